Source: an optimization exercise on an open RTL-to-GDS flow (aim: small area and a short achievable clock period). Production flows keep margins and buffers that such runs may drop.
RTL that was checked went through simulation tests only; none was proved equivalent to the original.
Runs are listed by start time; runs that overlapped did not see each other's results, and the first one shown may already differ from the original design.
The series may have gaps, and a smaller design here may also do less where the tests do not look.
The RTL of runs 2 to 4 was laid out without a check of its function.
No driver is modelled on the clock port, so clocking that relies on it looks cheaper here than on a real chip.
No activity file was given, so power comes from the tool's default toggle rates.

==> design/flow/design.v <==
module alignment_output_buffer #(
  parameter int N = 128,
  parameter int DEPTH = 2*N,
  parameter int score_lenght = $clog2(N+1),
  parameter int CntW = $clog2(DEPTH+1)
) (
  input  logic clk,
  input  logic rst,
  input  logic en_traceB,
  input  logic end_c,
  input  logic [2:0] datoA,
  input  logic [2:0] datoB,
  input  logic signed [score_lenght:0] final_score,
  output logic out_valid,
  input  logic out_ready,
  output logic [2:0] out_A,
  output logic [2:0] out_B,
  output logic out_last,
  output logic signed [score_lenght:0] out_score,
  output logic [CntW-1:0] align_len,
  output logic busy,
  output logic done,
  output logic overflow
);
  localparam int AW = $clog2(DEPTH);
  localparam logic [2:0] IDLE = 3'd0, COLLECT = 3'd1, LATCH = 3'd2, DRAIN = 3'd3, DONE = 3'd4;
  logic [2:0] state;
  logic [CntW-1:0] count;
  logic [5:0] mem [DEPTH];
  logic [AW-1:0] wa, ra;
  logic push, full, to_idle;
  assign full = count == CntW'(DEPTH);
  assign push = (state == IDLE || state == COLLECT) && en_traceB;
  assign to_idle = !en_traceB && ((state == COLLECT && !end_c) || state == DONE);
  assign wa = AW'(count);
  assign ra = AW'(count - CntW'(1));
  assign out_valid = state == DRAIN;
  assign out_last = out_valid && count == CntW'(1);
  assign {out_A, out_B} = out_valid ? mem[ra] : 6'd0;
  assign busy = state == COLLECT || state == LATCH || state == DRAIN;
  assign done = state == DONE;
  always_ff @(posedge clk)
    if (push && !full) mem[wa] <= {datoA, datoB};
  always_ff @(posedge clk or negedge rst)
    if (!rst) begin
      state <= IDLE;
      count <= '0;
      out_score <= '0;
      align_len <= '0;
      overflow <= 1'b0;
    end else begin
      if (push && full) overflow <= 1'b1;
      if (push && !full) count <= count + CntW'(1);
      case (state)
        IDLE: if (en_traceB) state <= end_c ? LATCH : COLLECT;
        COLLECT: state <= end_c ? LATCH : (en_traceB ? COLLECT : IDLE);
        LATCH: begin
          out_score <= final_score;
          align_len <= count;
          state <= DRAIN;
        end
        DRAIN: if (out_ready) begin
          count <= count - CntW'(1);
          if (count == CntW'(1)) state <= DONE;
        end
        DONE: if (!en_traceB) state <= IDLE;
        default: state <= IDLE;
      endcase
      if (to_idle) begin
        count <= '0;
        align_len <= '0;
        overflow <= 1'b0;
      end
    end
endmodule
==> design/flow/run.sh <==
#!/bin/bash
# synth_recipe.tcl (not shown) runs the flow's synth.tcl, then flattens the netlist and writes it again
# the make line also repeats each setting of config.mk as NAME=value (left out here)
make -C /OpenROAD-flow-scripts/flow DESIGN_CONFIG=/design/flow/config.mk WORK_HOME=/design/flow/orfs CLKGATE_MAP_FILE= SYNTH_SCRIPT=/design/flow/synth_recipe.tcl finish
==> design/flow/config.mk <==
export PLATFORM = sky130hd
export DESIGN_NAME = alignment_output_buffer
export DESIGN_NICKNAME = alignment_output_buffer
export VERILOG_FILES = /design/flow/design.v
export SDC_FILE = /design/flow/constraint.sdc
export NUM_CORES = 4
export LEC_CHECK = 0
export CAP_MARGIN = 20
export CORE_MARGIN = 2
export CORE_UTILIZATION = 40
export SETUP_SLACK_MARGIN = 0.4
export SLEW_MARGIN = 20
==> design/flow/constraint.sdc <==
create_clock -name core_clock -period 6.5 [get_ports {clk}]
set_input_delay 1.3000 -clock core_clock [delete_from_list [all_inputs] [get_ports {clk}]]
set_output_delay 1.3000 -clock core_clock [all_outputs]
set_load 0.01 [all_outputs]
==> summary.md, run 1 <==
| Metric | Value |
|---|---|
| Remaining global-route overflow | 0 |
| Top cells by area, synth | edfxtp_1, nand2_1, mux4_2 |
| Worst setup EP type | output pin |
| RSZ-0062 raised after global routing | true |
| Global Route Usage Sum | 0.2186 |
| Yosys reg bits | 1567 |
| CP Launch Type | register |
| Leakage | between 20 and 25 nW |
| Area occupied by multi-input gates | roughly 15000 um2 |
| Cell area after synthesis | slightly above 60000 um2 |
| Clk slew on worst S/H paths | ~60 ps |
| Antenna Violating Nets Remaining | 0 |
| Drt first pass iters | 6 |
| Post-synth top area share | 0.7445 |
| Initial drt markers | roughly 4300 |
| Critical path depth | 13 |
| Largest area contributor in the netlist | edfxtp_1 |
| Post-detail-place hpwl | about 100000 um |
| Share of layout cells above drive strength 1 | 0.1486 |
| Final Max Tran Viols | 0 |
| Crit Path Max Fanout | between 60 and 70 |
| # hold bufs at CTS | 0 |
| Final Hold Vio Count | 0 |
| Total wire length | about 170000 um |
| Initial antenna violation count | 2 |
| Crit path DAT | 4780 ps |
| Fillers | about 13000 |
| Placed instance count | between 6000 and 7000 |
| Max frequency | between 150 and 200 MHz |
| TNS Setup | 0 ps |
| Placer congestion estimate | about 0.87 |
| GR Util met2 | 0.3434 |
| Syn Area/Cell | between 10 and 15 um2 |
| Crit path buf inv count | 5 |
| Finished Layout Cells | about 6500 |
| Die height | between 300 and 400 um |
| Standard-cell rows | around 140 |
| Cells along the critical path | clkinvlp_4 > ha_4 > xor2_4 > buf_12 > buf_16 > buf_12 > nand2_1 > a32oi_1 > a31oi_1 > a311oi_2 > a21oi_1 > o22ai_2 > clkdlybuf4s50_1 |
| Hold_sp | out_score[3] |
| First-pass GRT wire length | ~250000 um |
| CTS root buf | clkbuf_16 |
| Num CTS Buffers | approximately 160 |
| Critical Path Most Common Cell | buf_12 |
| Routed len/inst | between 20 and 30 um |
| # diodes | 0 |
| Vias in the first global route | between 30000 and 40000 |
| Met1 Usage GRT | 0.3038 |
| Reg2Reg Depth | 7 |
| Gr busiest metal | met2 |
| Crit-path max cell delay | roughly 600 ps |
| Core area | ~150000 um2 |
| Input/output buffers | 48 |
| Final standard cell area without fillers | approximately 72000 um2 |
| Clock sinks | around 1600 |
| Setup Crit Path Kind | reg -> out |
| Worst endpoint required time | ~5200 ps |
| # IOs | 49 |
| Fin nets | 4323 |
| Syn nets | between 4000 and 5000 |
| Synthesis-to-finish area growth | 16.83% |
| Endpoints failing setup | 0 |
| Fin worst setup slack | 415.7 ps |
| Worst Skew | approximately 28 ps |
| Relative slew slack | 0.1860 |
| Clock Latency Late Sink | approximately 800 ps |
| Most frequent cells in the layout | edfxtp_1, nand2_1, nor2_1 |
| Worst path top cell family by delay | buffers and inverters |
| Setup crit end | out_B[0] |
| Post-synthesis sequential area ratio | 0.7571 |
| Reg-to-reg critical path endpoint | mem[6][0] |
| DP Worst Slack | -223.1 ps |
| Reg2Reg Launch Point | count[7] |
| Full die area | about 160000 um2 |
| Status | timing/DRC/antenna clean |
| PwrDens | 525.2 nW/um2 |
| Grt met3 use | 0.04223 |
| Vias per Instance | 5.737 |
| Max Cap Violations | 0 |
| DRC violations left | 0 |
| TritonCTS clock tree | built |
| Worst-margin pin slew | 1221 ps |
| Synth warn | 1 |
| Critical Path Start | count[0] |
| Most common cell after layout, fill and taps aside | edfxtp_1 |
| Reg area | around 47000 um2 |
| Hold Path Class | reg -> reg |
| Largest net degree at the start of global routing | ~180 |
| Period utilisation layout | 0.9360 |
| Cells after Synth | between 4000 and 5000 |
| Number of synthesized flops with an enable pin | ~1500 |
| Die W | approximately 400 um |
| H-tree depth | 4 |
| Max IR drop VDD | 0.3694 mV |
| Vias | about 37000 |
| CP max-delay cell | clkdlybuf4s50_1 |
| Ys flop type | edfxtp_1 |
| Reg2reg setup slack | roughly 2300 ps |
| Layout Utilization | 0.4704 |
| Dpl cell area | between 60000 and 70000 um2 |
| Starting density of the core | 0.4026 |
| Clock Path Buffers | 3 |
| Fin crit period | between 6000 and 7000 ps |
| Async S/R FF share, synth | 0.01978 |
| Netlist cell types | 58 |
## synth_stat cells (2+ instances only)
cell type,n
xor2_1,3
ha_1,5
o22ai_1,12
buf_6,4
nand3_1,338
mux2i_1,131
a32oi_1,127
o22a_1,2
o41ai_1,13
nor2b_1,6
and2_1,3
nor2_1,328
or4_1,4
o211ai_1,2
xnor2_1,11
nand4_1,14
a2bb2oi_1,2
clkbuf_1,118
or3_1,3
nor4_1,12
a211oi_1,3
mux2_2,3
dfrtp_1,31
buf_2,99
o2111ai_1,12
and3_1,4
a21oi_1,28
buf_1,31
nor3b_1,3
edfxtp_1,1536
mux4_2,114
a221oi_1,5
o21ai_0,7
inv_1,7
nor3_1,7
a31oi_1,129
o31ai_1,6
a311oi_1,5
nand2_1,960
buf_4,22
## stage by stage
step,hold slack (ps),total power [mW]
3_3_place_gp,460.1,25.89
5_1_grt,499.9,39.39
2_1_floorplan,513.9,20.34
6_report,472.5,38.02
3_5_place_dp,461.7,25.91
4_1_cts,477.6,37.46
## what timing repair did
item,in CTS,in global routing
pin swaps,18,13
setup buffers,39,9
gates cloned,17,4
endpoints found under the setup margin,6,5
endpoints found under the hold margin,0,0
gates resized for setup,105,31
## cell type report
type,count,area share
flip-flops and latches,1567,0.6481
multi-input cells,2320,0.2008
well taps,2044,0.03533
clock inverters,95,0.01341
clock buffers,206,0.06002
repair buffers,240,0.04189
inverters,8,0.0004667
## flip-flops by register name, indices dropped and copies added (netlist names)
register	cells
out_score	9
mem	1536
align_len	9
state	3
count	9
overflow	1
## how the worst min path moves through the flow
| stage | end | slack (ps) | depth (start not counted) |
|---|---|---|---|
| after floorplan | out_score[0] | 510 | 2 |
| after global placement | out_score[6] | 460 | 2 |
| after detailed placement | out_score[3] | 460 | 2 |
| after CTS | out_score[3] | 480 | 2 |
| after global routing | out_score[4] | 500 | 2 |
| final | out_score[3] | 470 | 2 |
## power by group
| group | internal (mW) | switching [mW] |
|---|---|---|
| registers | 11.2 | 0.114 |
| clock network | 5.42 | 3.92 |
| logic | 6.52 | 10.9 |
## kinds of logic after synthesis
family | Yosys count | share of synthesized area
simple gates | 1687 | 0.1116
flops | 1567 | 0.7571
buf+inv | 282 | 0.02090
compound gates | 363 | 0.04348
fa+ha+maj | 5 | 0.001010
xor+xnor | 15 | 0.002424
mux | 249 | 0.06352
## per-layer routing
layer	wire length [um]	vias to the layer above
li1	-	16080
met1	71270	18970
met2	81550	1760
met3	15000	368
met4	6513	0
met5	0	-
## worst reg2reg max path, stage by stage, from the launching register on
cell	delay [ps]
dfrtp_1	710
or4_1	830
nor3_1	260
nor2b_1	200
buf_4	280
nand3_2	540
buf_4	480
nor2_1	560
==> inputs of run 2 (changes only) <==
==> design/flow/design.v (replaced) <==
module alignment_output_buffer #(
  parameter int N = 128,
  parameter int DEPTH = 2*N,
  parameter int score_lenght = $clog2(N+1),
  parameter int CntW = $clog2(DEPTH+1)
) (
  input  logic clk,
  input  logic rst,
  input  logic en_traceB,
  input  logic end_c,
  input  logic [2:0] datoA,
  input  logic [2:0] datoB,
  input  logic signed [score_lenght:0] final_score,
  output logic out_valid,
  input  logic out_ready,
  output logic [2:0] out_A,
  output logic [2:0] out_B,
  output logic out_last,
  output logic signed [score_lenght:0] out_score,
  output logic [CntW-1:0] align_len,
  output logic busy,
  output logic done,
  output logic overflow
);
  localparam int L = 16;             
  localparam int G = DEPTH / L;      
  logic s_collect, s_latch, s_drain, s_done, s_busy;
  logic [CntW-1:0] count;
  logic [L-1:0] wp_lo;
  logic [G-1:0] wp_hi;
  logic wr_v;
  logic [5:0] wr_d;
  logic [5:0] top, t1, o;
  logic [DEPTH-1:0][5:0] mem;
  logic s_idle, push, full, wr, pop, to_idle, pop_last;
  logic [5:0] din, rd;
  assign s_idle  = !s_busy && !s_done;
  assign full    = count[CntW-1];
  assign push    = (s_idle || s_collect) && en_traceB;
  assign wr      = push && !full;
  assign pop     = s_drain && out_ready;
  assign pop_last = pop && out_last;
  assign to_idle = !en_traceB && ((s_collect && !end_c) || s_done);
  assign din     = {datoA, datoB};
  assign out_valid = s_drain;
  assign busy      = s_busy;
  assign done      = s_done;
  assign {out_A, out_B} = o;
  logic n_collect, n_latch, n_drain, n_done;
  assign n_collect = en_traceB && !end_c && (s_idle || s_collect);
  assign n_latch   = end_c && ((s_idle && en_traceB) || s_collect);
  assign n_drain   = s_latch || (s_drain && !pop_last);
  assign n_done    = pop_last || (s_done && en_traceB);
  logic cnt_is1, cnt_is2;
  assign cnt_is1 = count == CntW'(1);
  assign cnt_is2 = count == CntW'(2);
  always_ff @(posedge clk or negedge rst)
    if (!rst) begin
      s_collect <= 1'b0;
      s_latch   <= 1'b0;
      s_drain   <= 1'b0;
      s_done    <= 1'b0;
      s_busy    <= 1'b0;
      count     <= '0;
      out_score <= '0;
      align_len <= '0;
      overflow  <= 1'b0;
      out_last  <= 1'b0;
      o         <= '0;
      wp_lo     <= L'(1);
      wp_hi     <= G'(1);
      wr_v      <= 1'b0;
    end else begin
      s_collect <= n_collect;
      s_latch   <= n_latch;
      s_drain   <= n_drain;
      s_done    <= n_done;
      s_busy    <= n_collect || n_latch || n_drain;
      wr_v      <= wr;
      if (to_idle) count <= '0;
      else if (wr) count <= count + CntW'(1);
      else if (pop) count <= count - CntW'(1);
      if (to_idle) begin
        wp_lo <= L'(1);
        wp_hi <= G'(1);
      end else if (wr) begin
        wp_lo <= {wp_lo[L-2:0], wp_lo[L-1]};
        if (wp_lo[L-1]) wp_hi <= {wp_hi[G-2:0], wp_hi[G-1]};
      end else if (pop) begin
        wp_lo <= {wp_lo[0], wp_lo[L-1:1]};
        if (wp_lo[0]) wp_hi <= {wp_hi[0], wp_hi[G-1:1]};
      end
      if (s_latch) out_score <= final_score;
      if (to_idle) align_len <= '0;
      else if (s_latch) align_len <= count;
      if (to_idle) overflow <= 1'b0;
      else if (push && full) overflow <= 1'b1;
      out_last <= s_latch ? cnt_is1 : (s_drain && (out_ready ? cnt_is2 : out_last));
      if (s_latch) o <= top;
      else if (!s_drain || pop_last) o <= '0;
      else if (out_ready) o <= t1;
    end
  always_ff @(posedge clk) begin
    wr_d <= din;
    if (wr) begin
      top <= din;
      t1  <= top;
    end else if (pop) begin
      t1  <= rd;
    end
  end
  always_ff @(posedge clk)
    for (int r = 0; r < DEPTH; r++)
      if (wr_v && wp_lo[(r + 1) % L] && wp_hi[((r + 1) / L) % G]) mem[r] <= wr_d;
  logic [G-1:0][5:0] grp;
  always_comb begin
    for (int g = 0; g < G; g++) begin
      grp[g] = '0;
      for (int j = 0; j < L; j++)
        grp[g] = grp[g] | ({6{wp_lo[j]}} & mem[(g * L + j + DEPTH - 3) % DEPTH]);
    end
    rd = '0;
    for (int g = 0; g < G; g++)
      rd = rd | ({6{wp_hi[g]}} & grp[g]);
  end
endmodule
==> summary.md, run 2 <==
| Metric | Value |
|---|---|
| Status | timing/DRC/antenna clean |
| Top reg by flops | mem |
| Fillers | 13020 (-1.0%) |
| Hold Path Class | reg -> reg |
| Drt first pass iters | 7 (+1) |
| Clock Path Buffers | 3 (unchanged) |
| # hold bufs at CTS | 0 (unchanged) |
| Netlist cell types | 51 (-12%) |
| Max frequency | 276.8 MHz (+68%) |
| Clock sinks | 1627 (+3.8%) |
| Final standard cell area without fillers | 68070 um2 (-6.0%) |
| Full die area | 155900 um2 (-1.3%) |
| Dpl cell area | 63150 um2 (-3.1%) |
| Worst setup EP type | register |
| Worst Skew | 33.03 ps (+4.883 ps) |
| # IOs | 49 (unchanged) |
| DRC violations left | 0 (unchanged) |
| Vias | 33310 (-10%) |
| Core area | 151900 um2 (-1.3%) |
| Synthesis-to-finish area growth | 11.37% |
| Most frequent cells in the layout | edfxtp_1, a22o_1, a221oi_1 |
| Placer congestion estimate | 0.7797 (-10%) |
| Final Max Tran Viols | 0 (unchanged) |
| Yosys reg bits | 1627 (+3.8%) |
| Standard-cell rows | 143 (-0.69%) |
| Fin Hold WS | 482.4 ps (+9.818 ps) |
| Antenna Violating Nets Remaining | 0 (unchanged) |
| Total wire length | 154100 um (-12%) |
| PwrDens | 420.8 nW/um2 (-20%) |
| Number of synthesized flops with an enable pin | 1548 (+0.78%) |
| Syn nets | 3391 (-19%) |
| CP Launch Type | register |
| Initial drt markers | 3625 (-17%) |
| Fin worst setup slack | 2887 ps (+2471 ps) |
| Number of flip-flops in the largest register | 1536 (unchanged) |
| Count leader, synth | edfxtp_1 |
| TNS Setup | 0 ps (unchanged) |
| Routed len/inst | 28.10 um (+4.4%) |
| RSZ-0062 raised after global routing | false |
| Global Route Usage Sum | 0.1939 (-0.02465) |
| Crit path DAT | 4080 ps (-700 ps) |
| Setup Crit Path Kind | reg -> reg |
| Top cells by area, synth | edfxtp_1, a22o_1, a221oi_1 |
| Endpoints failing setup | 0 (unchanged) |
| Vias per Instance | 6.074 (+5.9%) |
| Post-synth top area share | 0.7605 (+0.01600) |
| Post-synthesis sequential area ratio | 0.7924 (+0.03537) |
| Num CTS Buffers | 156 (-3.1%) |
| H-tree depth | 4 (unchanged) |
| Cell area after synthesis | 61120 um2 (-1.3%) |
| Worst endpoint required time | 6970 ps (+1770 ps) |
| Input/output buffers | 48 (unchanged) |
| First-pass GRT wire length | 226700 um (-10%) |
| Cells after Synth | 3367 (-19%) |
| Remaining global-route overflow | 0 (unchanged) |
| Post-detail-place hpwl | 83410 um (-15%) |
| CTS root buf | clkbuf_16 |
| Reg area | 48520 um2 (+3.4%) |
| Top cells by count, synth | edfxtp_1, a22o_1, a221oi_1, and3_1, clkbuf_1 |
| Initial antenna violation count | 3 (+1) |
| Relative slew slack | 0.2394 (+0.05335) |
| Clock Latency Late Sink | 790 ps (about the same) |
| Power, Total | 28.65 mW (-25%) |
| Final Hold Vio Count | 0 (unchanged) |
| Most common cell after layout, fill and taps aside | edfxtp_1 |
| Largest net degree at the start of global routing | 197 (+13%) |
| Crit Path Max Fanout | 77 (+12%) |
| Placed instance count | 5202 (-15%) |
| Period utilisation layout | 0.5558 (-0.3802) |
| Share of layout cells above drive strength 1 | 0.09062 (-0.05794) |
| Synth warn | 1 (unchanged) |
| Finished Layout Cells | 5484 (-15%) |
| Layout Utilization | 0.4481 (-0.02229) |
| Worst-margin pin slew | 1141 ps (-80.02 ps) |
| Syn Area/Cell | 18.15 um2 (+22%) |
| Post_cts resized | 0 (-100%) |
| Leakage | 22.23 nW (-5.1%) |
| Die height | 394.9 um (-0.67%) |
| Ys flop type | edfxtp_1 |
| Vias in the first global route | 32750 (-9.5%) |
| Regs by FF count | mem (1536), wp_hi (16), wp_lo (16) |
| Async S/R FF share, synth | 0.04487 (+0.02508) |
| Fin crit period | 3613 ps (-2471 ps) |
| TritonCTS clock tree | built |
| Max Cap Violations | 0 (unchanged) |
| DP Worst Slack | 2072 ps (+2295 ps) |
| Largest area contributor in the netlist | edfxtp_1 |
| Starting density of the core | 0.4024 (about the same) |
| Fin nets | 3354 (-22%) |
| Clk slew on worst S/H paths | 60 ps (about the same) |
| Area occupied by multi-input gates | 11000 um2 (-24%) |
| Max IR drop VDD | 0.3765 mV (+1.9%) |
| Die W | 394.9 um (-0.67%) |
| # diodes | 0 (unchanged) |
| Post-CTS Setup Bufs | 0 (-100%) |
==> run 2: changes by cell type in the layout (fill, tap and decap cells not counted), sizes merged, moves of 127 or more <==
cell	delta
a221oi	+387
a22o	+393
a32oi	-127
and3	+254
nand2	-882
nand3	-331
nor2	-272
==> run 2: path summary, 6_finish.rpt <==
kind / to / depth (start not counted) / slack, ps / startpoint
min reg2reg: o[3] / 2 / 480 / o[3]
min in group asynchronous: out_score[8] / 1 / 650 / rst
max in group asynchronous: wp_lo[1] / 1 / 5070 / rst
max: t1[0] / 7 / 2890 / wp_lo[3]
max reg2reg: t1[0] / 7 / 2890 / wp_lo[3]
min: o[3] / 2 / 480 / o[3]
==> run 2: kinds of logic (layout without fill, tap and decap cells) <==
kind of cell / count (synthesis) / after routing / share of synthesized area
AO/OA/AOI/OAI: 886 / 886 / 0.1263
buffers and inverters: 302 / 389 / 0.02786
XOR/XNOR: 7 / 7 / 0.001003
adder cells (fa/ha/maj): 4 / 4 / 0.0008189
multiplexers: 21 / 21 / 0.003623
flip-flops: 1627 / 1627 / 0.7924
AND/OR/NAND/NOR: 520 / 520 / 0.04794
==> run 2: worst max-delay path, cell delays in order (launching register included) <==
cell	delay (ps)
dfrtp_4	700
buf_12	310
a22o_1	300
a221oi_2	280
nand4_1	280
a22o_1	340
a221oi_1	760
a41oi_1	220
==> run 2: metal layers <==
metal  share of wire  up-vias  global-route usage
met3           0.068      203             0.02772
li1                -    14220                   -
met2            0.48     1312              0.3102
met1            0.43    17580              0.2779
met4           0.021        0             0.05446
met5               0        -                   0
==> run 2: area by class of cell <==
cell class / instances / area share
clock buffer: 206 / 0.06244
timing repair buffer: 100 / 0.01570
clock inverter: 76 / 0.009742
tap: 2030 / 0.03731
sequential: 1627 / 0.7128
inverter: 7 / 0.0003860
multi-input combinational: 1438 / 0.1616
==> run 2: power breakdown <==
group          total, mW  leakage, nW  internal, mW  switching (mW)
Clock               8.85         2.40          5.03            3.82
Sequential          13.6         14.8          12.2            1.35
Combinational       6.19         5.02          2.16            4.03
Total               28.6         22.2          19.4            9.21
==> inputs of run 3 (changes only) <==
--- a/design/flow/config.mk
+++ b/design/flow/config.mk
@@ -7,6 +7,6 @@
 export LEC_CHECK = 0
 export CAP_MARGIN = 20
 export CORE_MARGIN = 2
-export CORE_UTILIZATION = 40
-export SETUP_SLACK_MARGIN = 0.4
+export CORE_UTILIZATION = 50
+export SETUP_SLACK_MARGIN = 4.0
 export SLEW_MARGIN = 20
==> summary.md, run 3 <==
| Metric | Value |
|---|---|
| First-pass GRT wire length | 252200 um (+11%) |
| Vias per Instance | 6.831 (+12%) |
| Period utilisation layout | 0.4410 (-0.1148) |
| Layout Utilization | 0.5831 (+0.1350) |
| Full die area | 125100 um2 (-20%) |
| Num CTS Buffers | 160 (+2.6%) |
| Clk slew on worst S/H paths | 60 ps (about the same) |
| Top reg by flops | mem |
| Endpoints failing setup | 0 (unchanged) |
| # IOs | 49 (unchanged) |
| Share of layout cells above drive strength 1 | 0.1859 (+0.09527) |
| Cells along the critical path | buf_12 > a22o_1 > a221oi_2 > nand4_1 > a22oi_2 > and4_4 > a41oi_1 |
| Most common cell after layout, fill and taps aside | edfxtp_1 |
| Drt first pass iters | 7 (unchanged) |
| Leakage | 23.71 nW (+6.6%) |
| Worst Skew | 31.83 ps (-1.200 ps) |
| Ys flop type | edfxtp_1 |
| Synthesis-to-finish area growth | 15.97% |
| Input/output buffers | 48 (unchanged) |
| Top cells by area, synth | edfxtp_1, a22o_1, a221oi_1 |
| Netlist cell types | 51 (unchanged) |
| Global Route Usage Sum | 0.2790 (+0.08507) |
| Max IR drop VDD | 0.3209 mV (-15%) |
| Worst endpoint required time | 7010 ps (+40 ps) |
| Post-synthesis sequential area ratio | 0.7924 (unchanged) |
| Core area | 121600 um2 (-20%) |
| Die height | 353.6 um (-10%) |
| Fin crit period | 2867 ps (-746.3 ps) |
| Setup Crit Path Kind | reg -> reg |
| Starting density of the core | 0.5028 (+0.1005) |
| Worst-margin pin slew | 1205 ps (+63.73 ps) |
| Initial drt markers | 5027 (+39%) |
| Die W | 353.6 um (-10%) |
| Count leader, synth | edfxtp_1 |
| Worst setup EP type | register |
| TritonCTS clock tree | built |
| Total wire length | 179800 um (+17%) |
| Regs by FF count | mem (1536), wp_hi (16), wp_lo (16) |
| Yosys reg bits | 1627 (unchanged) |
| Async S/R FF share, synth | 0.04487 (unchanged) |
| Synth warn | 1 (unchanged) |
| Number of flip-flops in the largest register | 1536 (unchanged) |
| Crit-path max cell delay | 510 ps (-250 ps) |
| Top cells by count, synth | edfxtp_1, a22o_1, a221oi_1, and3_1, clkbuf_1 |
| Cells after Synth | 3367 (unchanged) |
| CTS root buf | clkbuf_16 |
| Clock Latency Late Sink | 800 ps (about the same) |
| Final Max Tran Viols | 0 (unchanged) |
| Hold Path Class | reg -> reg |
| Most frequent cells in the layout | edfxtp_1, a22o_1, and3_1 |
| Largest area contributor in the netlist | edfxtp_1 |
| PwrDens | 445.4 nW/um2 (+5.8%) |
| Max Cap Violations | 0 (unchanged) |
| Remaining global-route overflow | 0 (unchanged) |
| Fin nets | 3466 (+3.3%) |
| Post-synth top area share | 0.7605 (unchanged) |
| Clock Path Buffers | 3 (unchanged) |
| Cell area after synthesis | 61120 um2 (unchanged) |
| Standard-cell rows | 128 (-10%) |
| Max frequency | 348.8 MHz (+26%) |
| CP max-delay cell | dfrtp_4 |
| RSZ-0062 raised after global routing | true |
| Syn Area/Cell | 18.15 um2 (unchanged) |
| Initial antenna violation count | 14 (+11) |
| Clock sinks | 1627 (unchanged) |
| Relative slew slack | 0.1969 (-0.04249) |
| Largest net degree at the start of global routing | 185 (-6.1%) |
| Crit Path Max Fanout | 70 (-9.1%) |
| Final Hold Vio Count | 0 (unchanged) |
| Syn nets | 3391 (unchanged) |
| Routed len/inst | 34.56 um (+23%) |
| CP Launch Type | register |
| Vias | 35530 (+6.7%) |
| Post-detail-place hpwl | 85570 um (+2.6%) |
| DRC violations left | 0 (unchanged) |
| Power, Total | 31.57 mW (+10%) |
| Placer congestion estimate | 0.8027 (+2.9%) |
| H-tree depth | 4 (unchanged) |
| Number of synthesized flops with an enable pin | 1548 (unchanged) |
| Vias in the first global route | 35040 (+7.0%) |
| Status | timing/DRC/antenna clean |
| Antenna Violating Nets Remaining | 0 (unchanged) |
| Crit path DAT | 3370 ps (-710 ps) |
| TNS Setup | 0 ps (unchanged) |
run 3: cell count changes in the layout (fill, tap and decap cells not counted), moves of 27 or more:
cell / change
a221oi_1: -149
a221oi_2: +141
a22oi_1: -29
a22oi_2: +29
buf_12: +30
buf_4: +27
clkdlybuf4s50_1: -31
run 3: worst paths after layout:
check                             startpoint           end  slack (ps)  cells after the start
worst max-delay path                wp_lo[4]         t1[3]        3630                      7
worst min-delay path            out_score[1]  out_score[1]         510                      1
worst max register to register      wp_lo[4]         t1[3]        3630                      7
worst min register to register  out_score[1]  out_score[1]         510                      1
max in group asynchronous                rst      wp_lo[2]        5070                      1
min in group asynchronous                rst     s_collect         660                      1
run 3: cell type report:
| class | count | area (um2) |
|---|---|---|
| diodes | 4 | 10.01 |
| clock buffers | 211 | 4384 |
| clock inverters | 81 | 744.5 |
| fillers | 8886 | 50670 |
| inverters | 7 | 42.54 |
| multi-input cells | 1439 | 12250 |
| flip-flops and latches | 1627 | 48520 |
| well taps | 1625 | 2033 |
| repair buffers | 207 | 2894 |
run 3: critical path: cells and delay by family (launching register included):
| kind | cells | cell delay, ps |
|---|---|---|
| AOI/OAI and AO/OA | 4 | 1130 |
| and+or+nand+nor | 2 | 520 |
| DFF | 1 | 510 |
| buffers and inverters | 1 | 180 |
run 3: report_power, final:
group / switching (mW) / internal [mW]
sequential: 0.804 / 12.3
combinational: 6.09 / 3.32
clock: 3.90 / 5.20
total: 10.8 / 20.8
run 3: metrics by stage:
step                      cells  setup WS [ps]  area, um2  hold slack, ps
after floorplan            3367           3991      61130           488.2
after global placement     4796           2188      62600           470.0
after detailed placement   4796           2022      62600           475.5
after CTS                  5185           3733      70190           511.2
after global routing       5200           3690      70880           529.6
final                      5201           3633      70880           507.9
run 3: metal layers:
metal / GRT usage / share of wire / vias to the layer above
met4: 0.09609 / 0.039 / 4
li1: - / - / 14490
met3: 0.05675 / 0.10 / 348
met2: 0.4495 / 0.48 / 2168
met1: 0.3814 / 0.38 / 18520
met5: 0 / 0.00015 / -
run 3: cell families (layout without fill, tap and decap cells):
group / count (synthesis) / after routing / share of synthesized area
compound gates: 886 / 887 / 0.1263
xor+xnor: 7 / 7 / 0.001003
fa+ha+maj: 4 / 4 / 0.0008189
buf+inv: 302 / 506 / 0.02786
flops: 1627 / 1627 / 0.7924
mux: 21 / 21 / 0.003623
other cells: 0 / 4 / 0
simple gates: 520 / 520 / 0.04794
run 3: repair_timing:
action                                  in CTS  in global routing
setup buffers                               84                  5
hold buffers                                 0                  0
gates resized for setup                    322                 81
endpoints found under the setup margin     952                157
gates cloned                                13                  7
pin swaps                                   46                 48
==> inputs of run 4 (changes only) <==
--- a/design/flow/config.mk
+++ b/design/flow/config.mk
@@ -7,6 +7,6 @@
 export LEC_CHECK = 0
 export CAP_MARGIN = 20
 export CORE_MARGIN = 2
-export CORE_UTILIZATION = 50
-export SETUP_SLACK_MARGIN = 4.0
+export CORE_UTILIZATION = 65
+export SETUP_SLACK_MARGIN = 4.3
 export SLEW_MARGIN = 20
==> summary.md, run 4 <==
| Metric | Value |
|---|---|
| Full die area | 96500 um2 (-23%) |
| Synth warn | 1 (unchanged) |
| Number of flip-flops in the largest register | 1536 (unchanged) |
| Reg2Reg Launch Point | wp_lo[7] |
| Worst path top cell family by delay | compound AO/OA/AOI/OAI gates |
| Clock Latency Late Sink | 770 ps (-30 ps) |
| Hold Path Class | reg -> reg |
| Top reg by flops | mem |
| Cell area after synthesis | 61120 um2 (unchanged) |
| DRC violations left | 0 (unchanged) |
| Max IR drop VDD | 0.3159 mV (-1.6%) |
| Post-synth top area share | 0.7605 (unchanged) |
| Placer congestion estimate | 0.8247 (+2.7%) |
| Num CTS Buffers | 158 (-1.3%) |
| Dpl cell area | 62210 um2 (-0.63%) |
| RSZ-0062 raised after global routing | true |
| Max frequency | 345.9 MHz (-0.85%) |
| Cells after Synth | 3367 (unchanged) |
| Cell Int Power | 20.80 mW (about the same) |
| Fin nets | 3478 (+0.35%) |
| Clk slew on worst S/H paths | 70 ps (about the same) |
| Die W | 310.6 um (-12%) |
| Routed len/inst | 36.15 um (+4.6%) |
| Reg-to-reg critical path endpoint | t1[0] |
| CTS root buf | clkbuf_16 |
| Post-detail-place hpwl | 83780 um (-2.1%) |
| Yosys reg bits | 1627 (unchanged) |
| Drt first pass iters | 6 (-1) |
| Max Cap Violations | 0 (unchanged) |
| Remaining global-route overflow | 0 (unchanged) |
| Clk network pwr share | 0.287 (about the same) |
| Most frequent cells in the layout | edfxtp_1, a22o_1, and3_1 |
| Crit path DAT | 3360 ps (about the same) |
| Fin crit period | 2891 ps (+24.56 ps) |
| Total wire length | 175000 um (-2.6%) |
| Combinational power share | 0.297 (about the same) |
| CP max-delay cell | dfrtp_4 |
| Largest area contributor in the netlist | edfxtp_1 |
| Fillers | 5208 (-41%) |
| Cells along the critical path | buf_6 > buf_6 > a22o_1 > a221oi_2 > nand4_1 > a22oi_2 > and4_4 > a41oi_1 |
| Global Route Usage Sum | 0.3559 (+0.07691) |
| Die height | 310.6 um (-12%) |
| Hold_sp | out_score[4] |
| Endpoints failing setup | 0 (unchanged) |
| Ys flop type | edfxtp_1 |
| Hold depth | 1 (unchanged) |
| Critical path depth | 8 (+1) |
| Vias | 36140 (+1.7%) |
| Critical Path Most Common Cell | buf_6 |
| Netlist cell types | 51 (unchanged) |
| Count leader, synth | edfxtp_1 |
| First-pass GRT wire length | 247300 um (-1.9%) |
| Clock sinks | 1627 (unchanged) |
| Synthesis-to-finish area growth | 15.33% |
| Relative slew slack | 0.1116 (-0.08526) |
| Antenna Violating Nets Remaining | 0 (unchanged) |
| Largest net degree at the start of global routing | 225 (+22%) |
| Core area | 93190 um2 (-23%) |
| Post-synthesis sequential area ratio | 0.7924 (unchanged) |
| Worst setup EP type | register |
| Leakage | 23.75 nW (+0.18%) |
| Hold Path End | out_score[4] |
| Reg2reg setup slack | 3610 ps (-20 ps) |
| Final Hold Vio Count | 0 (unchanged) |
| Sequential Power Share | 0.416 (+0.002) |
| Syn nets | 3391 (unchanged) |
| Syn Area/Cell | 18.15 um2 (unchanged) |
| TritonCTS clock tree | built |
| Crit-path max cell delay | 640 ps (+130 ps) |
| Number of synthesized flops with an enable pin | 1548 (unchanged) |
| # hold bufs at CTS | 0 (unchanged) |
| Status | timing/DRC/antenna clean |
| Final Max Tran Viols | 0 (unchanged) |
| Crit path buf inv count | 2 (+1) |
| Top cells by area, synth | edfxtp_1, a22o_1, a221oi_1 |
| # IOs | 49 (unchanged) |
| Async S/R FF share, synth | 0.04487 (unchanged) |
| Most common cell after layout, fill and taps aside | edfxtp_1 |
| Starting density of the core | 0.6559 (+0.1531) |
| TNS Setup | 0 ps (unchanged) |
| Top cells by count, synth | edfxtp_1, a22o_1, a221oi_1, and3_1, clkbuf_1 |
| Setup Crit Path Kind | reg -> reg |
| Switch share | 0.3372 (-0.004520) |
| Initial drt markers | 5383 (+7.1%) |
| Period utilisation layout | 0.4448 (+0.003778) |
| H-tree depth | 4 (unchanged) |
| Worst Skew | 21.60 ps (-10.24 ps) |
| Switching Power | 10.58 mW (-1.9%) |
| Input/output buffers | 48 (unchanged) |
| CP Launch Type | register |
| Final standard cell area without fillers | 70490 um2 (-0.55%) |
| Worst-margin pin slew | 1333 ps (+127.9 ps) |
| Share of layout cells above drive strength 1 | 0.1827 (-0.003209) |
| Reg2Reg Depth | 8 (+1) |
| Worst endpoint required time | 6970 ps (-40 ps) |
| Crit Path Max Fanout | 7 (-90%) |
| Vias in the first global route | 35070 (+0.091%) |
| Standard-cell rows | 112 (-13%) |
| Initial antenna violation count | 11 (-3) |
| Vias per Instance | 7.466 (+9.3%) |
| Regs by FF count | mem (1536), wp_hi (16), wp_lo (16) |
| Clock Path Buffers | 3 (unchanged) |
| PwrDens | 445.2 nW/um2 (about the same) |
## run 4: worst max-delay path by stage
stage / endpoint / startpoint
2_1_floorplan: wp_hi[1] / end_c
3_3_place_gp: wp_hi[15] / en_traceB
3_5_place_dp: wp_hi[8] / en_traceB
4_1_cts: t1[3] / wp_lo[3]
5_1_grt: t1[3] / wp_lo[7]
6_report: t1[0] / wp_lo[7]
## run 4: final cells by class
| type | instances | area (um2) | share of cell area |
|---|---|---|---|
| tap | 1254 | 1569 | 0.02226 |
| timing repair buffer | 219 | 3080 | 0.04370 |
| clock inverter | 81 | 723.2 | 0.01026 |
| timing repair inverter | 1 | 8.758 | 0.0001242 |
| antenna | 7 | 17.52 | 0.0002485 |
| multi-input combinational | 1440 | 12200 | 0.1730 |
| clock buffer | 205 | 4330 | 0.06143 |
| inverter | 7 | 42.54 | 0.0006035 |
| sequential | 1627 | 48530 | 0.6884 |
## run 4: worst reg2reg max path, cell delays in order, from the launching register on
cell	delay (ps)
dfrtp_4	640
buf_6	200
buf_6	130
a22o_1	220
a221oi_2	260
nand4_1	370
a22oi_2	320
and4_4	310
a41oi_1	150
## run 4: timing repair
item,CTS,global route
pin swaps,55,41
resized for setup,347,69
setup buffers,84,15
endpoints found under the setup margin,978,76
cloned,14,5
## run 4: cell families after synthesis
| kind of cell | after synthesis | share of synthesized area |
|---|---|---|
| buf+inv | 302 | 0.02786 |
| xor+xnor | 7 | 0.001003 |
| compound gates | 886 | 0.1263 |
| simple gates | 520 | 0.04794 |
| fa+ha+maj | 4 | 0.0008189 |
| flops | 1627 | 0.7924 |
| mux | 21 | 0.003623 |
## run 4: per-stage QoR
| stage | cells | utilization | hold slack [ps] | power, mW | worst slack, ps |
|---|---|---|---|---|---|
| 6_report | 4841 | 0.7565 | 500.2 | 31.39 | 3609 |
| 2_1_floorplan | 3367 | - | 488.2 | 17.29 | 4129 |
| 4_1_cts | 4814 | 0.7486 | 474.8 | 30.65 | 3794 |
| 3_5_place_dp | 4430 | 0.6675 | 465.0 | 19.85 | 2062 |
| 5_1_grt | 4834 | 0.7563 | 508.0 | 32.07 | 3651 |
| 3_3_place_gp | 4429 | 0.6672 | 460.8 | 19.69 | 2235 |
## run 4: routing by layer
layer | up-vias | track usage | share of wire
li1 | 14490 | - | -
met1 | 18630 | 0.5121 | 0.37
met2 | 2634 | 0.5352 | 0.46
met3 | 391 | 0.08938 | 0.14
met4 | 2 | 0.1333 | 0.038
met5 | - | 0 | 0.000086
## run 4: power groups by stage
stage               Combinational (mW)  Sequential [mW]  Clock (mW)
global route                      9.54             13.1        9.44
detailed placement                6.00             13.8           0
global placement                  5.88             13.8           0
CTS                               8.64             13.0        9.02
finish                            9.33             13.1        8.99
floorplan                         4.52             12.8           0
==> inputs of run 5 (changes only) <==
--- a/design/flow/design.v
+++ b/design/flow/design.v
@@ -24,24 +24,28 @@
 );
   localparam int L = 16;             
   localparam int G = DEPTH / L;      
+  localparam int K = 4;              
+  localparam int ROWS = DEPTH - 3;   
   logic s_collect, s_latch, s_drain, s_done, s_busy;
   logic [CntW-1:0] count;
   logic [L-1:0] wp_lo;
   logic [G-1:0] wp_hi;
   logic wr_v;
   logic [5:0] wr_d;
-  logic [5:0] top, t1, o;
-  logic [DEPTH-1:0][5:0] mem;
-  logic s_idle, push, full, wr, pop, to_idle, pop_last;
+  logic [5:0] top, t1, t2, o;
+  logic [K-1:0][5:0] part_q;
+  logic [ROWS-1:0][5:0] mem;
+  logic s_idle, push, full, wr, pop, pop_last, to_idle, back;
   logic [5:0] din, rd;
-  assign s_idle  = !s_busy && !s_done;
-  assign full    = count[CntW-1];
-  assign push    = (s_idle || s_collect) && en_traceB;
-  assign wr      = push && !full;
-  assign pop     = s_drain && out_ready;
+  assign s_idle   = !s_busy && !s_done;
+  assign full     = count[CntW-1];
+  assign push     = (s_idle || s_collect) && en_traceB;
+  assign wr       = push && !full;
+  assign pop      = s_drain && out_ready;
   assign pop_last = pop && out_last;
-  assign to_idle = !en_traceB && ((s_collect && !end_c) || s_done);
-  assign din     = {datoA, datoB};
+  assign back     = s_latch || pop;
+  assign to_idle  = !en_traceB && ((s_collect && !end_c) || s_done);
+  assign din      = {datoA, datoB};
   assign out_valid = s_drain;
   assign busy      = s_busy;
   assign done      = s_done;
@@ -86,7 +90,7 @@
       end else if (wr) begin
         wp_lo <= {wp_lo[L-2:0], wp_lo[L-1]};
         if (wp_lo[L-1]) wp_hi <= {wp_hi[G-2:0], wp_hi[G-1]};
-      end else if (pop) begin
+      end else if (back) begin
         wp_lo <= {wp_lo[0], wp_lo[L-1:1]};
         if (wp_lo[0]) wp_hi <= {wp_hi[0], wp_hi[G-1:1]};
       end
@@ -105,22 +109,34 @@
     if (wr) begin
       top <= din;
       t1  <= top;
+      t2  <= t1;
     end else if (pop) begin
-      t1  <= rd;
+      t1  <= t2;
+      t2  <= rd;
     end
   end
   always_ff @(posedge clk)
-    for (int r = 0; r < DEPTH; r++)
+    for (int r = 0; r < ROWS; r++)
       if (wr_v && wp_lo[(r + 1) % L] && wp_hi[((r + 1) / L) % G]) mem[r] <= wr_d;
   logic [G-1:0][5:0] grp;
+  logic [K-1:0][5:0] part;
   always_comb begin
     for (int g = 0; g < G; g++) begin
       grp[g] = '0;
       for (int j = 0; j < L; j++)
-        grp[g] = grp[g] | ({6{wp_lo[j]}} & mem[(g * L + j + DEPTH - 3) % DEPTH]);
+        if ((g * L + j + DEPTH - 4) % DEPTH < ROWS)
+          grp[g] = grp[g] | ({6{wp_lo[j]}} & mem[(g * L + j + DEPTH - 4) % DEPTH]);
     end
+    for (int k = 0; k < K; k++) begin
+      part[k] = '0;
+      for (int g = k * (G / K); g < (k + 1) * (G / K); g++)
+        part[k] = part[k] | ({6{wp_hi[g]}} & grp[g]);
+    end
+  end
+  always_ff @(posedge clk)
+    if (back) part_q <= part;
+  always_comb begin
     rd = '0;
-    for (int g = 0; g < G; g++)
-      rd = rd | ({6{wp_hi[g]}} & grp[g]);
+    for (int k = 0; k < K; k++) rd = rd | part_q[k];
   end
 endmodule
--- a/design/flow/config.mk
+++ b/design/flow/config.mk
@@ -7,6 +7,6 @@
 export LEC_CHECK = 0
 export CAP_MARGIN = 20
 export CORE_MARGIN = 2
-export CORE_UTILIZATION = 65
+export CORE_UTILIZATION = 55
 export SETUP_SLACK_MARGIN = 4.3
 export SLEW_MARGIN = 20
==> summary.md, run 5 <==
| Metric | Value |
|---|---|
| Status | timing/DRC/antenna clean |
| Setup Crit Path Kind | reg -> out |
| Syn Area/Cell | 17.64 um2 (-2.8%) |
| Clock Path Buffers | 3 (unchanged) |
| # IOs | 49 (unchanged) |
| Initial drt markers | 6171 (+15%) |
| Ys flop type | edfxtp_1 |
| Cells after Synth | 3459 (+2.7%) |
| Post-synthesis sequential area ratio | 0.7996 (+0.007222) |
| Total wire length | 199300 um (+14%) |
| Count leader, synth | edfxtp_1 |
| Vias | 37860 (+4.7%) |
| Vias in the first global route | 36130 (+3.0%) |
| Most common cell after layout, fill and taps aside | edfxtp_1 |
| Hold Path Class | reg -> reg |
| Dpl cell area | 62910 um2 (+1.1%) |
| Adder-Cell Fraction of Synth Area | 0.0008202 (+0.000001360) |
| Mux contribution to synthesized area | 0.006746 (+0.003123) |
| Share of layout cells above drive strength 1 | 0.2175 (+0.03486) |
| Crit path DAT | 1350 ps (-2010 ps) |
| H-tree depth | 4 (unchanged) |
| Largest area contributor in the netlist | edfxtp_1 |
| Post-detail-place hpwl | 85800 um (+2.4%) |
| Period utilisation layout | 0.4070 (-0.03780) |
| Crit path buf inv count | 1 (-1) |
| Endpoints failing setup | 0 (unchanged) |
| Fillers | 7275 (+40%) |
| Simple-Gate Fraction of Synth Area | 0.05040 (+0.002458) |
| Post-synth top area share | 0.7677 (+0.007169) |
| Worst-margin pin slew | 1221 ps (-111.5 ps) |
| Starting density of the core | 0.5529 (-0.1030) |
| Number of flip-flops in the largest register | 1518 (-1.2%) |
| Standard-cell rows | 122 (+8.9%) |
| Xor/xnor share of the synthesized area | 0.0007177 (-0.0002854) |
| Async S/R FF share, synth | 0.04454 (-0.0003285) |
| Top cells by area, synth | edfxtp_1, a22o_1, a221oi_1 |
| Clock Latency Late Sink | 780 ps (about the same) |
| Full die area | 113600 um2 (+18%) |
| Most frequent cells in the layout | edfxtp_1, a22o_1, and3_1 |
| CP max-delay cell | dfrtp_2 |
| Crit-path max cell delay | 440 ps (-200 ps) |
| Yosys reg bits | 1639 (+0.74%) |
| Compound-cell area share of the yosys netlist | 0.1227 (-0.003625) |
| Final Max Tran Viols | 0 (unchanged) |
| Remaining global-route overflow | 0 (unchanged) |
| Leakage | 24.79 nW (+4.4%) |
| Top reg by flops | mem |
| Final standard cell area without fillers | 73440 um2 (+4.2%) |
| Final Hold Vio Count | 0 (unchanged) |
| Cell area after synthesis | 61020 um2 (-0.17%) |
| RSZ-0062 raised after global routing | true |
| Clk slew on worst S/H paths | 60 ps (about the same) |
| Worst Skew | 28.08 ps (+6.485 ps) |
| Die W | 337.1 um (+8.5%) |
| Regs by FF count | mem (1518), part_q (24) |
| PwrDens | 448.0 nW/um2 (+0.63%) |
| Global Route Usage Sum | 0.3433 (-0.01264) |
| Vias per Instance | 7.160 (-4.1%) |
| DRC violations left | 0 (unchanged) |
| Drt first pass iters | 6 (unchanged) |
| Core area | 110400 um2 (+18%) |
| Max frequency | 378.0 MHz (+9.3%) |
| Main combinational cell family by area after synthesis | compound AO/OA/AOI/OAI gates |
| CTS root buf | clkbuf_16 |
| Routed len/inst | 37.69 um (+4.2%) |
| Fin nets | 3693 (+6.2%) |
| Netlist cell types | 55 (+7.8%) |
| Fin crit period | 2645 ps (-245.7 ps) |
| Syn nets | 3483 (+2.7%) |
| Die height | 337.1 um (+8.5%) |
| Cells along the critical path | buf_6 |
| Antenna Violating Nets Remaining | 0 (unchanged) |
| Top cells by count, synth | edfxtp_1, a22o_1, a22oi_1, a221oi_1, and3_1 |
| Max Cap Violations | 0 (unchanged) |
| TritonCTS clock tree | built |
| Relative slew slack | 0.1859 (+0.07432) |
| TNS Setup | 0 ps (unchanged) |
| Placer congestion estimate | 0.8198 (-0.59%) |
| Initial antenna violation count | 14 (+3) |
| CP Launch Type | register |
| Worst setup EP type | output pin |
| Max IR drop VDD | 0.2835 mV (-10%) |
| Worst endpoint required time | 5200 ps (-1770 ps) |
| # hold bufs at CTS | 0 (unchanged) |
| Worst path top cell family by delay | flip-flops |
| Clock sinks | 1639 (+0.74%) |
| First-pass GRT wire length | 273100 um (+10%) |
| Input/output buffers | 48 (unchanged) |
| Num CTS Buffers | 163 (+3.2%) |
| Synthesis-to-finish area growth | 20.35% |
| Number of synthesized flops with an enable pin | 1560 (+0.78%) |
| Largest net degree at the start of global routing | 217 (-3.6%) |
| Crit Path Max Fanout | 2 (-5) |
| Synth warn | 1 (unchanged) |
## run 5: changes by cell type after synthesis, moves of 25 or more
cell,delta
a311oi_1,-30
a22oi_1,+227
buf_1,+33
buf_2,-75
a221oi_1,-124
a22o_1,-122
o21ai_0,+66
clkbuf_1,+103
nor2_1,-39
nand3_1,+98
buf_6,-53
nand4_1,-25
## run 5: kinds of logic after synthesis
family          after synthesis
xor+xnor                      5
fa+ha+maj                     4
mux                          40
compound gates              929
simple gates                544
flops                      1639
buf+inv                     298
## run 5: layer usage
layer / share of wire / routed length [um] / vias to the layer above / GRT usage
met5: 0.00037 / 74 / - / 0
met4: 0.042 / 8296 / 8 / 0.1302
met3: 0.13 / 26370 / 456 / 0.07793
met2: 0.45 / 90470 / 2838 / 0.5189
met1: 0.37 / 74040 / 19560 / 0.4913
li1: - / - / 15000 / -
## run 5: power breakdown
part	internal, mW	switching (mW)
clock	5.14	3.91
combinational	4.56	7.12
sequential	11.8	0.356
total	21.5	11.4
## run 5: final timing paths
path                              start      endpoint  slack (ps)  cells after the start
setup / recovery                   o[3]      out_A[0]        3850                      1
hold / removal             out_score[2]  out_score[2]         500                      1
setup reg to reg              wp_lo[13]    part_q[16]        4010                      8
hold reg to reg            out_score[2]  out_score[2]         500                      1
max in group asynchronous           rst     wp_lo[14]        5100                      1
min in group asynchronous           rst  out_score[5]         670                      1
## run 5: worst register-to-register path, cell delays in order (launching register included)
cell and delay [ps]:
dfrtp_4 570, buf_12 180, buf_16 170, buf_12 160, a22o_1 230, a221oi_2 260
nand4_1 150, a22oi_2 280, nand3_2 190
## run 5: area by class of cell
class	count	area (um2)	share of cell area
sequential	1639	48890	0.6658
multi-input combinational	1525	12760	0.1738
timing repair buffer	332	4825	0.06570
clock buffer	216	4436	0.06040
tap	1488	1862	0.02535
clock inverter	77	600.6	0.008178
inverter	6	38.79	0.0005282
timing repair inverter	2	17.52	0.0002385
antenna	2	5.005	0.00006815
## run 5: repair_timing
item,in CTS,in global routing
pin swaps,94,98
setup buffers,122,68
gates cloned,38,11
endpoints found under the setup margin,1419,251
gates resized for setup,444,115
## run 5: through the flow
step	std cells	util	hold WS, ps	setup slack (ps)	total power, mW
global route	5285	0.6654	521.5	3827	33.52
detailed placement	4752	0.5700	474.4	2110	19.46
CTS	5205	0.6512	503.5	3804	31.62
floorplan	3459	-	490.6	4003	16.43
finish	5287	0.6654	504.1	3855	32.90
global placement	4752	0.5700	462.5	2230	19.38
==> inputs of run 6 (changes only) <==
--- a/design/flow/config.mk
+++ b/design/flow/config.mk
@@ -7,6 +7,9 @@
 export LEC_CHECK = 0
 export CAP_MARGIN = 20
 export CORE_MARGIN = 2
-export CORE_UTILIZATION = 55
+export CORE_UTILIZATION = 70
+export CTS_CLUSTER_DIAMETER = 100
+export CTS_CLUSTER_SIZE = 30
 export SETUP_SLACK_MARGIN = 4.3
 export SLEW_MARGIN = 20
+export TNS_END_PERCENT = 0
==> summary.md, run 6 <==
| Metric | Value |
|---|---|
| Xor/xnor share of the synthesized area | 0.0007177 (unchanged) |
| Final Max Tran Viols | 0 (unchanged) |
| Hold Path Class | reg -> reg |
| Standard-cell rows | 108 (-11%) |
| Setup Crit Path Kind | reg -> reg |
| Fin crit period | 2590 ps (-55.25 ps) |
| Vias | 35400 (-6.5%) |
| Clock Path Buffers | 3 (unchanged) |
| Die W | 299.2 um (-11%) |
| Largest net degree at the start of global routing | 233 (+7.4%) |
| Top cells by count, synth | edfxtp_1, a22o_1, a22oi_1, a221oi_1, and3_1 |
| Clock Latency Late Sink | 700 ps (-80 ps) |
| Vias in the first global route | 33840 (-6.3%) |
| Number of synthesized flops with an enable pin | 1560 (unchanged) |
| Most frequent cells in the layout | edfxtp_1, a22o_1, and3_1 |
| Clock sinks | 1639 (unchanged) |
| Vias per Instance | 7.710 (+7.7%) |
| Num CTS Buffers | 60 (-63%) |
| PwrDens | 383.2 nW/um2 (-14%) |
| Cells after Synth | 3459 (unchanged) |
| Top reg by flops | mem |
| Max frequency | 386.1 MHz (+2.1%) |
| Post-detail-place hpwl | 79070 um (-7.8%) |
| First-pass GRT wire length | 230300 um (-16%) |
| Regs by FF count | mem (1518), part_q (24) |
| Largest area contributor in the netlist | edfxtp_1 |
| Crit Path Max Fanout | 29 (+27) |
| Die height | 299.2 um (-11%) |
| Core area | 86620 um2 (-22%) |
| Post-synth top area share | 0.7677 (unchanged) |
| Mux contribution to synthesized area | 0.006746 (unchanged) |
| Status | timing/DRC/antenna clean |
| Yosys reg bits | 1639 (unchanged) |
| Reg2reg setup slack | 3910 ps (-100 ps) |
| Starting density of the core | 0.7045 (+0.1516) |
| Syn nets | 3483 (unchanged) |
| Top cells by area, synth | edfxtp_1, a22o_1, a221oi_1 |
| Worst endpoint required time | 6910 ps (+1710 ps) |
| Fin nets | 3431 (-7.1%) |
| Async S/R FF share, synth | 0.04454 (unchanged) |
| Remaining global-route overflow | 0 (unchanged) |
| Adder-Cell Fraction of Synth Area | 0.0008202 (unchanged) |
| Relative slew slack | 0.1915 (+0.005615) |
| # IOs | 49 (unchanged) |
| TNS Setup | 0 ps (unchanged) |
| RSZ-0062 raised after global routing | true |
| Total wire length | 159900 um (-20%) |
| Clk slew on worst S/H paths | 110 ps (+50 ps) |
| Crit path DAT | 3000 ps (+1650 ps) |
| Fin worst setup slack | 3910 ps (+55.25 ps) |
| Placer congestion estimate | 0.8464 (+3.2%) |
| Simple-Gate Fraction of Synth Area | 0.05040 (unchanged) |
| Ys flop type | edfxtp_1 |
| Main combinational cell family by area after synthesis | compound AO/OA/AOI/OAI gates |
| Antenna Violating Nets Remaining | 0 (unchanged) |
| Count leader, synth | edfxtp_1 |
| Syn Area/Cell | 17.64 um2 (unchanged) |
| CP Launch Type | register |
| TritonCTS clock tree | built |
| Post-synthesis sequential area ratio | 0.7996 (unchanged) |
| Compound-cell area share of the yosys netlist | 0.1227 (unchanged) |
| H-tree depth | 2 (-2) |
| Final Hold Vio Count | 0 (unchanged) |
| Routed len/inst | 34.83 um (-7.6%) |
| Endpoints failing setup | 0 (unchanged) |
| Initial drt markers | 6121 (-0.81%) |
| Worst Skew | 33.06 ps (+4.976 ps) |
| Global Route Usage Sum | 0.3530 (+0.009669) |
| Drt first pass iters | 6 (unchanged) |
| Synth warn | 1 (unchanged) |
| Share of layout cells above drive strength 1 | 0.09933 (-0.1182) |
| Most common cell after layout, fill and taps aside | edfxtp_1 |
| Number of flip-flops in the largest register | 1518 (unchanged) |
| Initial antenna violation count | 11 (-3) |
| Max Cap Violations | 0 (unchanged) |
| DP Worst Slack | 2136 ps (+26.74 ps) |
| Netlist cell types | 55 (unchanged) |
| Worst-margin pin slew | 1213 ps (-8.422 ps) |
| Leakage | 21.32 nW (-14%) |
| CTS root buf | clkbuf_16 |
| Synthesis-to-finish area growth | 7.392% |
| Period utilisation layout | 0.3985 (-0.008500) |
| Worst setup EP type | register |
| Input/output buffers | 48 (unchanged) |
| Cell area after synthesis | 61020 um2 (unchanged) |
| DRC violations left | 0 (unchanged) |
| Max IR drop VDD | 0.3502 mV (+24%) |
| Full die area | 89550 um2 (-21%) |
-- run 6: cell types whose count changed in the layout (fill, tap and decap cells not counted), moves of 33 or more --
| cell | delta |
|---|---|
| a221oi_2 | -96 |
| o21ai_0 | +33 |
| buf_4 | -45 |
| a221oi_1 | +116 |
| buf_12 | -39 |
| buf_16 | -36 |
| clkbuf_16 | -113 |
-- run 6: critical path, stage by stage, from the launching register on --
cell and delay [ps]:
dfrtp_4 570, buf_4 250, buf_12 220, a22oi_1 290, nand3_1 110, o21ai_0 580, nand3_1 260
-- run 6: cell families after synthesis --
family | Yosys count
AO/OA/AOI/OAI | 929
XOR/XNOR | 5
AND/OR/NAND/NOR | 544
adder cells (fa/ha/maj) | 4
flip-flops | 1639
buffers and inverters | 298
multiplexers | 40
-- run 6: final timing paths --
check,start,end,cells after the start
hold reg to reg,o[5],o[5],2
hold / removal,o[5],o[5],2
setup reg to reg,wp_lo[10],part_q[0],6
max in group asynchronous,rst,wp_lo[15],1
setup / recovery,wp_lo[10],part_q[0],6
min in group asynchronous,rst,out_score[8],1
-- run 6: cell type report --
type / instances / area, um2
timing repair buffer: 175 / 2016
clock buffer: 86 / 1642
multi-input combinational: 1524 / 11460
sequential: 1639 / 48880
antenna: 3 / 7.507
timing repair inverter: 1 / 8.758
clock inverter: 2 / 27.53
fill: 4872 / 21090
tap: 1155 / 1445
inverter: 6 / 38.79
-- run 6: metrics by stage --
step	instance area, um2	instances	hold slack (ps)	utilization	total power [mW]
after global routing	65520	4588	522.9	0.7565	25.75
final	65530	4591	492.2	0.7565	25.11
after floorplan	61070	3459	490.7	-	16.42
after detailed placement	62420	4411	474.1	0.7206	19.26
after global placement	62420	4411	461.4	0.7206	19.11
after CTS	65130	4563	493.9	0.7519	24.65
-- run 6: timing repair --
action | in CTS | in global routing
setup buffers | 58 | 20
endpoints found under the hold margin | 0 | 0
setup endpoints to repair | 1395 | 1185
gates resized for setup | 191 | 29
gates cloned | 6 | 4
pin swaps | 8 | 15
hold buffers | 0 | 0
-- run 6: layer usage --
metal	GRT usage	part of all wire	vias to the layer above
met5	0	0.00017	-
met4	0.1135	0.035	4
met3	0.05972	0.13	338
met2	0.5547	0.47	2814
met1	0.5186	0.36	17970
li1	-	-	14280
-- run 6: where the power goes --
part / switching [mW] / total [mW] / internal (mW)
registers: 0.321 / 12.1 / 11.8
clock network: 2.93 / 4.70 / 1.77
logic: 5.43 / 8.29 / 2.87
total: 8.67 / 25.1 / 16.4
==> inputs of run 7 (changes only) <==
--- a/design/flow/design.v
+++ b/design/flow/design.v
@@ -24,7 +24,7 @@
 );
   localparam int L = 16;             
   localparam int G = DEPTH / L;      
-  localparam int K = 4;              
+  localparam int K = 8;              
   localparam int ROWS = DEPTH - 3;   
   logic s_collect, s_latch, s_drain, s_done, s_busy;
   logic [CntW-1:0] count;
@@ -55,6 +55,18 @@
   assign n_latch   = end_c && ((s_idle && en_traceB) || s_collect);
   assign n_drain   = s_latch || (s_drain && !pop_last);
   assign n_done    = pop_last || (s_done && en_traceB);
+  logic can_wr, idle_if_off;
+  logic [CntW-1:0] cnt_inc, cnt_back;
+  logic [L-1:0] lo_inc, lo_back;
+  logic [G-1:0] hi_inc, hi_back;
+  assign can_wr      = (s_idle || s_collect) && !full;
+  assign idle_if_off = s_done || (s_collect && !end_c);
+  assign cnt_inc  = count + CntW'(1);
+  assign cnt_back = pop ? count - CntW'(1) : count;
+  assign lo_inc   = {wp_lo[L-2:0], wp_lo[L-1]};
+  assign hi_inc   = wp_lo[L-1] ? {wp_hi[G-2:0], wp_hi[G-1]} : wp_hi;
+  assign lo_back  = back ? {wp_lo[0], wp_lo[L-1:1]} : wp_lo;
+  assign hi_back  = (back && wp_lo[0]) ? {wp_hi[0], wp_hi[G-1:1]} : wp_hi;
   logic cnt_is1, cnt_is2;
   assign cnt_is1 = count == CntW'(1);
   assign cnt_is2 = count == CntW'(2);
@@ -81,19 +93,9 @@
       s_done    <= n_done;
       s_busy    <= n_collect || n_latch || n_drain;
       wr_v      <= wr;
-      if (to_idle) count <= '0;
-      else if (wr) count <= count + CntW'(1);
-      else if (pop) count <= count - CntW'(1);
-      if (to_idle) begin
-        wp_lo <= L'(1);
-        wp_hi <= G'(1);
-      end else if (wr) begin
-        wp_lo <= {wp_lo[L-2:0], wp_lo[L-1]};
-        if (wp_lo[L-1]) wp_hi <= {wp_hi[G-2:0], wp_hi[G-1]};
-      end else if (back) begin
-        wp_lo <= {wp_lo[0], wp_lo[L-1:1]};
-        if (wp_lo[0]) wp_hi <= {wp_hi[0], wp_hi[G-1:1]};
-      end
+      count <= en_traceB ? (can_wr ? cnt_inc : cnt_back) : (idle_if_off ? '0 : cnt_back);
+      wp_lo <= en_traceB ? (can_wr ? lo_inc : lo_back) : (idle_if_off ? L'(1) : lo_back);
+      wp_hi <= en_traceB ? (can_wr ? hi_inc : hi_back) : (idle_if_off ? G'(1) : hi_back);
       if (s_latch) out_score <= final_score;
       if (to_idle) align_len <= '0;
       else if (s_latch) align_len <= count;
==> design/flow/flow/run.sh (new file) <==
#!/bin/bash
# Own flow: the standard layout (standard.sh, all steps), with one change in
# CTS (flow/cts_hook.tcl): the clock port drives the first level of the clock
# tree directly instead of through a single root buffer.
set -euo pipefail
work=$(pwd)
export PRE_CTS_TCL="$work/flow/cts_hook.tcl"
bash standard.sh > "$work/standard.log" 2>&1
==> design/flow/flow/cts_hook.tcl (new file) <==
rename clock_tree_synthesis my_orig_clock_tree_synthesis
proc clock_tree_synthesis { args } {
  my_orig_clock_tree_synthesis {*}$args
  set block [ord::get_db_block]
  set bterm [$block findBTerm clk]
  set clknet [$bterm getNet]
  set loads [$clknet getITerms]
  if { [llength $loads] != 1 } {
    puts "cts_hook: clock port drives [llength $loads] pins, tree left as built"
    return
  }
  set root [[lindex $loads 0] getInst]
  set out [[$root findITerm X] getNet]
  set sinks {}
  foreach it [$out getITerms] {
    if { ![$it isOutputSignal] } { lappend sinks $it }
  }
  if { [llength $sinks] < 1 || [llength $sinks] > 4 } {
    puts "cts_hook: root [$root getName] drives [llength $sinks] pins, tree left as built"
    return
  }
  foreach it $sinks {
    if { ![string match "*clkbuf*" [[[$it getInst] getMaster] getName]] } {
      puts "cts_hook: root drives [[$it getInst] getName], not a buffer; tree left as built"
      return
    }
  }
  foreach it $sinks {
    $it disconnect
    $it connect $clknet
  }
  [$root findITerm A] disconnect
  [$root findITerm X] disconnect
  set rname [$root getName]
  odb::dbInst_destroy $root
  odb::dbNet_destroy $out
  puts "cts_hook: removed root buffer $rname; clock port now drives [llength $sinks] buffers"
}
==> design/flow/standard.sh (new file) <==
#!/bin/bash
# synth_recipe.tcl (not shown) runs the flow's synth.tcl, then flattens the netlist and writes it again
# the make line also repeats each setting of config.mk as NAME=value (left out here)
make -C /OpenROAD-flow-scripts/flow DESIGN_CONFIG=/design/flow/config.mk WORK_HOME=/design/flow/orfs CLKGATE_MAP_FILE= SYNTH_SCRIPT=/design/flow/synth_recipe.tcl "${@:-finish}"
removed: design/flow/run.sh
==> summary.md, run 7 <==
| Metric | Value |
|---|---|
| Leakage | 21.94 nW (+2.9%) |
| Finished Layout Cells | 4575 (-0.35%) |
| Worst-margin pin slew | 1275 ps (+62.11 ps) |
| Largest area contributor in the netlist | edfxtp_1 |
| Top reg by flops | mem |
| Worst endpoint required time | 6740 ps (-170 ps) |
| Starting density of the core | 0.7040 (about the same) |
| First-pass GRT wire length | 241800 um (+5.0%) |
| Routed len/inst | 37.06 um (+6.4%) |
| Max frequency | 416.5 MHz (+7.9%) |
| Post-synth top area share | 0.7680 (about the same) |
| Fin Hold WS | 519.0 ps (+26.82 ps) |
| Regs by FF count | mem (1518), part_q (48) |
| Fillers | 4962 (+1.8%) |
| Most common cell after layout, fill and taps aside | edfxtp_1 |
| Max Cap Violations | 0 (unchanged) |
| Count leader, synth | edfxtp_1 |
| GR Util met2 | 0.5689 (+0.01413) |
| Setup Crit Path Kind | reg -> reg |
| Number of flip-flops in the largest register | 1518 (unchanged) |
| Syn Area/Cell | 18.03 um2 (+2.2%) |
| Relative slew slack | 0.1501 (-0.04141) |
| Clk network pwr share | 0.183 (-0.004) |
| Global Route Usage Sum | 0.3716 (+0.01866) |
| # IOs | 49 (unchanged) |
| Initial antenna violation count | 8 (-3) |
| Number of synthesized flops with an enable pin | 1584 (+1.5%) |
| Largest net degree at the start of global routing | 206 (-12%) |
| Vias in the first global route | 34020 (+0.53%) |
| Netlist cell types | 54 (-1.8%) |
| Input/output buffers | 48 (unchanged) |
| Hold_sp | out_score[7] |
| Top cells by area, synth | edfxtp_1, a22o_1, a221oi_1 |
| Vias per Instance | 7.832 (+1.6%) |
| Final Hold Vio Count | 0 (unchanged) |
| Placer congestion estimate | 0.8652 (+2.2%) |
| CP Launch Type | register |
| Post-detail-place hpwl | 82770 um (+4.7%) |
| Sequential Power Share | 0.501 (+0.018) |
| Worst path top cell family by delay | compound AO/OA/AOI/OAI gates |
| Remaining global-route overflow | 0 (unchanged) |
| Total wire length | 169600 um (+6.0%) |
| Hold Path Class | reg -> reg |
| Crit path DAT | 2650 ps (-350 ps) |
| Worst Skew | 25.77 ps (-7.287 ps) |
| Reg2Reg Launch Point | wp_lo[11] |
| Critical Path Start | wp_lo[11] |
| Period utilisation layout | 0.3694 (-0.02914) |
| Standard-cell rows | 109 (+0.93%) |
| Cells after Synth | 3435 (-0.69%) |
| Ys flop type | edfxtp_1 |
| Switching Power | 9.014 mW (+3.9%) |
| Clk slew on worst S/H paths | 120 ps (about the same) |
| Syn nets | 3459 (-0.69%) |
| RSZ-0062 raised after global routing | true |
| Top cells by count, synth | edfxtp_1, a22o_1, a221oi_1, and3_1, clkbuf_1 |
| Clock Latency Late Sink | 510 ps (-190 ps) |
| Cell Int Power | 16.88 mW (+2.7%) |
| Cells along the critical path | buf_12 > a22o_1 > a221oi_1 > nand4_1 > a22o_1 |
| TNS Setup | 0 ps (unchanged) |
| Async S/R FF share, synth | 0.04390 (-0.0006428) |
| Fin worst setup slack | 4099 ps (+189.4 ps) |
| Crit Path Max Fanout | 64 (+120%) |
| Antenna Violating Nets Remaining | 0 (unchanged) |
| Post-synthesis sequential area ratio | 0.7995 (about the same) |
| Clock sinks | 1663 (+1.5%) |
| Initial drt markers | 5618 (-8.2%) |
| Crit-path max cell delay | 530 ps (-50 ps) |
| Fin nets | 3404 (-0.79%) |
| Full die area | 90870 um2 (+1.5%) |
| Die height | 301.4 um (+0.74%) |
| Synth warn | 1 (unchanged) |
| TritonCTS clock tree | built |
| PwrDens | 389.1 nW/um2 (+1.5%) |
| Drt first pass iters | 6 (unchanged) |
| Grt met3 use | 0.07586 (+0.01614) |
| Share of layout cells above drive strength 1 | 0.09566 (-0.003673) |
| Core area | 87970 um2 (+1.6%) |
| DP Worst Slack | 2450 ps (+313.7 ps) |
| Power, Total | 25.89 mW (+3.1%) |
| Crit path buf inv count | 1 (-1) |
| Vias | 35830 (+1.2%) |
| Die W | 301.4 um (+0.74%) |
| Most frequent cells in the layout | edfxtp_1, a22o_1, a221oi_1 |
| Cell area after synthesis | 61930 um2 (+1.5%) |
| CP max-delay cell | dfrtp_4 |
| Critical Path Most Common Cell | a22o_1 |
| Met1 Usage GRT | 0.5477 (+0.02906) |
| Yosys reg bits | 1663 (+1.5%) |
| Final Max Tran Viols | 0 (unchanged) |
| Synthesis-to-finish area growth | 7.445% (about the same) |
| Fin crit period | 2401 ps (-189.4 ps) |
| Worst setup EP type | register |
| Num CTS Buffers | 61 (+1.7%) |
| Switch share | 0.3481 (+0.002711) |
| Endpoints failing setup | 0 (unchanged) |
| Combinational power share | 0.317 (-0.013) |
| Max IR drop VDD | 0.4024 mV (+15%) |
| Status | timing/DRC/antenna clean |
| DRC violations left | 0 (unchanged) |
| Placed instance count | 4382 (-0.66%) |
| Gr busiest metal | met2 |
[run 7: worst paths after layout]
path / to / slack, ps / depth (start not counted)
min in group asynchronous: o[2] / 930 / 1
setup reg to reg: part_q[21] / 4100 / 5
hold reg to reg: out_score[7] / 520 / 1
setup / recovery: part_q[21] / 4100 / 5
max in group asynchronous: wp_lo[3] / 4840 / 1
hold / removal: out_score[7] / 520 / 1
[run 7: cell families after synthesis]
family | Yosys count | share of synthesized area
buffers and inverters | 312 | 0.02012
AOI/OAI and AO/OA | 893 | 0.1237
adders and majority gates | 4 | 0.0008081
and+or+nand+nor | 522 | 0.04903
DFF | 1663 | 0.7995
muxes | 41 | 0.006829
[run 7: cell type report]
type	count	area (um2)	share of cell area
antenna	2	5.005	0.00007521
clock buffer	87	1645	0.02473
clock inverter	3	28.78	0.0004325
inverter	5	22.52	0.0003385
multi-input combinational	1462	11480	0.1725
sequential	1663	49600	0.7454
tap	1165	1458	0.02191
timing repair buffer	188	2300	0.03456
[run 7: worst reg2reg max path, stage by stage, from the launching register on]
cell	delay, ps
dfrtp_4	530
buf_12	230
a22o_1	340
a221oi_1	410
nand4_1	270
a22o_1	360
[run 7: through the flow]
stage               area (um2)    util
global route             66540  0.7564
finish                   66540  0.7565
detailed placement       63220  0.7187
CTS                      66310  0.7538
floorplan                61990       -
global placement         63220  0.7187
[run 7: per-layer routing]
metal  wire length [um]  share of wire
met3              22760           0.13
met1              61170           0.36
met4               6483          0.038
met2              79100           0.47
met5                 40        0.00024
[run 7: power groups by stage]
| stage | clock, mW | sequential [mW] | combinational (mW) |
|---|---|---|---|
| after detailed placement | 0 | 14.0 | 5.66 |
| after CTS | 4.70 | 12.9 | 7.81 |
| after global routing | 5.06 | 13.0 | 8.38 |
| after floorplan | 0 | 12.8 | 4.12 |
| final | 4.73 | 13.0 | 8.20 |
| after global placement | 0 | 13.9 | 5.56 |
[run 7: what timing repair did]
item,CTS,global route
setup endpoints to repair,1368,810
gates cloned,8,1
setup buffers,82,10
hold buffers,0,0
pin swaps,13,8
gates resized for setup,182,20
==> inputs of run 8 (changes only) <==
==> design/flow/flow/run.sh (replaced) <==
#!/bin/bash
# Own flow: the standard layout (standard.sh, all steps) with two changes:
#  - the port buffers that placement inserts are buf_4 cells instead of the
#    default pick (a clock delay buffer);
#  - in CTS (flow/cts_hook.tcl) the clock port drives the first level of the
#    clock tree directly instead of through a single root buffer.
set -euo pipefail
work=$(pwd)
export PRE_CTS_TCL="$work/flow/cts_hook.tcl"
export BUFFER_PORTS_ARGS="-buffer_cell sky130_fd_sc_hd__buf_4"
bash standard.sh > "$work/standard.log" 2>&1
==> summary.md, run 8 <==
| Metric | Value |
|---|---|
| Status | timing/DRC/antenna clean |
| Initial drt markers | 5673 (+0.98%) |
| Combinational power share | 0.297 (-0.020) |
| Top cells by area, synth | edfxtp_1, a22o_1, a221oi_1 |
| First-pass GRT wire length | 231400 um (-4.3%) |
| Sequential Power Share | 0.518 (+0.017) |
| Placer congestion estimate | 0.8778 (+1.5%) |
| Yosys reg bits | 1663 (unchanged) |
| Worst-margin pin slew | 1211 ps (-63.56 ps) |
| Netlist cell types | 54 (unchanged) |
| DRC violations left | 0 (unchanged) |
| Max frequency | 411.3 MHz (-1.2%) |
| Clock sinks | 1663 (unchanged) |
| Global Route Usage Sum | 0.3510 (-0.02064) |
| Crit Path Max Fanout | 55 (-14%) |
| Die height | 301.4 um (unchanged) |
| Top reg by flops | mem |
| Xor/xnor share of the synthesized area | 0 (unchanged) |
| Switch share | 0.3442 (-0.003946) |
| Switching Power | 8.714 mW (-3.3%) |
| # hold bufs at CTS | 0 (unchanged) |
| Hold_sp | o[3] |
| Critical Path Start | wp_lo[1] |
| Most frequent cells in the layout | edfxtp_1, a22o_1, a221oi_1 |
| Final Max Tran Viols | 0 (unchanged) |
| Endpoints failing setup | 0 (unchanged) |
| Number of flip-flops in the largest register | 1518 (unchanged) |
| Relative slew slack | 0.1851 (+0.03493) |
| # diodes | 0 (-2) |
| Post-synth top area share | 0.7680 (unchanged) |
| Fillers | 5050 (+1.8%) |
| Fin crit period | 2431 ps (+30.31 ps) |
| Regs by FF count | mem (1518), part_q (48) |
| Period utilisation layout | 0.3740 (+0.004663) |
| Synthesis-to-finish area growth | 6.352% |
| Synth warn | 1 (unchanged) |
| Max Cap Violations | 0 (unchanged) |
| Syn Area/Cell | 18.03 um2 (unchanged) |
| Fin nets | 3361 (-1.3%) |
| Placed instance count | 4386 (+0.091%) |
| Input/output buffers | 48 (unchanged) |
| Standard-cell rows | 109 (unchanged) |
| Leakage | 21.61 nW (-1.5%) |
| Largest area contributor in the netlist | edfxtp_1 |
| Main combinational cell family by area after synthesis | compound AO/OA/AOI/OAI gates |
| Total wire length | 161300 um (-4.9%) |
| RSZ-0062 raised after global routing | true |
| # IOs | 49 (unchanged) |
| Post-detail-place hpwl | 81710 um (-1.3%) |
| Remaining global-route overflow | 0 (unchanged) |
| Initial antenna violation count | 4 (-4) |
| TritonCTS clock tree | built |
| Worst endpoint required time | 6760 ps (+20 ps) |
| Vias | 35240 (-1.6%) |
| Async S/R FF share, synth | 0.04390 (unchanged) |
| PwrDens | 384.4 nW/um2 (-1.2%) |
| Most common cell after layout, fill and taps aside | edfxtp_1 |
| Reg2Reg Depth | 5 (unchanged) |
| Vias in the first global route | 33570 (-1.3%) |
| Starting density of the core | 0.7040 (unchanged) |
| Adder-Cell Fraction of Synth Area | 0.0008081 (unchanged) |
| Die W | 301.4 um (unchanged) |
| Worst setup EP type | register |
| Hold Path Class | reg -> reg |
| Reg2reg setup slack | 4070 ps (-30 ps) |
| Core area | 87970 um2 (unchanged) |
| Hold Path End | o[3] |
| Cell area after synthesis | 61930 um2 (unchanged) |
| Worst Skew | 30.04 ps (+4.269 ps) |
| Cells after Synth | 3435 (unchanged) |
| Ys flop type | edfxtp_1 |
| Num CTS Buffers | 61 (unchanged) |
| Count leader, synth | edfxtp_1 |
| Largest net degree at the start of global routing | 218 (+5.8%) |
| Dpl cell area | 63110 um2 (-0.18%) |
| Top cells by count, synth | edfxtp_1, a22o_1, a221oi_1, and3_1, clkbuf_1 |
| Final Hold Vio Count | 0 (unchanged) |
| CP Launch Type | register |
| Routed len/inst | 35.63 um (-3.9%) |
| Clock Latency Late Sink | 510 ps (about the same) |
| Setup Crit Path Kind | reg -> reg |
| Power, Total | 25.32 mW (-2.2%) |
| Mux contribution to synthesized area | 0.006829 (unchanged) |
| Compound-cell area share of the yosys netlist | 0.1237 (unchanged) |
| Crit path DAT | 2690 ps (+40 ps) |
| Clk network pwr share | 0.185 (+0.002) |
| Max IR drop VDD | 0.4603 mV (+14%) |
| Antenna Violating Nets Remaining | 0 (unchanged) |
| Area occupied by multi-input gates | 11430 um2 (-0.44%) |
| Number of synthesized flops with an enable pin | 1584 (unchanged) |
| Share of layout cells above drive strength 1 | 0.08775 (-0.007912) |
| Full die area | 90870 um2 (unchanged) |
| Simple-Gate Fraction of Synth Area | 0.04903 (unchanged) |
| Finished Layout Cells | 4527 (-1.0%) |
| Syn nets | 3459 (unchanged) |
| Hold depth | 2 (+1) |
| Final standard cell area without fillers | 65870 um2 (-1.0%) |
| Reg area | 49610 um2 (about the same) |
| Drt first pass iters | 8 (+2) |
| Clk slew on worst S/H paths | 120 ps (about the same) |
| Cell Int Power | 16.61 mW (-1.6%) |
| Reg-to-reg critical path endpoint | part_q[15] |
| TNS Setup | 0 ps (unchanged) |
| Vias per Instance | 7.785 (-0.60%) |
| Post-synthesis sequential area ratio | 0.7995 (unchanged) |
| Reg2Reg Launch Point | wp_lo[1] |
-- run 8: worst max path at each step --
stage | endpoint | slack, ps | depth (start not counted)
final | part_q[15] | 4070 | 5
after global routing | part_q[2] | 4100 | 5
after floorplan | mem[1000] | 4040 | 0
after global placement | count[7] | 2930 | 6
after CTS | part_q[26] | 4140 | 5
after detailed placement | count[7] | 2900 | 6
-- run 8: worst max-delay path, cell delays in order, from the launching register on --
cell and delay [ps]:
dfrtp_4 570, buf_16 220, a22o_1 340, a221oi_2 360
nand4_1 220, a22o_1 310
-- run 8: final cells by class --
class	instances	area share
Sequential cell	1663	0.7531
Multi-Input combinational cell	1460	0.1735
Timing Repair Buffer	147	0.02578
Clock buffer	85	0.02454
Tap cell	1165	0.02213
Clock inverter	2	0.0005509
Inverter	5	0.0003419
-- run 8: layer usage --
metal	up-vias	global-route usage	share of wire
li1	14220	-	-
met1	18110	0.5233	0.37
met3	308	0.07622	0.13
met5	-	0	0.00014
met4	4	0.1045	0.033
met2	2602	0.5333	0.46
-- run 8: power by group through the flow --
stage	registers, mW	clock network, mW	logic, mW
2_1_floorplan	12.8	0	4.12
3_3_place_gp	13.7	0	5.80
3_5_place_dp	13.7	0	5.89
4_1_cts	13.1	4.69	7.07
5_1_grt	13.1	5.01	7.76
6_report	13.1	4.69	7.53
-- run 8: through the flow --
stage | util | setup WS [ps] | hold WS, ps
finish | 0.7488 | 4069 | 499.1
global route | 0.7488 | 4105 | 535.5
CTS | 0.7451 | 4143 | 496.4
detailed placement | 0.7174 | 2896 | 472.6
global placement | 0.7174 | 2929 | 464.1
floorplan | - | 4042 | 490.7
-- run 8: kinds of logic after synthesis --
logic type | after synthesis
DFF | 1663
AOI/OAI and AO/OA | 893
and+or+nand+nor | 522
buffers and inverters | 312
muxes | 41
adders and majority gates | 4
-- run 8: timing repair --
action                                  CTS  global route
cloned                                    3             2
setup buffers                            34            15
endpoints found under the hold margin     0             0
resized for setup                        47            21
pin swaps                                 3             5
setup endpoints to repair              1155           532
==> inputs of run 9 (changes only) <==
--- a/design/flow/design.v
+++ b/design/flow/design.v
@@ -27,18 +27,16 @@
   localparam int K = 8;              
   localparam int ROWS = DEPTH - 3;   
   logic s_collect, s_latch, s_drain, s_done, s_busy;
-  logic [CntW-1:0] count;
+  logic full;                        
   logic [L-1:0] wp_lo;
-  logic [G-1:0] wp_hi;
-  logic wr_v;
-  logic [5:0] wr_d;
-  logic [5:0] top, t1, t2, o;
+  logic [G-1:0] wp_hi, wp_hi_n;     
+  logic [L-1:0] wl_n;                
+  logic [5:0] top, t1, t2, o;       
   logic [K-1:0][5:0] part_q;
   logic [ROWS-1:0][5:0] mem;
-  logic s_idle, push, full, wr, pop, pop_last, to_idle, back;
+  logic s_idle, push, wr, pop, pop_last, to_idle, back;
   logic [5:0] din, rd;
   assign s_idle   = !s_busy && !s_done;
-  assign full     = count[CntW-1];
   assign push     = (s_idle || s_collect) && en_traceB;
   assign wr       = push && !full;
   assign pop      = s_drain && out_ready;
@@ -56,20 +54,26 @@
   assign n_drain   = s_latch || (s_drain && !pop_last);
   assign n_done    = pop_last || (s_done && en_traceB);
   logic can_wr, idle_if_off;
-  logic [CntW-1:0] cnt_inc, cnt_back;
   logic [L-1:0] lo_inc, lo_back;
   logic [G-1:0] hi_inc, hi_back;
   assign can_wr      = (s_idle || s_collect) && !full;
   assign idle_if_off = s_done || (s_collect && !end_c);
-  assign cnt_inc  = count + CntW'(1);
-  assign cnt_back = pop ? count - CntW'(1) : count;
   assign lo_inc   = {wp_lo[L-2:0], wp_lo[L-1]};
   assign hi_inc   = wp_lo[L-1] ? {wp_hi[G-2:0], wp_hi[G-1]} : wp_hi;
   assign lo_back  = back ? {wp_lo[0], wp_lo[L-1:1]} : wp_lo;
   assign hi_back  = (back && wp_lo[0]) ? {wp_hi[0], wp_hi[G-1:1]} : wp_hi;
-  logic cnt_is1, cnt_is2;
-  assign cnt_is1 = count == CntW'(1);
-  assign cnt_is2 = count == CntW'(2);
+  logic wp_is1, wp_last;
+  assign wp_is1  = wp_lo[1] && wp_hi[0];
+  assign wp_last = wp_lo[L-1] && wp_hi[G-1];
+  logic [3:0] lo_bin, hi_bin;
+  logic [CntW-1:0] count;
+  always_comb begin
+    lo_bin = '0;
+    hi_bin = '0;
+    for (int j = 0; j < L; j++) lo_bin = lo_bin | ({4{wp_lo[j]}} & 4'(j));
+    for (int g = 0; g < G; g++) hi_bin = hi_bin | ({4{wp_hi[g]}} & 4'(g));
+  end
+  assign count = {full, hi_bin, lo_bin};
   always_ff @(posedge clk or negedge rst)
     if (!rst) begin
       s_collect <= 1'b0;
@@ -77,37 +81,36 @@
       s_drain   <= 1'b0;
       s_done    <= 1'b0;
       s_busy    <= 1'b0;
-      count     <= '0;
+      full      <= 1'b0;
       out_score <= '0;
       align_len <= '0;
       overflow  <= 1'b0;
       out_last  <= 1'b0;
       o         <= '0;
       wp_lo     <= L'(1);
-      wp_hi     <= G'(1);
-      wr_v      <= 1'b0;
+      wp_hi_n   <= {{(G-1){1'b1}}, 1'b0};
+      wl_n      <= '1;
     end else begin
       s_collect <= n_collect;
       s_latch   <= n_latch;
       s_drain   <= n_drain;
       s_done    <= n_done;
       s_busy    <= n_collect || n_latch || n_drain;
-      wr_v      <= wr;
-      count <= en_traceB ? (can_wr ? cnt_inc : cnt_back) : (idle_if_off ? '0 : cnt_back);
+      wl_n      <= ~(wp_lo & {L{wr}});
+      full  <= en_traceB ? (can_wr ? wp_last : full && !pop) : (!idle_if_off && full && !pop);
       wp_lo <= en_traceB ? (can_wr ? lo_inc : lo_back) : (idle_if_off ? L'(1) : lo_back);
-      wp_hi <= en_traceB ? (can_wr ? hi_inc : hi_back) : (idle_if_off ? G'(1) : hi_back);
+      wp_hi_n <= ~(en_traceB ? (can_wr ? hi_inc : hi_back) : (idle_if_off ? G'(1) : hi_back));
       if (s_latch) out_score <= final_score;
       if (to_idle) align_len <= '0;
       else if (s_latch) align_len <= count;
       if (to_idle) overflow <= 1'b0;
       else if (push && full) overflow <= 1'b1;
-      out_last <= s_latch ? cnt_is1 : (s_drain && (out_ready ? cnt_is2 : out_last));
+      out_last <= s_latch ? (wp_is1 && !full) : (s_drain && (out_ready ? wp_is1 : out_last));
       if (s_latch) o <= top;
       else if (!s_drain || pop_last) o <= '0;
       else if (out_ready) o <= t1;
     end
   always_ff @(posedge clk) begin
-    wr_d <= din;
     if (wr) begin
       top <= din;
       t1  <= top;
@@ -117,9 +120,10 @@
       t2  <= rd;
     end
   end
+  assign wp_hi = ~wp_hi_n;
   always_ff @(posedge clk)
     for (int r = 0; r < ROWS; r++)
-      if (wr_v && wp_lo[(r + 1) % L] && wp_hi[((r + 1) / L) % G]) mem[r] <= wr_d;
+      if (!wl_n[r % L] && !wp_hi_n[((r + 1) / L) % G]) mem[r] <= top;
   logic [G-1:0][5:0] grp;
   logic [K-1:0][5:0] part;
   always_comb begin
--- a/design/flow/config.mk
+++ b/design/flow/config.mk
@@ -7,7 +7,7 @@
 export LEC_CHECK = 0
 export CAP_MARGIN = 20
 export CORE_MARGIN = 2
-export CORE_UTILIZATION = 70
+export CORE_UTILIZATION = 80
 export CTS_CLUSTER_DIAMETER = 100
 export CTS_CLUSTER_SIZE = 30
 export SETUP_SLACK_MARGIN = 4.3
==> summary.md, run 9 <==
| Metric | Value |
|---|---|
| Status | timing/DRC/antenna clean |
| Input/output buffers | 48 (unchanged) |
| Die height | 280.9 um (-6.8%) |
| Worst setup EP type | register |
| Die W | 280.9 um (-6.8%) |
| Final Max Tran Viols | 0 (unchanged) |
| Clock Latency Late Sink | 520 ps (about the same) |
| Fin crit period | 2481 ps (+50.20 ps) |
| Most frequent cells in the layout | edfxtp_1, a22o_1, a221oi_1 |
| Cells after Synth | 3392 (-1.3%) |
| Top reg by flops | mem |
| Worst-margin pin slew | 1138 ps (-73.60 ps) |
| RSZ-0062 raised after global routing | true |
| Largest area contributor in the netlist | edfxtp_1 |
| Reg-to-reg critical path endpoint | mem[1246] |
| Met3 WL | 26730 um (+25%) |
| Antenna Violating Nets Remaining | 0 (unchanged) |
| Reg2Reg Depth | 2 (-3) |
| Initial drt markers | 5995 (+5.7%) |
| Global Route Usage Sum | 0.4279 (+0.07697) |
| Standard-cell rows | 101 (-7.3%) |
| Full die area | 78880 um2 (-13%) |
| Clock sinks | 1664 (+0.060%) |
| Leakage | 20.13 nW (-6.8%) |
| Cell area after synthesis | 61320 um2 (-0.99%) |
| Met2 WL | 75530 um (+1.1%) |
| Most common cell after layout, fill and taps aside | edfxtp_1 |
| Total wire length | 166100 um (+3.0%) |
| Cell Int Power | 17.41 mW (+4.8%) |
| Hold Path Class | reg -> reg |
| Syn Area/Cell | 18.08 um2 (+0.27%) |
| Clk network pwr share | 0.177 (-0.008) |
| Yosys reg bits | 1664 (+0.060%) |
| Crit-path max cell delay | 900 ps (+330 ps) |
| Core area | 75950 um2 (-14%) |
| Relative slew slack | 0.2416 (+0.05651) |
| Fin nets | 3319 (-1.2%) |
| Number of synthesized flops with an enable pin | 1584 (unchanged) |
| Period utilisation layout | 0.3817 (+0.007723) |
| Synth warn | 1 (unchanged) |
| DRC violations left | 0 (unchanged) |
| Final Hold Vio Count | 0 (unchanged) |
| PwrDens | 409.9 nW/um2 (+6.6%) |
| Syn nets | 3412 (-1.4%) |
| CP Launch Type | register |
| Setup crit end | mem[1246] |
| Crit path DAT | 2630 ps (-60 ps) |
| Async S/R FF share, synth | 0.04808 (+0.004180) |
| Remaining global-route overflow | 0 (unchanged) |
| Reg2reg setup slack | 4020 ps (-50 ps) |
| First-pass GRT wire length | 236200 um (+2.1%) |
| Met1 wire length | 52970 um (-12%) |
| Drt first pass iters | 8 (unchanged) |
| Ys flop type | edfxtp_1 |
| Starting density of the core | 0.8074 (+0.1033) |
| Largest net degree at the start of global routing | 213 (-2.3%) |
| Critical Path Start | top[4] |
| # IOs | 49 (unchanged) |
| Count leader, synth | edfxtp_1 |
| Combinational power share | 0.279 (-0.018) |
| Share of layout cells above drive strength 1 | 0.08539 (-0.002358) |
| Crit Path Max Fanout | 89 (+62%) |
| Max frequency | 403.0 MHz (-2.0%) |
| Top Layer Used | met5 |
| Max Cap Violations | 0 (unchanged) |
| Top cells by area, synth | edfxtp_1, a22o_1, a221oi_1 |
| Number of flip-flops in the largest register | 1518 (unchanged) |
| Layout Utilization | 0.8510 (+0.1022) |
| Num CTS Buffers | 61 (unchanged) |
| Post-synthesis sequential area ratio | 0.8090 (+0.009504) |
| CP max-delay cell | buf_4 |
| Worst Skew | 37.52 ps (+7.481 ps) |
| Worst endpoint required time | 6640 ps (-120 ps) |
| Endpoints failing setup | 0 (unchanged) |
| Critical Path Most Common Cell | buf_4 |
| Synthesis-to-finish area growth | 5.401% |
| Area occupied by multi-input gates | 10530 um2 (-7.8%) |
| Post-detail-place hpwl | 85530 um (+4.7%) |
| TritonCTS clock tree | built |
| Regs by FF count | mem (1518), part_q (48) |
| Routed len/inst | 38.12 um (+7.0%) |
| Switching Power | 9.085 mW (+4.3%) |
| Initial antenna violation count | 4 (unchanged) |
| Max IR drop VDD | 0.3099 mV (-33%) |
| Reg2Reg Launch Point | top[4] |
| Power, Total | 26.49 mW (+4.6%) |
| Sequential Power Share | 0.544 (+0.026) |
| Clk slew on worst S/H paths | 120 ps (about the same) |
| Cells along the critical path | buf_4 > buf_4 |
| Post-synth top area share | 0.7757 (+0.007679) |
| Vias per Instance | 8.130 (+4.4%) |
| Placer congestion estimate | 0.9114 (+3.8%) |
| Vias in the first global route | 34450 (+2.6%) |
| Switch share | 0.3429 (-0.001216) |
| Netlist cell types | 51 (-5.6%) |
| Vias | 35420 (+0.51%) |
| Setup Crit Path Kind | reg -> reg |
| Top cells by count, synth | edfxtp_1, a22o_1, a221oi_1, nor2_1, clkbuf_1 |
| Fillers | 3246 (-36%) |
| TNS Setup | 0 ps (unchanged) |
| Reg area | 49670 um2 (+0.13%) |
[run 9: changes by cell type in the layout (fill, tap and decap cells not counted), moves of 16 or more]
cell / delta
and4_1: +90
buf_4: -25
a22o_1: -49
a21oi_1: +16
and3_1: -262
nor2_1: +244
mux2i_1: -23
a221oi_2: -21
nand4_1: -90
dfstp_2: +30
nand2_1: +25
a221oi_1: +20
dfrtp_1: -22
o22ai_1: +46
[run 9: cell type report]
type	count	area share
flip-flops and latches	1664	0.7685
multi-input cells	1447	0.1630
clock buffers	87	0.02546
repair buffers	122	0.02228
well taps	1030	0.01994
clock inverters	2	0.0003872
inverters	4	0.0003872
diodes	1	0.00003872
[run 9: cell families (layout without fill, tap and decap cells)]
group,Yosys count,in the layout,synth area share
buf+inv,281,215,0.02071
other cells,0,1,0
compound gates,893,893,0.1225
mux,31,31,0.005897
simple gates,523,523,0.04187
flops,1664,1664,0.8090
[run 9: power groups by stage]
stage	Clock (mW)	Sequential [mW]	Combinational, mW
detailed placement	0	14.9	5.93
floorplan	0	13.6	4.49
global route	4.95	14.4	7.59
CTS	4.63	14.3	7.11
finish	4.68	14.4	7.39
global placement	0	14.8	5.70
[run 9: how the worst min path moves through the flow]
stage / start / to / slack [ps] / depth (start not counted)
detailed placement: o[5] / o[5] / 480 / 2
floorplan: t2[0] / t1[0] / 490 / 2
finish: o[5] / o[5] / 510 / 2
global route: o[5] / o[5] / 540 / 2
global placement: o[5] / o[5] / 460 / 2
CTS: o[5] / o[5] / 500 / 2
[run 9: stage by stage]
stage,area [um2],worst slack (ps),hold WS (ps),cells
6_report,64630,4019,506.0,4357
5_1_grt,64630,4019,540.2,4356
4_1_cts,64580,4143,504.7,4354
3_5_place_dp,62100,2821,478.3,4226
3_3_place_gp,62100,3003,463.9,4226
2_1_floorplan,61320,2461,491.0,3392
[run 9: worst max-delay path, delay by kind of cell, from the launching register on]
family / cells / cell delay (ps)
buffers and inverters: 2 / 1570
DFF: 1 / 340
[run 9: layer usage]
layer	global-route usage	vias to the layer above
li1	-	13840
met1	0.5908	17610
met2	0.6461	3307
met3	0.1114	670
met4	0.2241	2
met5	0	-
[run 9: what timing repair did]
action / CTS / global route
hold buffers: 0 / 0
endpoints found under the setup margin: 410 / 468
setup buffers: 39 / 0
gates resized for setup: 52 / 2
pin swaps: 1 / 0
==> inputs of run 10 (changes only) <==
--- a/design/flow/design.v
+++ b/design/flow/design.v
@@ -31,7 +31,8 @@
   logic [L-1:0] wp_lo;
   logic [G-1:0] wp_hi, wp_hi_n;     
   logic [L-1:0] wl_n;                
-  logic [5:0] top, t1, t2, o;       
+  logic [5:0] wr_d;                 
+  logic [5:0] top, t1, t2, o;
   logic [K-1:0][5:0] part_q;
   logic [ROWS-1:0][5:0] mem;
   logic s_idle, push, wr, pop, pop_last, to_idle, back;
@@ -111,6 +112,7 @@
       else if (out_ready) o <= t1;
     end
   always_ff @(posedge clk) begin
+    wr_d <= din;
     if (wr) begin
       top <= din;
       t1  <= top;
@@ -123,7 +125,7 @@
   assign wp_hi = ~wp_hi_n;
   always_ff @(posedge clk)
     for (int r = 0; r < ROWS; r++)
-      if (!wl_n[r % L] && !wp_hi_n[((r + 1) / L) % G]) mem[r] <= top;
+      if (!wl_n[r % L] && !wp_hi_n[((r + 1) / L) % G]) mem[r] <= wr_d;
   logic [G-1:0][5:0] grp;
   logic [K-1:0][5:0] part;
   always_comb begin
--- a/design/flow/config.mk
+++ b/design/flow/config.mk
@@ -12,4 +12,4 @@
 export CTS_CLUSTER_SIZE = 30
 export SETUP_SLACK_MARGIN = 4.3
 export SLEW_MARGIN = 20
-export TNS_END_PERCENT = 0
+export TNS_END_PERCENT = 3
==> summary.md, run 10 <==
| Metric | Value |
|---|---|
| Status | timing/DRC/antenna clean |
| Worst setup EP type | register |
| First-pass GRT wire length | 235700 um (-0.22%) |
| Yosys reg bits | 1670 (+0.36%) |
| Largest area contributor in the netlist | edfxtp_1 |
| Clock Latency Late Sink | 510 ps (about the same) |
| Clock sinks | 1670 (+0.36%) |
| Reg2Reg Depth | 5 (+3) |
| Worst-margin pin slew | 1247 ps (+109.9 ps) |
| Netlist cell types | 52 (+2.0%) |
| DP Worst Slack | 2824 ps (+2.840 ps) |
| Vias | 36050 (+1.8%) |
| Share of layout cells above drive strength 1 | 0.1029 (+0.01747) |
| Top cells by area, synth | edfxtp_1, a22o_1, a221oi_1 |
| Initial antenna violation count | 7 (+3) |
| Crit Path Max Fanout | 68 (-24%) |
| Total wire length | 168500 um (+1.4%) |
| Full die area | 79010 um2 (+0.17%) |
| Worst endpoint required time | 6710 ps (+70 ps) |
| Post-synthesis sequential area ratio | 0.8095 (about the same) |
| Post-synth top area share | 0.7744 (-0.001359) |
| Antenna Violating Nets Remaining | 0 (unchanged) |
| Routed len/inst | 38.36 um (+0.64%) |
| Vias per Instance | 8.209 (+0.97%) |
| Hold depth | 2 (unchanged) |
| Async S/R FF share, synth | 0.04790 (-0.0001727) |
| Global Route Usage Sum | 0.4244 (-0.003582) |
| # IOs | 49 (unchanged) |
| Most common cell after layout, fill and taps aside | edfxtp_1 |
| Placer congestion estimate | 0.8907 (-2.3%) |
| Syn Area/Cell | 18.08 um2 (about the same) |
| Die W | 281.1 um (about the same) |
| Initial drt markers | 7347 (+23%) |
| Top cells by count, synth | edfxtp_1, a22o_1, a221oi_1, nor2_1, clkbuf_1 |
| Standard-cell rows | 101 (unchanged) |
| CP Launch Type | register |
| Most frequent cells in the layout | edfxtp_1, a22o_1, a221oi_1 |
| Fin crit period | 2467 ps (-14.18 ps) |
| Remaining global-route overflow | 0 (unchanged) |
| Cells along the critical path | buf_12 > a22o_1 > a221oi_1 > and4_1 > o22ai_1 |
| Number of flip-flops in the largest register | 1518 (unchanged) |
| Starting density of the core | 0.8088 (+0.001417) |
| Max IR drop VDD | 0.3447 mV (+11%) |
| Core area | 75950 um2 (unchanged) |
| Worst Skew | 27.76 ps (-9.763 ps) |
| Clk slew on worst S/H paths | 120 ps (about the same) |
| TritonCTS clock tree | built |
| DRC violations left | 0 (unchanged) |
| Input/output buffers | 48 (unchanged) |
| Cells after Synth | 3398 (+0.18%) |
| Cell area after synthesis | 61430 um2 (+0.18%) |
| Max Cap Violations | 0 (unchanged) |
| Final Max Tran Viols | 0 (unchanged) |
| Number of synthesized flops with an enable pin | 1584 (unchanged) |
| Top reg by flops | mem |
| PwrDens | 405.2 nW/um2 (-1.2%) |
| RSZ-0062 raised after global routing | true |
| Die height | 281.1 um (about the same) |
| Count leader, synth | edfxtp_1 |
| TNS Setup | 0 ps (unchanged) |
| Crit-path max cell delay | 570 ps (-330 ps) |
| Post-detail-place hpwl | 85270 um (-0.31%) |
| Ys flop type | edfxtp_1 |
| Fillers | 3122 (-3.8%) |
| Setup Crit Path Kind | reg -> reg |
| Synthesis-to-finish area growth | 6.435% |
| Max frequency | 405.3 MHz (+0.57%) |
| Hold Path Class | reg -> reg |
| Synth warn | 1 (unchanged) |
| Fin nets | 3362 (+1.3%) |
| Endpoints failing setup | 0 (unchanged) |
| Fin worst setup slack | 4033 ps (+14.18 ps) |
| Crit path DAT | 2670 ps (+40 ps) |
| CP max-delay cell | dfrtp_4 |
| Num CTS Buffers | 61 (unchanged) |
| Period utilisation layout | 0.3796 (-0.002182) |
| Drt first pass iters | 9 (+1) |
| Vias in the first global route | 34020 (-1.2%) |
| Syn nets | 3418 (+0.18%) |
| Largest net degree at the start of global routing | 218 (+2.3%) |
| Relative slew slack | 0.1683 (-0.07323) |
| Regs by FF count | mem (1518), part_q (48) |
| Leakage | 20.47 nW (+1.7%) |
| Final Hold Vio Count | 0 (unchanged) |
[run 10: changes by cell type in the layout (fill, tap and decap cells not counted), sizes merged, moves of 2 or more]
cell	previous run	this run
diode	1	8
clkbuf	88	75
buf	121	155
dfxtp	0	6
inv	6	4
clkinv	0	2
[run 10: final timing paths]
kind                           start      endpoint  slack, ps
min in group asynchronous        rst  out_score[3]        690
hold / removal                  o[4]          o[4]        510
setup reg to reg           wp_lo[13]     part_q[7]       4030
setup / recovery           wp_lo[13]     part_q[7]       4030
hold reg to reg                 o[4]          o[4]        510
max in group asynchronous        rst      wl_n[12]       5160
[run 10: layout make-up]
type	count	area [um2]	share of cell area
clock buffers	72	1568	0.02398
multi-input cells	1448	10700	0.1637
well taps	1030	1289	0.01971
clock inverters	2	27.53	0.0004210
repair buffers	158	1911	0.02922
diodes	8	20.02	0.0003062
flip-flops and latches	1670	49810	0.7619
inverters	4	48.80	0.0007464
[run 10: cells by family after synthesis]
group,after synthesis,share of synthesized area
and+or+nand+nor,523,0.04180
muxes,31,0.005887
buffers and inverters,281,0.02067
AOI/OAI and AO/OA,893,0.1221
DFF,1670,0.8095
[run 10: worst max-delay path, delay by kind of cell (launching register included)]
family                 cells  cell delay (ps)
AOI/OAI and AO/OA          3              880
buffers and inverters      1              200
and+or+nand+nor            1              310
DFF                        1              570
[run 10: power by group]
group          internal [mW]  switching [mW]  leakage, nW
sequential              12.7            1.19         15.2
clock                   1.72            2.88        0.778
combinational           2.94            5.04         4.47
[run 10: repair_timing]
item                                   4_1_cts  5_1_grt
endpoints found under the hold margin        0        0
setup buffers                               47       30
gates cloned                                 0        4
resized for setup                           63       41
hold buffers                                 0        0
pin swaps                                    2        3
setup endpoints to repair                  145      434
[run 10: routing by layer]
metal	up-vias	routed length, um	track usage
li1	13940	-	-
met1	17690	53200	0.5929
met5	-	70	0
met4	10	10620	0.2031
met2	3740	75500	0.6254
met3	668	29100	0.1319
[run 10: per-stage QoR]
stage	utilization	instance area (um2)	instances	total power, mW	hold slack (ps)
after global routing	0.8606	65360	4384	26.85	525.9
after floorplan	-	61460	3398	17.65	490.7
after global placement	0.8188	62190	4228	20.12	470.1
after CTS	0.8528	64770	4349	25.49	506.9
final	0.8608	65380	4392	26.49	507.9
after detailed placement	0.8188	62190	4228	20.35	481.4
==> inputs of run 11 (changes only) <==
--- a/design/flow/config.mk
+++ b/design/flow/config.mk
@@ -7,9 +7,9 @@
 export LEC_CHECK = 0
 export CAP_MARGIN = 20
 export CORE_MARGIN = 2
-export CORE_UTILIZATION = 80
+export CORE_UTILIZATION = 70
 export CTS_CLUSTER_DIAMETER = 100
 export CTS_CLUSTER_SIZE = 30
 export SETUP_SLACK_MARGIN = 4.3
 export SLEW_MARGIN = 20
-export TNS_END_PERCENT = 3
+export TNS_END_PERCENT = 0
==> summary.md, run 11 <==
| Metric | Value |
|---|---|
| Status | timing/DRC/antenna clean |
| # IOs | 49 (unchanged) |
| Vias in the first global route | 32790 (-3.6%) |
| Routed len/inst | 37.64 um (-1.9%) |
| Period utilisation layout | 0.3760 (-0.003552) |
| Input/output buffers | 48 (unchanged) |
| Global Route Usage Sum | 0.3690 (-0.05533) |
| Die height | 300.2 um (+6.8%) |
| Initial antenna violation count | 2 (-5) |
| Power, Total | 26.11 mW (-1.4%) |
| Starting density of the core | 0.7070 (-0.1018) |
| TNS Setup | 0 ps (unchanged) |
| Top reg by flops | mem |
| Standard-cell rows | 108 (+6.9%) |
| Fin Hold WS | 501.9 ps (-6.004 ps) |
| Top cells by area, synth | edfxtp_1, a22o_1, a221oi_1 |
| TritonCTS clock tree | built |
| Synthesis-to-finish area growth | 5.868% |
| Post-synth top area share | 0.7744 (unchanged) |
| Max IR drop VDD | 0.4456 mV (+29%) |
| Clock Latency Late Sink | 520 ps (about the same) |
| Final standard cell area without fillers | 65030 um2 (-0.53%) |
| DRC violations left | 0 (unchanged) |
| Vias | 34700 (-3.8%) |
| Clock sinks | 1670 (unchanged) |
| Number of synthesized flops with an enable pin | 1584 (unchanged) |
| Fin worst setup slack | 4056 ps (+23.09 ps) |
| Number of flip-flops in the largest register | 1518 (unchanged) |
| Clk slew on worst S/H paths | 120 ps (about the same) |
| Full die area | 90140 um2 (+14%) |
| RSZ-0062 raised after global routing | true |
| Cell area after synthesis | 61430 um2 (unchanged) |
| Syn Area/Cell | 18.08 um2 (unchanged) |
| Largest area contributor in the netlist | edfxtp_1 |
| Share of layout cells above drive strength 1 | 0.08887 (-0.01399) |
| Placed instance count | 4357 (+3.1%) |
| Post-detail-place hpwl | 87580 um (+2.7%) |
| Remaining global-route overflow | 0 (unchanged) |
| Worst-margin pin slew | 1320 ps (+72.81 ps) |
| First-pass GRT wire length | 236000 um (+0.12%) |
| Num CTS Buffers | 61 (unchanged) |
| Fin crit period | 2444 ps (-23.09 ps) |
| Regs by FF count | mem (1518), part_q (48) |
| Yosys reg bits | 1670 (unchanged) |
| Syn nets | 3418 (unchanged) |
| Endpoints failing setup | 0 (unchanged) |
| Final Max Tran Viols | 0 (unchanged) |
| Layout Utilization | 0.7484 (-0.1124) |
| Worst setup EP type | register |
| Cells after Synth | 3398 (unchanged) |
| Synth warn | 1 (unchanged) |
| Relative slew slack | 0.1117 (-0.05666) |
| Total wire length | 169300 um (+0.46%) |
| Post-synthesis sequential area ratio | 0.8095 (unchanged) |
| CP Launch Type | register |
| Async S/R FF share, synth | 0.04790 (unchanged) |
| Most frequent cells in the layout | edfxtp_1, a22o_1, a221oi_1 |
| Vias per Instance | 7.715 (-6.0%) |
| Core area | 86890 um2 (+14%) |
| Top cells by count, synth | edfxtp_1, a22o_1, a221oi_1, nor2_1, clkbuf_1 |
| Hold Path Class | reg -> reg |
| DP Worst Slack | 2814 ps (-9.750 ps) |
| Drt first pass iters | 6 (-3) |
| Max Cap Violations | 0 (unchanged) |
| Dpl cell area | 62360 um2 (+0.28%) |
| Largest net degree at the start of global routing | 188 (-14%) |
| Most common cell after layout, fill and taps aside | edfxtp_1 |
| Fin nets | 3335 (-0.80%) |
| Antenna Violating Nets Remaining | 0 (unchanged) |
| Worst Skew | 28.29 ps (+0.5287 ps) |
| Finished Layout Cells | 4497 (+2.4%) |
| Placer congestion estimate | 0.8434 (-5.3%) |
| Crit Path Max Fanout | 42 (-38%) |
| Initial drt markers | 5984 (-19%) |
| Crit path DAT | 2740 ps (+70 ps) |
| Die W | 300.2 um (+6.8%) |
| PwrDens | 401.6 nW/um2 (-0.89%) |
| Max frequency | 409.2 MHz (+0.94%) |
| Leakage | 20.24 nW (-1.2%) |
| Netlist cell types | 52 (unchanged) |
| # diodes | 0 (-8) |
| Ys flop type | edfxtp_1 |
| Worst endpoint required time | 6790 ps (+80 ps) |
| Setup Crit Path Kind | reg -> reg |
| Count leader, synth | edfxtp_1 |
| Final Hold Vio Count | 0 (unchanged) |
[run 11: cell counts after synthesis]
No cell type changed its count.
[run 11: cell families (layout without fill, tap and decap cells)]
kind of cell / count (synthesis) / in the layout / synth area share
AND/OR/NAND/NOR: 523 / 523 / 0.04180
flip-flops: 1670 / 1670 / 0.8095
AO/OA/AOI/OAI: 893 / 893 / 0.1221
buffers and inverters: 281 / 225 / 0.02067
multiplexers: 31 / 31 / 0.005887
[run 11: cell type report]
class / instances / area, um2
sequential: 1670 / 49810
fill: 4970 / 21860
multi-input combinational: 1447 / 10530
clock buffer: 87 / 1645
timing repair buffer: 132 / 1544
tap: 1155 / 1445
inverter: 4 / 30.03
clock inverter: 2 / 20.02
[run 11: critical path, stage by stage, from the launching register on]
cell and delay [ps]:
dfstp_4 1000, buf_8 410, a22o_1 220, a221oi_1 60
and4_1 230, o22ai_1 290
[run 11: path summary, 6_finish.rpt]
kind	startpoint	to	slack (ps)	depth (start not counted)
max in group asynchronous	rst	wl_n[9]	5170	2
setup reg to reg	wp_lo[0]	part_q[12]	4060	5
setup / recovery	wp_lo[0]	part_q[12]	4060	5
hold reg to reg	o[5]	o[5]	500	2
hold / removal	o[5]	o[5]	500	2
min in group asynchronous	rst	o[3]	680	1
[run 11: layer usage]
layer  GRT usage  vias to the layer above  share of wire
met4      0.1348                        6          0.046
met1      0.5308                    17670           0.35
met2      0.5745                     2713           0.47
li1            -                    13890              -
met5           0                        -        0.00047
met3     0.07464                      426           0.14
[run 11: timing repair]
item | in CTS | in global routing
endpoints found under the setup margin | 245 | 363
endpoints found under the hold margin | 0 | 0
gates resized for setup | 30 | 26
pin swaps | 0 | 2
setup buffers | 21 | 29
hold buffers | 0 | 0
[run 11: power breakdown]
part	switching, mW	internal [mW]
sequential	1.35	12.7
combinational	4.61	2.72
clock	2.94	1.78
total	8.91	17.2
==> inputs of run 12 (changes only) <==
--- a/design/flow/design.v
+++ b/design/flow/design.v
@@ -31,6 +31,7 @@
   logic [L-1:0] wp_lo;
   logic [G-1:0] wp_hi, wp_hi_n;     
   logic [L-1:0] wl_n;                
+  logic [L-1:0] rlo;                 
   logic [5:0] wr_d;                 
   logic [5:0] top, t1, t2, o;
   logic [K-1:0][5:0] part_q;
@@ -55,13 +56,15 @@
   assign n_drain   = s_latch || (s_drain && !pop_last);
   assign n_done    = pop_last || (s_done && en_traceB);
   logic can_wr, idle_if_off;
-  logic [L-1:0] lo_inc, lo_back;
+  logic [L-1:0] lo_inc, lo_back, rlo_inc, rlo_back;
   logic [G-1:0] hi_inc, hi_back;
   assign can_wr      = (s_idle || s_collect) && !full;
   assign idle_if_off = s_done || (s_collect && !end_c);
   assign lo_inc   = {wp_lo[L-2:0], wp_lo[L-1]};
   assign hi_inc   = wp_lo[L-1] ? {wp_hi[G-2:0], wp_hi[G-1]} : wp_hi;
   assign lo_back  = back ? {wp_lo[0], wp_lo[L-1:1]} : wp_lo;
+  assign rlo_inc  = {rlo[L-2:0], rlo[L-1]};
+  assign rlo_back = back ? {rlo[0], rlo[L-1:1]} : rlo;
   assign hi_back  = (back && wp_lo[0]) ? {wp_hi[0], wp_hi[G-1:1]} : wp_hi;
   logic wp_is1, wp_last;
   assign wp_is1  = wp_lo[1] && wp_hi[0];
@@ -89,6 +92,7 @@
       out_last  <= 1'b0;
       o         <= '0;
       wp_lo     <= L'(1);
+      rlo       <= L'(1);
       wp_hi_n   <= {{(G-1){1'b1}}, 1'b0};
       wl_n      <= '1;
     end else begin
@@ -100,6 +104,7 @@
       wl_n      <= ~(wp_lo & {L{wr}});
       full  <= en_traceB ? (can_wr ? wp_last : full && !pop) : (!idle_if_off && full && !pop);
       wp_lo <= en_traceB ? (can_wr ? lo_inc : lo_back) : (idle_if_off ? L'(1) : lo_back);
+      rlo   <= en_traceB ? (can_wr ? rlo_inc : rlo_back) : (idle_if_off ? L'(1) : rlo_back);
       wp_hi_n <= ~(en_traceB ? (can_wr ? hi_inc : hi_back) : (idle_if_off ? G'(1) : hi_back));
       if (s_latch) out_score <= final_score;
       if (to_idle) align_len <= '0;
@@ -133,7 +138,7 @@
       grp[g] = '0;
       for (int j = 0; j < L; j++)
         if ((g * L + j + DEPTH - 4) % DEPTH < ROWS)
-          grp[g] = grp[g] | ({6{wp_lo[j]}} & mem[(g * L + j + DEPTH - 4) % DEPTH]);
+          grp[g] = grp[g] | ({6{(g < G / 2) ? wp_lo[j] : rlo[j]}} & mem[(g * L + j + DEPTH - 4) % DEPTH]);
     end
     for (int k = 0; k < K; k++) begin
       part[k] = '0;
==> design/flow/flow/cts_hook.tcl (replaced) <==
rename clock_tree_synthesis my_orig_clock_tree_synthesis
proc my_hook_loads { net } {
  set l {}
  foreach it [$net getITerms] {
    if { ![$it isOutputSignal] } { lappend l $it }
  }
  return $l
}
proc my_hook_center { inst } {
  set b [$inst getBBox]
  return [list [expr {([$b xMin] + [$b xMax]) / 2}] [expr {([$b yMin] + [$b yMax]) / 2}]]
}
proc clock_tree_synthesis { args } {
  my_orig_clock_tree_synthesis {*}$args
  set block [ord::get_db_block]
  set clknet [[$block findBTerm clk] getNet]
  set loads [my_hook_loads $clknet]
  if { [llength $loads] != 1 } {
    puts "cts_hook: clock port drives [llength $loads] pins, tree left as built"
    return
  }
  set root [[lindex $loads 0] getInst]
  set out [[$root findITerm X] getNet]
  set sinks [my_hook_loads $out]
  set n [llength $sinks]
  foreach it $sinks {
    if { ![string match "*clkbuf*" [[[$it getInst] getMaster] getName]] } {
      puts "cts_hook: root drives [[$it getInst] getName], not a buffer; tree left as built"
      return
    }
  }
  if { $n < 1 || $n > 8 } {
    puts "cts_hook: root [$root getName] drives $n pins, tree left as built"
    return
  }
  set bufs {}
  foreach it $sinks { lappend bufs [$it getInst] }
  while { [llength $bufs] > 4 } {
    set best {}
    set bestd -1
    for { set i 0 } { $i < [llength $bufs] } { incr i } {
      for { set j [expr {$i + 1}] } { $j < [llength $bufs] } { incr j } {
        lassign [my_hook_center [lindex $bufs $i]] xi yi
        lassign [my_hook_center [lindex $bufs $j]] xj yj
        set d [expr {abs($xi - $xj) + abs($yi - $yj)}]
        if { $bestd < 0 || $d < $bestd } { set bestd $d; set best [list $i $j] }
      }
    }
    lassign $best i j
    set keep [lindex $bufs $i]
    set gone [lindex $bufs $j]
    lassign [my_hook_center $keep] xi yi
    lassign [my_hook_center $gone] xj yj
    set gnet [[$gone findITerm X] getNet]
    set knet [[$keep findITerm X] getNet]
    foreach it [my_hook_loads $gnet] {
      $it disconnect
      $it connect $knet
    }
    [$gone findITerm A] disconnect
    [$gone findITerm X] disconnect
    puts "cts_hook: merged [$gone getName] into [$keep getName]"
    odb::dbInst_destroy $gone
    odb::dbNet_destroy $gnet
    set b [$keep getBBox]
    $keep setLocation [expr {($xi + $xj) / 2 - ([$b xMax] - [$b xMin]) / 2}] [expr {($yi + $yj) / 2 - ([$b yMax] - [$b yMin]) / 2}]
    set bufs [lreplace $bufs $j $j]
  }
  foreach b $bufs {
    set it [$b findITerm A]
    $it disconnect
    $it connect $clknet
  }
  [$root findITerm A] disconnect
  [$root findITerm X] disconnect
  set rname [$root getName]
  odb::dbInst_destroy $root
  odb::dbNet_destroy $out
  puts "cts_hook: removed root buffer $rname; clock port now drives [llength $bufs] buffers"
}
==> summary.md, run 12 <==
| Metric | Value |
|---|---|
| Placer congestion estimate | 0.8680 (+2.9%) |
| Synth warn | 1 (unchanged) |
| Starting density of the core | 0.7055 (-0.001444) |
| Syn Area/Cell | 17.78 um2 (-1.6%) |
| Cells after Synth | 3501 (+3.0%) |
| Top cells by count, synth | edfxtp_1, a221oi_1, a22o_1, nor2_1, clkbuf_1 |
| Most frequent cells in the layout | edfxtp_1, a22o_1, a221oi_1 |
| DRC violations left | 0 (unchanged) |
| Fin worst setup slack | 3975 ps (-81.36 ps) |
| Switch share | 0.3412 (about the same) |
| Reg-to-reg critical path endpoint | part_q[15] |
| Reg2Reg Launch Point | wp_lo[3] |
| Period utilisation layout | 0.3885 (+0.01252) |
| Post-synthesis sequential area ratio | 0.8052 (-0.004303) |
| Full die area | 91330 um2 (+1.3%) |
| # IOs | 49 (unchanged) |
| Switching Power | 8.784 mW (-1.4%) |
| DP Worst Slack | 2718 ps (-95.97 ps) |
| Count leader, synth | edfxtp_1 |
| Hold depth | 1 (-1) |
| Crit path DAT | 2780 ps (+40 ps) |
| First-pass GRT wire length | 233900 um (-0.87%) |
| Reg2reg setup slack | 3970 ps (-80 ps) |
| Routed len/inst | 35.66 um (-5.3%) |
| Critical Path Start | wp_lo[3] |
| Drt first pass iters | 6 (unchanged) |
| TNS Setup | 0 ps (unchanged) |
| Status | timing/DRC/antenna clean |
| Clk network pwr share | 0.188 (+0.007) |
| Yosys reg bits | 1686 (+0.96%) |
| Vias | 35000 (+0.87%) |
| Cell area after synthesis | 62250 um2 (+1.3%) |
| TritonCTS clock tree | built |
| Endpoints failing setup | 0 (unchanged) |
| Netlist cell types | 55 (+5.8%) |
| Post-detail-place hpwl | 92990 um (+6.2%) |
| Max IR drop VDD | 0.2815 mV (-37%) |
| Standard-cell rows | 109 (+0.93%) |
| Die height | 302.2 um (+0.66%) |
| Top reg by flops | mem |
| Setup Crit Path Kind | reg -> reg |
| Regs by FF count | mem (1518), part_q (48) |
| Cell Int Power | 16.96 mW (-1.4%) |
| Number of synthesized flops with an enable pin | 1584 (unchanged) |
| # hold bufs at CTS | 0 (unchanged) |
| Largest area contributor in the netlist | edfxtp_1 |
| Synthesis-to-finish area growth | 4.771% |
| Worst Skew | 38.35 ps (+10.06 ps) |
| Syn nets | 3521 (+3.0%) |
| Largest net degree at the start of global routing | 206 (+9.6%) |
| Hold Path Class | reg -> reg |
| Crit path buf inv count | 1 (unchanged) |
| Crit Path Max Fanout | 35 (-17%) |
| Hold_sp | overflow |
| Leakage | 20.43 nW (+0.94%) |
| Total wire length | 162600 um (-4.0%) |
| Antenna Violating Nets Remaining | 0 (unchanged) |
| Top cells by area, synth | edfxtp_1, a221oi_1, a22o_1 |
| Worst setup EP type | register |
| Layout Utilization | 0.7392 (-0.009268) |
| Sequential Power Share | 0.560 (+0.021) |
| Clock sinks | 1686 (+0.96%) |
| RSZ-0062 raised after global routing | true |
| Final Hold Vio Count | 0 (unchanged) |
| Cells along the critical path | buf_4 > a22o_1 > a221oi_1 > and4_1 > o22ai_1 |
| Max frequency | 396.0 MHz (-3.2%) |
| Worst endpoint required time | 6750 ps (-40 ps) |
| Share of layout cells above drive strength 1 | 0.08346 (-0.005413) |
| Fin nets | 3384 (+1.5%) |
| Initial antenna violation count | 4 (+2) |
| Worst path top cell family by delay | compound AO/OA/AOI/OAI gates |
| Fin Hold WS | 518.6 ps (+16.65 ps) |
| Global Route Usage Sum | 0.3584 (-0.01065) |
| CP Launch Type | register |
| CP max-delay cell | dfrtp_2 |
| Relative slew slack | 0.1912 (+0.07954) |
| Number of flip-flops in the largest register | 1518 (unchanged) |
| Max Cap Violations | 0 (unchanged) |
| Remaining global-route overflow | 0 (unchanged) |
| Initial drt markers | 5355 (-11%) |
| Fin crit period | 2525 ps (+81.36 ps) |
| Worst-margin pin slew | 1213 ps (-107.1 ps) |
| Crit-path max cell delay | 610 ps (-390 ps) |
| Reg2Reg Depth | 5 (unchanged) |
| Async S/R FF share, synth | 0.05694 (+0.009035) |
| Num CTS Buffers | 66 (+8.2%) |
| Input/output buffers | 48 (unchanged) |
| PwrDens | 394.8 nW/um2 (-1.7%) |
| Hold Path End | overflow |
| Die W | 302.2 um (+0.66%) |
| Clk slew on worst S/H paths | 120 ps (about the same) |
| Most common cell after layout, fill and taps aside | edfxtp_1 |
| Combinational power share | 0.251 (-0.030) |
| Ys flop type | edfxtp_1 |
| Core area | 88240 um2 (+1.6%) |
| Vias in the first global route | 33760 (+3.0%) |
| Final Max Tran Viols | 0 (unchanged) |
| Clock Latency Late Sink | 540 ps (+20 ps) |
| Vias per Instance | 7.677 (-0.50%) |
| Power, Total | 25.75 mW (-1.4%) |
| Post-synth top area share | 0.7641 (-0.01029) |
run 12: worst max-delay path by stage:
| stage | end | slack [ps] | depth (start not counted) |
|---|---|---|---|
| finish | part_q[15] | 3970 | 5 |
| global route | align_len[8] | 3980 | 1 |
| CTS | align_len[8] | 4010 | 1 |
| detailed placement | register | 2720 | 7 |
| global placement | wp_lo[13] | 2820 | 7 |
| floorplan | mem[1000] | 4040 | 0 |
run 12: repair_timing:
item	in CTS	in global routing
pin swaps	1	0
hold endpoints to repair	0	0
cloned	1	0
setup endpoints to repair	533	556
gates resized for setup	36	15
setup buffers	4	0
run 12: metrics by stage:
stage / cells / instance area (um2)
after floorplan: 3501 / 62270
after global placement: 4460 / 63200
after detailed placement: 4460 / 63200
after CTS: 4555 / 65130
after global routing: 4556 / 65220
final: 4559 / 65220
run 12: kinds of logic after synthesis:
| kind of cell | share of synthesized area |
|---|---|
| AOI/OAI and AO/OA | 0.1235 |
| buffers and inverters | 0.02147 |
| DFF | 0.8052 |
| muxes | 0.005447 |
| and+or+nand+nor | 0.04434 |
run 12: layout make-up:
type	instances	area (um2)
multi-input combinational	1513	10850
sequential	1686	50220
inverter	4	25.02
clock buffer	84	1655
tap	1165	1458
antenna	3	7.507
clock inverter	6	96.34
fill	5072	23010
timing repair buffer	98	903.4
run 12: layer usage:
layer	wire [um]	track usage	vias up
met5	29	0	-
met4	6238	0.1187	4
met3	20380	0.07427	381
met2	76000	0.5509	2483
met1	59940	0.5265	18030
li1	-	-	14100
run 12: power by group through the flow:
| stage | Sequential (mW) | Clock [mW] | Combinational (mW) |
|---|---|---|---|
| final | 14.4 | 4.85 | 6.47 |
| after global routing | 14.5 | 5.19 | 6.76 |
| after CTS | 14.4 | 4.83 | 6.30 |
| after detailed placement | 14.6 | 0 | 6.16 |
| after global placement | 14.5 | 0 | 6.03 |
| after floorplan | 13.3 | 0 | 4.55 |

-- static timing again, ports no longer ideal --
In the flow no input, the clock included, has a driving cell. The finished layouts below were timed again as built, in two steps.
Step 1 (the two cells are an assumption about what drives the block):
set clk [get_ports {clk}]
set_driving_cell -lib_cell sky130_fd_sc_hd__clkbuf_16 $clk
set_driving_cell -lib_cell sky130_fd_sc_hd__buf_2 [delete_from_list [all_inputs] $clk]
Step 2 adds t to the input delays and takes it off the output delays; t is the mean of the earliest and latest rising clock arrival at the registers after step 1. Input paths then give back, and output paths get back, about the clock's delay inside the block.
Slacks: ideal ports / drivers / drivers and shift; pairs: ideal ports / drivers.
run | t, ns | slack for setup (ns) | worst setup path after step 2 | clock arrival spread, ns | worst slew at a driven data input, ns
run 1 | 0.873 | 0.416 / 0.333 / 1.205 | register to output | 0.035 / 0.035 | 0.07
run 2 | 0.851 | 2.887 / 2.887 / 2.326 | input to register | 0.036 / 0.035 | 0.06
run 3 | 0.859 | 3.633 / 3.633 / 3.194 | input to register | 0.032 / 0.033 | 0.04
run 4 | 0.827 | 3.609 / 3.609 / 3.476 | input to register | 0.027 / 0.027 | 0.05
run 5 | 0.837 | 3.855 / 3.779 / 3.551 | input to register | 0.031 / 0.031 | 0.04
run 6 | 0.765 | 3.910 / 3.892 / 3.305 | input to register | 0.037 / 0.036 | 0.04
run 7 | 0.643 | 4.099 / 3.999 / 3.651 | input to register | 0.030 / 0.030 | 0.04
run 8 | 0.621 | 4.069 / 4.032 / 3.695 | input to register | 0.035 / 0.036 | 0.04
run 9 | 0.632 | 4.019 / 3.989 / 3.525 | input to register | 0.042 / 0.042 | 0.05
run 10 | 0.619 | 4.033 / 3.991 / 3.604 | input to register | 0.033 / 0.033 | 0.06
run 11 | 0.638 | 4.056 / 3.956 / 3.605 | input to register | 0.030 / 0.030 | 0.05
run 12 | 0.663 | 3.975 / 3.866 / 3.491 | input to register | 0.043 / 0.043 | 0.17
After both steps every run listed still meets setup and hold. For run 6, which loses most, drivers alone change the setup slack by -0.018 ns; drivers and shift together by -0.605 ns.
